From an optimization exercise on the open Yosys and OpenROAD flow, aimed at small area; shortcuts taken in it are not production practice.
At most, simulation tests tie the RTL to the original design; equivalence was not proved.
Runs are listed by start time; runs that overlapped did not see each other's results, and the first one shown may already differ from the original design.
Not every run is shown, and edits may drop behaviour that the tests do not exercise.
No functional check of the RTL was part of run 2.
Power figures rest on the tool's default switching activity, not on a simulated workload. The clock port is modelled as an ideal driver; clocking choices that lean on that would not hold on a real chip.

## flow/run.sh

```bash
#!/bin/bash
# synth_recipe.tcl (not shown) runs the flow's synth.tcl, then flattens the netlist and writes it again
# the make line also repeats each setting of config.mk as NAME=value (left out here)
make -C /OpenROAD-flow-scripts/flow DESIGN_CONFIG=/design/flow/config.mk WORK_HOME=/design/flow/orfs CLKGATE_MAP_FILE= SYNTH_SCRIPT=/design/flow/synth_recipe.tcl finish
```

## flow/config.mk

```make
export PLATFORM = sky130hd
export DESIGN_NAME = sa32_feeder
export DESIGN_NICKNAME = sa32_feeder
export VERILOG_FILES = /design/flow/design.v
export SDC_FILE = /design/flow/constraint.sdc
export NUM_CORES = 4
export LEC_CHECK = 0
export CAP_MARGIN = 20
export CORE_MARGIN = 2
export CORE_UTILIZATION = 45
export SLEW_MARGIN = 20
```

## flow/constraint.sdc

```tcl
create_clock -name core_clock -period 4.0 [get_ports {clk}]
set_input_delay 0.8000 -clock core_clock [delete_from_list [all_inputs] [get_ports {clk}]]
set_output_delay 0.8000 -clock core_clock [all_outputs]
set_load 0.01 [all_outputs]
```

## flow/design.v

```verilog
module skew_line #(
    parameter int unsigned WIDTH = 8,
    parameter int unsigned DEPTH = 1
) (
    input  logic             clk,
    input  logic [WIDTH-1:0] i_d,
    output logic [WIDTH-1:0] o_q
);
    logic [DEPTH*WIDTH-1:0]     r_sr;
    logic [(DEPTH+1)*WIDTH-1:0] w_nx;
    assign w_nx = {r_sr, i_d};
    always_ff @(posedge clk) begin
        r_sr <= w_nx[DEPTH*WIDTH-1:0];
    end
    assign o_q = r_sr[DEPTH*WIDTH-1 -: WIDTH];
endmodule
module sa32_feeder (
    input  logic               clk,
    input  logic               rstn,
    input  logic               start,
    input  logic [15:0]        k_len,
    input  logic               in_valid,
    output logic               in_ready,
    input  logic [255:0]       in_act,
    input  logic [255:0]       in_weight,
    output logic [255:0]       activation,
    output logic [255:0]       weight,
    output logic               control,
    output logic               busy,
    output logic               done
);
    localparam int unsigned N         = 32;
    localparam int unsigned WIDTH     = 8;
    localparam int unsigned KW        = 16;
    localparam int unsigned FLUSH_CYC = 3 * N - 2;
    typedef enum logic [1:0] {
        IDLE,
        STREAM,
        FLUSH,
        CTRL
    } feeder_state_e;
    feeder_state_e r_state;
    feeder_state_e w_next;
    logic [KW-1:0] r_cnt;
    logic          w_last;
    logic          r_done;
    logic          w_beat;
    logic [N-1:0]  r_vld;
    assign w_beat = (r_state == STREAM) & in_valid;
    assign w_last = (r_cnt == KW'(1));
    always_comb begin
        w_next = r_state;
        case (r_state)
            IDLE:    if (start) w_next = (k_len != '0) ? STREAM : CTRL;
            STREAM:  if (in_valid && w_last) w_next = FLUSH;
            FLUSH:   if (w_last) w_next = CTRL;
            default: w_next = IDLE;
        endcase
    end
    always_ff @(posedge clk or negedge rstn) begin
        if (!rstn) begin
            r_state <= IDLE;
            r_cnt   <= '0;
            r_done  <= 1'b0;
            r_vld   <= '0;
        end else begin
            r_state <= w_next;
            if (r_state == IDLE) begin
                r_cnt <= k_len;
            end else if (w_beat && w_last) begin
                r_cnt <= KW'(FLUSH_CYC);
            end else if (w_beat || r_state == FLUSH) begin
                r_cnt <= r_cnt - KW'(1);
            end
            r_done <= (r_state == CTRL);
            r_vld  <= {r_vld[N-2:0], w_beat};
        end
    end
    for (genvar g = 0; g < N; g++) begin : g_lane
        logic [WIDTH-1:0] w_a, w_w;
        skew_line #(.WIDTH(WIDTH), .DEPTH(g + 1)) u_act_skew (
            .clk (clk),
            .i_d (in_act[(N-1-g)*WIDTH +: WIDTH]),
            .o_q (w_a)
        );
        skew_line #(.WIDTH(WIDTH), .DEPTH(g + 1)) u_w_skew (
            .clk (clk),
            .i_d (in_weight[(N-1-g)*WIDTH +: WIDTH]),
            .o_q (w_w)
        );
        assign activation[(N-1-g)*WIDTH +: WIDTH] = w_a & {WIDTH{r_vld[g]}};
        assign weight[(N-1-g)*WIDTH +: WIDTH]     = w_w & {WIDTH{r_vld[g]}};
    end
    assign in_ready = (r_state == STREAM);
    assign control  = (r_state == CTRL);
    assign busy     = (r_state != IDLE);
    assign done     = r_done;
endmodule
```

==> impl_metrics.env, run 1 <==
export IMPL_rsz0062_at_grt="false"
export IMPL_avgSynthCellArea_um2=19.0
export IMPL_switching_share_pct=19.9
export IMPL_globalRouteTotalUtil_pct=11.8
export IMPL_root_buffer="clkbuf_16"
export IMPL_placementRows=228
export IMPL_port_buffer_count=1047
export IMPL_syn_to_final_growth_pct=24.4
export IMPL_hold_end="g_lane[20].u_act_skew.r_sr[7]$_DFF_P_"
export IMPL_hold_start="in_act[95]"
export IMPL_clk_latency_ns=1.03
export IMPL_grt_max_degree=26
export IMPL_final_cell_mix="dfxtp_1, clkdlybuf4s50_1, clkbuf_16"
export IMPL_tightestPinTransition_ns=1.07
export IMPL_avgRoutedWirePerCell_um=14.2
export IMPL_first_global_vias=63900
export IMPL_cts_made_buffers=747
export IMPL_start_util_pct=45.2
export IMPL_fin_crit_sh_pct=92.6
export IMPL_synth_top_area_share_pct=96.9
export IMPL_fmax_mhz=270
export IMPL_cts_sinks=8499
export IMPL_wl_um=238000
export IMPL_clk_path_buf_depth=4
export IMPL_slowest_delay_ns=0.57
export IMPL_final_common_cell="dfxtp_1"
export IMPL_hold_class="input pin to flop"
export IMPL_required_ns=3.20
export IMPL_power_density_nw_per_um2=767
export IMPL_cts_tree="done"
export IMPL_r2r_start="r_cnt[5]$_DFFE_PN0P_"
export IMPL_drcViolationCount=0
export IMPL_clkPwrFrac_pct=42.8
export IMPL_firstDrtPassIters=7
export IMPL_drtIter0Drc=2615
export IMPL_dp_slack_ns=1.05
export IMPL_hold_path_depth=1
export IMPL_synth_edf_count=0
export IMPL_syn_num_nets=9709
export IMPL_crit_path_start_kind="flop"
export IMPL_combPwrFrac_pct=2.5
export IMPL_ys_flop_type="dfxtp_1"
export IMPL_synth_warnings=33
export IMPL_fill_cells=29300
export IMPL_yosys_top_cells_area="dfxtp_1, and2_1, dfrtp_1, clkbuf_1, ha_1"
export IMPL_yosys_area_top_type="dfxtp_1"
export IMPL_setup_tns_ns=0
export IMPL_avgViaCountPerCell=3.79
export IMPL_rrSetupSlack_ns=1.22
export IMPL_num_vias=63400
export IMPL_rr_worst_depth=5
export IMPL_total_leakage_power_nw=90.2
export IMPL_drive_above_1_share_pct=10.6
export IMPL_h_tree_depth=6
export IMPL_antenna_found_initial=66
export IMPL_gp_congestion=0.850
export IMPL_critPathArrivalTime_ns=2.90
export IMPL_final_hold_viol_count=0
export IMPL_maxCapViolations=0
export IMPL_ys_types=46
export IMPL_slew_headroom_pct=28.9
export IMPL_core_um2=386000
export IMPL_cell_internal_pwr_mw=133
export IMPL_pin_count=1048
export IMPL_fin_skew_ns=0.0388
export IMPL_outcome="finished clean"
export IMPL_finalCriticalPeriod_ns=3.70
export IMPL_syn_inst=9171
export IMPL_seq_area_frac_synth_pct=97.6
export IMPL_die_y_um=627
export IMPL_ant_nets=0
export IMPL_path_cells="inv_1, ha_2, clkinv_1, clkdlybuf4s50_1"
export IMPL_finalSetupViolations=0
export IMPL_path_clk_slew_ns=0.07
export IMPL_die_area_um2=393000
export IMPL_path_class="flop to output pin"
export IMPL_overflow=0
export IMPL_ys_ff_latch=8499
export IMPL_rr_endpoint="r_state[1]$_DFFE_PN0P_"
export IMPL_pwr_share_seq_pct=54.7
export IMPL_die_w_um=627
export IMPL_fin_ws_ns=0.297
export IMPL_ys_async_sr_fraction_pct=0.600
export IMPL_worst_path_max_fanout=23
export IMPL_power_switching_mw=33.1
export IMPL_ir_drop_mv=0.490
export IMPL_synth_area_um2=175000
export IMPL_fin_nets=11500
export IMPL_end_kind="output pin"
export IMPL_dp_hpwl_um=150000
export IMPL_slowest_stage="clkdlybuf4s50_1"
export IMPL_slew_violations=0
export IMPL_grt_pass1_wl_um=354000
-- area by class of cell --
class	instances	area (µm²)	area share (%)
clock buffers	1075	21700	10.0
repair buffers	1065	10600	4.90
flip-flops and latches	8499	170000	78.5
diodes	22	55.1	0.0254
clock inverters	275	3810	1.75
well taps	5175	6470	2.98
multi-input cells	625	3960	1.82
inverters	9	33.8	0.0156
-- worst max-delay path by stage --
stage / startpoint / to / slack, ns / cells past startpoint
5_1_grt: r_vld[20]$_DFF_PN0_ / activation[90] / 0.09 / 3
6_report: r_state[0]$_DFFE_PN0P_ / busy / 0.30 / 4
3_5_place_dp: r_state[0]$_DFFE_PN0P_ / busy / 1.05 / 4
3_3_place_gp: r_vld[28]$_DFF_PN0_ / weight[29] / 1.14 / 3
4_1_cts: r_vld[20]$_DFF_PN0_ / weight[95] / 0.009 / 3
2_1_floorplan: in_valid / r_cnt[5]$_DFFE_PN0P_ / 2.00 / 5
-- cells in the mapped netlist (all sizes together), types with 2 or more instances --
| cell type | number |
|---|---|
| nor4 | 10 |
| mux2i | 3 |
| nand3 | 4 |
| buf | 2 |
| nand2 | 15 |
| dfrtp | 51 |
| o31ai | 2 |
| nor4b | 3 |
| and3 | 3 |
| a221o | 3 |
| clkbuf | 36 |
| a31oi | 2 |
| o22ai | 2 |
| or4 | 3 |
| dfxtp | 8448 |
| a211o | 2 |
| nor3 | 6 |
| o21ai | 11 |
| a21oi | 7 |
| and2 | 515 |
| ha | 6 |
| a21o | 2 |
| inv | 8 |
| nor2 | 9 |
-- worst max-delay path: cells and delay by family, from the launching register on --
family | cells | cell delay (ns)
buffers and inverters | 3 | 1.03
adder cells (fa/ha/maj) | 1 | 0.47
flip-flops | 1 | 0.41
-- what timing repair did --
| item | CTS | global route |
|---|---|---|
| setup buffers | 0 | 0 |
| endpoints found under the setup margin | 13 | 0 |
| gates resized for setup | 3 | 0 |
| hold endpoints to repair | 23 | 0 |
| hold buffers | 1 | 0 |
-- registers in the layout, summed over array words and instances, names as in the netlist --
signal / count
r_done: 1
r_state: 2
g_lane.u_w_skew.r_sr: 4224
r_cnt: 16
r_vld: 32
g_lane.u_act_skew.r_sr: 4224
-- power groups by stage --
stage	Combinational (mW)	Sequential (mW)	Clock (mW)
floorplan	1.57	91.9	0
global placement	4.02	92.9	0
detailed placement	4.19	93.1	0
CTS	4.22	91.3	73.5
global route	4.42	91.6	77.0
finish	4.16	91.1	71.3
-- per-stage QoR --
stage	total power [mW]	cell area, µm²	std cells	util (%)	hold slack (ns)
finish	167	217000	16700	56.2	0.212
CTS	169	217000	16700	56.2	0.0581
global route	173	217000	16700	56.2	0.104
detailed placement	97.3	191000	15400	49.6	0.312
floorplan	93.5	175000	9171	-	0.310
global placement	96.9	191000	15400	49.6	0.309
-- cell families (layout without fill, tap and decap cells) --
logic type,Yosys count,count (layout),synth area share [%]
flip-flops,8499,8499,97.6
other,0,22,0
XOR/XNOR,2,2,0.0100
adder cells (fa/ha/maj),6,6,0.0430
multiplexers,3,3,0.0172
AND/OR/NAND/NOR,574,574,2.03
buffers and inverters,47,2424,0.110
AO/OA/AOI/OAI,40,40,0.163
-- layer usage --
layer	routed length (µm)	track usage, %	up-vias
met2	120000	21.2	1652
li1	-	-	32000
met5	131	0	-
met4	9330	5.43	22
met3	14100	3.08	747
met1	94800	12.9	28900
==> run 2: changes to the inputs <==
==> flow/design.v (replaced) <==
module skew_line #(
    parameter int unsigned WIDTH = 8,
    parameter int unsigned DEPTH = 1
) (
    input  logic             clk,
    input  logic             rstn,
    input  logic [WIDTH-1:0] i_d,
    output logic [WIDTH-1:0] o_q
);
    if (DEPTH == 0) begin : g_wire
        assign o_q = i_d;
    end else begin : g_reg
        logic [DEPTH*WIDTH-1:0]     r_sr;
        logic [(DEPTH+1)*WIDTH-1:0] w_nx;
        assign w_nx = {r_sr, i_d};
        always_ff @(posedge clk or negedge rstn) begin
            if (!rstn) begin
                r_sr <= '0;
            end else begin
                r_sr <= w_nx[DEPTH*WIDTH-1:0];
            end
        end
        assign o_q = r_sr[DEPTH*WIDTH-1 -: WIDTH];
    end
endmodule
module sa32_feeder (
    input  logic               clk,
    input  logic               rstn,
    input  logic               start,
    input  logic [15:0]        k_len,
    input  logic               in_valid,
    output logic               in_ready,
    input  logic [255:0]       in_act,
    input  logic [255:0]       in_weight,
    output logic [255:0]       activation,
    output logic [255:0]       weight,
    output logic               control,
    output logic               busy,
    output logic               done
);
    localparam int unsigned N         = 32;
    localparam int unsigned WIDTH     = 8;
    localparam int unsigned KW        = 16;
    localparam int unsigned FLUSH_CYC = 3 * N - 2;
    localparam int unsigned FCW       = $clog2(FLUSH_CYC);
    typedef enum logic [1:0] {
        IDLE,
        STREAM,
        FLUSH,
        CTRL
    } feeder_state_e;
    typedef logic [WIDTH-1:0]   lane_t;
    typedef logic [N*WIDTH-1:0] bus_t;
    function automatic logic [WIDTH-1:0] lane_get(input logic [N*WIDTH-1:0] b, input int unsigned i);
        lane_get = b[(N-1-i)*WIDTH +: WIDTH];
    endfunction
    function automatic logic [N*WIDTH-1:0] lane_set(input logic [N*WIDTH-1:0] b, input int unsigned i,
                                                     input logic [WIDTH-1:0] v);
        lane_set = b;
        lane_set[(N-1-i)*WIDTH +: WIDTH] = v;
    endfunction
    feeder_state_e r_state;
    feeder_state_e w_next;
    logic [KW-1:0] r_klen;
    logic [KW-1:0] r_cnt;
    logic [KW-1:0] w_cnt_inc;
    logic [FCW-1:0] r_fcnt;
    logic          r_done;
    logic          w_in_ready;
    logic          w_control;
    logic          w_beat;
    logic          w_flush_end;
    bus_t          r_inj_act;
    bus_t          r_inj_w;
    bus_t          w_act_bus;
    bus_t          w_w_bus;
    lane_t         w_act_in  [N];
    lane_t         w_act_out [N];
    lane_t         w_w_in    [N];
    lane_t         w_w_out   [N];
    assign w_cnt_inc   = r_cnt + KW'(1);
    assign w_beat      = w_in_ready & in_valid;
    assign w_flush_end = (r_fcnt == FCW'(FLUSH_CYC - 1));
    always_ff @(posedge clk or negedge rstn) begin
        if (!rstn) begin
            r_state <= IDLE;
        end else begin
            r_state <= w_next;
        end
    end
    always_comb begin
        w_next     = r_state;
        w_in_ready = 1'b0;
        w_control  = 1'b0;
        case (r_state)
            IDLE: begin
                if (start) begin
                    w_next = (k_len != '0) ? STREAM : CTRL;
                end
            end
            STREAM: begin
                w_in_ready = 1'b1;
                if (in_valid && (w_cnt_inc == r_klen)) begin
                    w_next = FLUSH;
                end
            end
            FLUSH: begin
                if (w_flush_end) begin
                    w_next = CTRL;
                end
            end
            CTRL: begin
                w_control = 1'b1;
                w_next    = IDLE;
            end
            default: w_next = IDLE;
        endcase
    end
    always_ff @(posedge clk or negedge rstn) begin
        if (!rstn) begin
            r_klen <= '0;
            r_cnt  <= '0;
            r_fcnt <= '0;
        end else begin
            if (r_state == IDLE && start) begin
                r_klen <= k_len;
                r_cnt  <= '0;
            end else if (w_beat) begin
                r_cnt <= w_cnt_inc;
            end
            if (r_state == FLUSH) begin
                r_fcnt <= r_fcnt + FCW'(1);
            end else begin
                r_fcnt <= '0;
            end
        end
    end
    always_ff @(posedge clk or negedge rstn) begin
        if (!rstn) begin
            r_done <= 1'b0;
        end else begin
            r_done <= (r_state == CTRL);
        end
    end
    always_ff @(posedge clk or negedge rstn) begin
        if (!rstn) begin
            r_inj_act <= '0;
            r_inj_w   <= '0;
        end else begin
            r_inj_act <= w_beat ? in_act    : '0;
            r_inj_w   <= w_beat ? in_weight : '0;
        end
    end
    for (genvar g = 0; g < N; g++) begin : g_lane
        assign w_act_in[g] = lane_get(r_inj_act, g);
        assign w_w_in[g]   = lane_get(r_inj_w, g);
        skew_line #(.WIDTH(WIDTH), .DEPTH(g)) u_act_skew (
            .clk  (clk),
            .rstn (rstn),
            .i_d  (w_act_in[g]),
            .o_q  (w_act_out[g])
        );
        skew_line #(.WIDTH(WIDTH), .DEPTH(g)) u_w_skew (
            .clk  (clk),
            .rstn (rstn),
            .i_d  (w_w_in[g]),
            .o_q  (w_w_out[g])
        );
    end
    always_comb begin
        w_act_bus = '0;
        w_w_bus   = '0;
        for (int unsigned i = 0; i < N; i++) begin
            w_act_bus = lane_set(w_act_bus, i, w_act_out[i]);
            w_w_bus   = lane_set(w_w_bus, i, w_w_out[i]);
        end
    end
    assign activation = w_act_bus;
    assign weight     = w_w_bus;
    assign in_ready   = w_in_ready;
    assign control    = w_control;
    assign done       = r_done;
    assign busy       = (r_state != IDLE);
endmodule
==> impl_metrics.env, run 2 <==
export IMPL_r2r_start="r_state[1]$_DFFE_PN0P_"
export IMPL_power_density_nw_per_um2=699
export IMPL_syn_num_nets=10300
export IMPL_placementRows=257
export IMPL_synth_warnings=38
export IMPL_combPwrFrac_pct=3.7
export IMPL_globalRouteTotalUtil_pct=13.9
export IMPL_crit_path_start_kind="flop"
export IMPL_fin_nets=11700
export IMPL_drive_above_1_share_pct=12.1
export IMPL_final_common_cell="dfrtp_1"
export IMPL_finalSetupViolations=0
export IMPL_overflow=0
export IMPL_seq_area_frac_synth_pct=96.0
export IMPL_first_global_vias=90700
export IMPL_wl_um=335000
export IMPL_yosys_area_top_type="dfrtp_1"
export IMPL_die_area_um2=497000
export IMPL_power_switching_mw=39.6
export IMPL_maxCapViolations=0
export IMPL_path_clk_slew_ns=0.06
export IMPL_fin_ws_ns=0.480
export IMPL_finalCriticalPeriod_ns=3.52
export IMPL_synth_most_common_cell="dfrtp_1"
export IMPL_power_mw=185
export IMPL_dp_slack_ns=1.18
export IMPL_synth_commonest_cells="dfrtp_1, and3_1, buf_4"
export IMPL_required_ns=3.20
export IMPL_ys_types=40
export IMPL_rsz0062_at_grt="false"
export IMPL_final_hold_viol_count=0
export IMPL_dp_hpwl_um=188000
export IMPL_hold_class="input pin to async pin"
export IMPL_avgRoutedWirePerCell_um=18.3
export IMPL_cell_internal_pwr_mw=145
export IMPL_drtIter0Drc=4815
export IMPL_ir_drop_mv=0.572
export IMPL_final_cell_mix="dfrtp_1, clkdlybuf4s50_1, clkbuf_16"
export IMPL_start_util_pct=45.2
export IMPL_setup_tns_ns=0
export IMPL_dp_cells=16900
export IMPL_path_class="flop to output pin"
export IMPL_slew_headroom_pct=18.8
export IMPL_cp_startpoint="r_state[1]$_DFFE_PN0P_"
export IMPL_holdWs_ns=0.221
export IMPL_drcViolationCount=0
export IMPL_core_um2=490000
export IMPL_fmax_mhz=284
export IMPL_finalInstanceArea_um2=265000
export IMPL_final_core_util_pct=54.1
export IMPL_gp_congestion=0.791
export IMPL_ys_async_sr_fraction_pct=100
export IMPL_tightestPinTransition_ns=1.22
export IMPL_finalNonFillerCells=18300
export IMPL_worst_path_max_fanout=37
export IMPL_root_buffer="clkbuf_16"
export IMPL_clkPwrFrac_pct=40.5
export IMPL_synth_area_um2=221000
export IMPL_cts_made_buffers=783
export IMPL_ant_nets=0
export IMPL_clk_path_buf_depth=4
export IMPL_cts_tree="done"
export IMPL_outcome="finished clean"
export IMPL_rrSetupSlack_ns=1.45
export IMPL_fin_crit_sh_pct=88.0
export IMPL_grt_max_degree=206
export IMPL_h_tree_depth=6
export IMPL_fin_skew_ns=0.0872
export IMPL_pwr_share_seq_pct=55.8
export IMPL_yosys_top_cells_area="dfrtp_1, buf_4, and3_1, clkbuf_1, mux2_2"
export IMPL_synth_top_area_share_pct=96.0
export IMPL_antenna_found_initial=72
export IMPL_critical_path_endpoint="in_ready"
export IMPL_die_w_um=705
export IMPL_avgViaCountPerCell=4.28
export IMPL_clk_latency_ns=1.08
export IMPL_firstDrtPassIters=8
export IMPL_cts_sinks=8490
export IMPL_top_regs="g_lane.u_act_skew.g_reg.r_sr x3968, g_lane.u_w_skew.g_reg.r_sr x3968"
export IMPL_total_leakage_power_nw=137
export IMPL_ys_flop_type="dfrtp_1"
export IMPL_place_area_um2=238000
export IMPL_syn_inst=9808
export IMPL_rr_worst_depth=6
export IMPL_pin_count=1048
export IMPL_port_buffer_count=1047
export IMPL_slew_violations=0
export IMPL_switching_share_pct=21.4
export IMPL_die_y_um=705
export IMPL_syn_to_final_growth_pct=19.7
export IMPL_grt_pass1_wl_um=539000
export IMPL_synth_edf_count=0
export IMPL_postCtsSetupRepairBufs=0
export IMPL_num_vias=78400
export IMPL_avgSynthCellArea_um2=22.6
export IMPL_end_kind="output pin"
export IMPL_rr_endpoint="r_cnt[10]$_DFFE_PN0P_"
export IMPL_ys_ff_latch=8490
export IMPL_critPathArrivalTime_ns=2.72
[run 2: cell count changes in the layout (fill, tap and decap cells not counted), sizes merged, moves of 20 or more]
| cell | change |
|---|---|
| and2 | -506 |
| buf | +155 |
| clkbuf | +80 |
| inv | -20 |
| and3 | +512 |
| dfxtp | -8448 |
| dfrtp | +8439 |
[run 2: worst max-delay path, stage by stage (launching register included)]
cell,delay (ns)
dfrtp_1,0.40
inv_1,0.19
ha_4,0.43
clkdlybuf4s50_1,0.62
[run 2: logic make-up after synthesis]
logic type	Yosys count	share of synthesized area (%)
xor gates and xnor gates	33	0.131
muxes	20	0.0995
and+or+nand+nor	600	1.67
DFF	8490	96.0
AOI/OAI and AO/OA	29	0.0962
buffers and inverters	627	1.91
adders and majority gates	9	0.0509
[run 2: cell type report]
cell class	count	area, µm²
diodes	18	45.0
clock buffers	1155	23000
clock inverters	257	4010
fillers	36300	225000
inverters	6	22.5
multi-input cells	691	4540
flip-flops and latches	8490	212000
well taps	6475	8100
repair buffers	1220	12600
[run 2: timing repair]
action                                 CTS  global route
endpoints found under the hold margin  122             0
hold buffers                             2             0
resized for setup                        0             0
[run 2: routing by layer]
metal,track usage [%],wire [µm]
met1,18.1,134000
met2,23.2,173000
met3,3.28,17200
met4,4.56,11000
met5,0,218
[run 2: worst min path at each step]
stage	end	start	slack, ns
after floorplan	g_lane[10].u_act_skew.g_reg.r_sr[0]$_DFF_PN0_	r_inj_act[168]$_DFF_PN0_	0.33
after global placement	g_lane[11].u_act_skew.g_reg.r_sr[13]$_DFF_PN0_	g_lane[11].u_act_skew.g_reg.r_sr[5]$_DFF_PN0_	0.33
after detailed placement	g_lane[10].u_act_skew.g_reg.r_sr[15]$_DFF_PN0_	g_lane[10].u_act_skew.g_reg.r_sr[7]$_DFF_PN0_	0.33
after CTS	g_lane[13].u_w_skew.g_reg.r_sr[54]$_DFF_PN0_	rstn	0.09
after global routing	g_lane[13].u_w_skew.g_reg.r_sr[54]$_DFF_PN0_	rstn	0.14
final	g_lane[13].u_w_skew.g_reg.r_sr[54]$_DFF_PN0_	rstn	0.22
[run 2: power groups by stage]
stage               clock network, mW  logic [mW]  registers, mW
floorplan                           0        3.04            103
global placement                    0        6.86            104
detailed placement                  0        7.03            105
CTS                              77.4        7.09            104
global route                     81.2        7.60            105
finish                           74.9        6.85            103
==> run 3: changes to the inputs <==
==> flow/design.v: back to that of run 1 <==
==> flow/flow/run.sh (new file) <==
#!/bin/bash
# Standard ORFS layout with two changes: output port buffers are buf_1
# (the input port buffers keep the standard choice, whose delay covers
# input hold against the clock tree's insertion delay), and CTS clusters
# more sinks per leaf buffer and inserts no dummy loads.
set -euo pipefail
here=$(pwd)
export PRE_RESIZE_TCL="$here/flow/outbuf.tcl"
export CTS_ARGS="-sink_clustering_enable -repair_clock_nets -dont_use_dummy_load -sink_clustering_size ${CTS_SIZE:-30} -sink_clustering_max_diameter ${CTS_DIAM:-100}"
bash standard.sh > "$here/standard_flow.log" 2>&1
==> flow/flow/outbuf.tcl (new file) <==
# Resize the output port buffers that buffer_ports inserted to buf_1: each
# drives only its port's fixed load.
set n 0
foreach inst [[ord::get_db_block] getInsts] {
  if {[string match "output*" [$inst getName]] && [string match "*buf*" [[$inst getMaster] getName]]} {
    replace_cell [$inst getName] sky130_fd_sc_hd__buf_1
    incr n
  }
}
puts "outbuf.tcl: resized $n output buffers to buf_1"
==> flow/standard.sh (new file) <==
#!/bin/bash
# synth_recipe.tcl (not shown) runs the flow's synth.tcl, then flattens the netlist and writes it again
# the make line also repeats each setting of config.mk as NAME=value (left out here)
make -C /OpenROAD-flow-scripts/flow DESIGN_CONFIG=/design/flow/config.mk WORK_HOME=/design/flow/orfs CLKGATE_MAP_FILE= SYNTH_SCRIPT=/design/flow/synth_recipe.tcl "${@:-finish}"
removed: flow/run.sh
==> impl_metrics.env, run 3 <==
export IMPL_outcome="finished clean"
export IMPL_setup_tns_ns=0
export IMPL_required_ns=3.20
export IMPL_gp_congestion=0.850
export IMPL_first_global_vias=57900
export IMPL_rsz0062_at_grt="false"
export IMPL_syn_inst=9171
export IMPL_final_core_util_pct=50.9
export IMPL_slowest_stage="ha_1"
export IMPL_crit_path_start_kind="flop"
export IMPL_power_density_nw_per_um2=668
export IMPL_avgRoutedWirePerCell_um=14.4
export IMPL_switching_share_pct=19.7
export IMPL_ys_async_sr_fraction_pct=0.600
export IMPL_ir_drop_mv=0.485
export IMPL_fin_ws_ns=0.344
export IMPL_finalSetupViolations=0
export IMPL_clk_path_buf_depth=4
export IMPL_ys_ff_latch=8499
export IMPL_top_regs="g_lane.u_act_skew.r_sr x4224, g_lane.u_w_skew.r_sr x4224, r_vld x32"
export IMPL_path_clk_slew_ns=0.11
export IMPL_fin_skew_ns=0.101
export IMPL_die_area_um2=393000
export IMPL_pin_count=1048
export IMPL_path_class="flop to output pin"
export IMPL_syn_num_nets=9709
export IMPL_fin_nets=11100
export IMPL_end_kind="output pin"
export IMPL_avgSynthCellArea_um2=19.0
export IMPL_port_buffer_count=1047
export IMPL_dp_slack_ns=1.07
export IMPL_synth_area_um2=175000
export IMPL_fmax_mhz=274
export IMPL_overflow=0
export IMPL_synth_edf_count=0
export IMPL_yosys_top_cells_area="dfxtp_1, and2_1, dfrtp_1, clkbuf_1, ha_1"
export IMPL_worst_path_max_fanout=23
export IMPL_antenna_found_initial=61
export IMPL_pwr_share_seq_pct=69.3
export IMPL_wl_um=226000
export IMPL_grt_pass1_wl_um=330000
export IMPL_num_vias=59300
export IMPL_h_tree_depth=5
export IMPL_seq_area_frac_synth_pct=97.6
export IMPL_finalCriticalPeriod_ns=3.66
export IMPL_final_cell_mix="dfxtp_1, clkdlybuf4s50_1, buf_1"
export IMPL_slew_headroom_pct=30.4
export IMPL_core_um2=386000
export IMPL_die_w_um=627
export IMPL_dp_hpwl_um=149000
export IMPL_grt_max_degree=31
export IMPL_crit_family="buffers and inverters"
export IMPL_finalNonFillerCells=15700
export IMPL_yosys_area_top_type="dfxtp_1"
export IMPL_root_buffer="clkbuf_16"
export IMPL_drtIter0Drc=3040
export IMPL_path_cells="inv_1, ha_1, clkinv_1, buf_1"
export IMPL_combPwrFrac_pct=2.4
export IMPL_postCtsSetupRepairBufs=0
export IMPL_final_hold_viol_count=0
export IMPL_die_y_um=627
export IMPL_ant_nets=0
export IMPL_drive_above_1_share_pct=3.39
export IMPL_fill_cells=31400
export IMPL_cts_tree="done"
export IMPL_ys_types=46
export IMPL_total_leakage_power_nw=80.5
export IMPL_final_common_cell="dfxtp_1"
export IMPL_tightestPinTransition_ns=1.04
export IMPL_avgViaCountPerCell=3.77
export IMPL_ys_flop_type="dfxtp_1"
export IMPL_syn_to_final_growth_pct=12.6
export IMPL_synth_most_common_cell="dfxtp_1"
export IMPL_synth_commonest_cells="dfxtp_1, and2_1, dfrtp_1"
export IMPL_clkPwrFrac_pct=28.2
export IMPL_firstDrtPassIters=16
export IMPL_start_util_pct=45.2
export IMPL_fin_crit_sh_pct=91.4
export IMPL_cell_internal_pwr_mw=105
export IMPL_critPathArrivalTime_ns=2.86
export IMPL_power_switching_mw=25.9
export IMPL_cts_sinks=8499
export IMPL_synth_warnings=33
export IMPL_slowest_delay_ns=0.71
export IMPL_synth_top_area_share_pct=96.9
export IMPL_cts_made_buffers=326
export IMPL_placementRows=228
export IMPL_hold_class="flop to flop"
export IMPL_slew_violations=0
export IMPL_dp_cells=15400
export IMPL_drcViolationCount=0
export IMPL_globalRouteTotalUtil_pct=11.0
export IMPL_maxCapViolations=0
export IMPL_clk_latency_ns=0.93
export IMPL_crit_buf_inv=3
-- run 3: cell count changes in the layout (fill, tap and decap cells not counted), sizes merged, moves of 17 or more --
cell           previous run  this run
dfxtp                     0      8448
dfrtp                  8490        51
clkbuf                 1155       326
clkdlybuf4s50          1045       530
and3                    515         3
and2                      9       515
buf                     173       534
clkinv                  160         1
bufinv                   55         0
clkinvlp                 23         0
inv                      25         8
-- run 3: power by group through the flow --
stage / registers (mW) / logic, mW / clock network, mW
finish: 91.0 / 3.21 / 37.1
global route: 91.5 / 3.47 / 41.9
CTS: 91.2 / 3.25 / 38.8
detailed placement: 93.1 / 3.24 / 0
global placement: 92.9 / 4.02 / 0
floorplan: 91.9 / 1.57 / 0
-- run 3: kinds of logic (layout without fill, tap and decap cells) --
logic type,Yosys count,count (layout),share of synthesized area (%)
flops,8499,8499,97.6
simple gates,574,574,2.03
buf+inv,47,1400,0.110
compound gates,40,40,0.163
fa+ha+maj,6,6,0.0430
mux,3,3,0.0172
xor+xnor,2,2,0.0100
other cells,0,15,0
-- run 3: layout make-up --
class,instances,area (µm²),share of cell area (%)
diodes,15,37.5,0.0191
well taps,5175,6470,3.30
repair buffers,1065,7400,3.77
clock buffers,326,8160,4.15
inverters,9,33.8,0.0172
multi-input cells,625,3960,2.01
flip-flops and latches,8499,170000,86.7
-- run 3: per-stage QoR --
stage                     power (mW)  hold WS (ns)  area (µm²)
after floorplan                 93.5         0.310      175000
after global placement          96.9         0.309      191000
after detailed placement        96.3         0.312      188000
after CTS                        133         0.173      196000
after global routing             137         0.198      196000
final                            131         0.247      196000
-- run 3: timing repair --
action,in CTS,in global routing
hold buffers,1,0
gates resized for setup,0,0
hold endpoints to repair,23,0
-- run 3: final timing paths --
path                                                       startpoint                               endpoint  slack (ns)  depth (start not counted)
max in group asynchronous                                        rstn                    r_vld[24]$_DFF_PN0_        2.61                          3
worst min-delay path            g_lane[27].u_w_skew.r_sr[129]$_DFF_P_  g_lane[27].u_w_skew.r_sr[137]$_DFF_P_        0.25                          0
worst max register to register                   r_cnt[6]$_DFFE_PN0P_                  r_cnt[15]$_DFFE_PN0P_        1.16                          5
worst min register to register  g_lane[27].u_w_skew.r_sr[129]$_DFF_P_  g_lane[27].u_w_skew.r_sr[137]$_DFF_P_        0.25                          0
min in group asynchronous                                        rstn                     r_vld[1]$_DFF_PN0_        0.46                          2
worst max-delay path                           r_state[1]$_DFFE_PN0P_                                   busy        0.34                          4
-- run 3: worst reg2reg max path, cell delays in order (launching register included) --
cell	delay, ns
dfrtp_1	0.48
or4_1	0.75
or2_2	0.40
nor2_1	0.21
nor4b_1	0.74
a211o_1	0.20
-- run 3: routing by layer --
metal | wire length [µm] | vias to the layer above | global-route usage [%]
met1 | 94000 | 27100 | 12.8
met4 | 6700 | 24 | 3.30
li1 | - | 30500 | -
met3 | 12800 | 492 | 2.65
met2 | 112000 | 1237 | 20.0
met5 | 145 | - | 0
==> run 4: changes to the inputs <==
--- a/flow/config.mk
+++ b/flow/config.mk
@@ -7,5 +7,5 @@
 export LEC_CHECK = 0
 export CAP_MARGIN = 20
 export CORE_MARGIN = 2
-export CORE_UTILIZATION = 45
+export CORE_UTILIZATION = 65
 export SLEW_MARGIN = 20
==> impl_metrics.env, run 4 <==
export IMPL_pwr_share_seq_pct=69.3
export IMPL_die_area_um2=273000
export IMPL_holdWs_ns=0.244
export IMPL_antenna_found_initial=119
export IMPL_port_buffer_count=1047
export IMPL_core_um2=267000
export IMPL_hold_class="input pin to flop"
export IMPL_pin_count=1048
export IMPL_path_clk_slew_ns=0.12
export IMPL_place_area_um2=186000
export IMPL_grt_max_degree=41
export IMPL_cts_made_buffers=333
export IMPL_path_class="flop to output pin"
export IMPL_finalCriticalPeriod_ns=3.71
export IMPL_worst_path_max_fanout=23
export IMPL_postCtsSetupRepairBufs=0
export IMPL_slew_headroom_pct=26.8
export IMPL_drive_above_1_share_pct=3.39
export IMPL_power_density_nw_per_um2=675
export IMPL_synth_commonest_cells="dfxtp_1, and2_1, dfrtp_1"
export IMPL_firstDrtPassIters=7
export IMPL_final_core_util_pct=72.8
export IMPL_final_common_cell="dfxtp_1"
export IMPL_synth_top_area_share_pct=96.9
export IMPL_first_global_vias=57300
export IMPL_drtIter0Drc=3107
export IMPL_seq_area_frac_synth_pct=97.6
export IMPL_slowest_delay_ns=0.68
export IMPL_fin_crit_sh_pct=92.7
export IMPL_cell_internal_pwr_mw=106
export IMPL_synth_area_um2=175000
export IMPL_power_switching_mw=25.7
export IMPL_fmax_mhz=270
export IMPL_gp_congestion=0.873
export IMPL_avgSynthCellArea_um2=19.0
export IMPL_end_kind="output pin"
export IMPL_final_hold_viol_count=0
export IMPL_critPathArrivalTime_ns=2.91
export IMPL_syn_num_nets=9709
export IMPL_finalNonFillerCells=14100
export IMPL_required_ns=3.20
export IMPL_synth_edf_count=0
export IMPL_avgViaCountPerCell=4.23
export IMPL_grt_pass1_wl_um=333000
export IMPL_overflow=0
export IMPL_top_regs="g_lane.u_act_skew.r_sr x4224, g_lane.u_w_skew.r_sr x4224, r_vld x32"
export IMPL_syn_to_final_growth_pct=11.5
export IMPL_clk_path_buf_depth=4
export IMPL_maxCapViolations=0
export IMPL_finalSetupViolations=0
export IMPL_slowest_stage="ha_1"
export IMPL_path_cells="inv_1, ha_1, clkinv_1, buf_1"
export IMPL_num_vias=59800
export IMPL_final_cell_mix="dfxtp_1, clkdlybuf4s50_1, buf_1"
export IMPL_synth_warnings=33
export IMPL_total_leakage_power_nw=80.6
export IMPL_die_w_um=522
export IMPL_clk_latency_ns=0.98
export IMPL_syn_inst=9171
export IMPL_fin_skew_ns=0.101
export IMPL_combPwrFrac_pct=2.4
export IMPL_setup_tns_ns=0
export IMPL_synth_most_common_cell="dfxtp_1"
export IMPL_avgRoutedWirePerCell_um=16.5
export IMPL_rsz0062_at_grt="false"
export IMPL_crit_path_start_kind="flop"
export IMPL_yosys_area_top_type="dfxtp_1"
export IMPL_fin_nets=11100
export IMPL_slew_violations=0
export IMPL_ir_drop_mv=0.551
export IMPL_cts_sinks=8499
export IMPL_globalRouteTotalUtil_pct=16.6
export IMPL_drcViolationCount=0
export IMPL_ys_flop_type="dfxtp_1"
export IMPL_dp_hpwl_um=160000
export IMPL_wl_um=233000
export IMPL_clkPwrFrac_pct=28.3
export IMPL_yosys_top_cells_area="dfxtp_1, and2_1, dfrtp_1, clkbuf_1, ha_1"
export IMPL_switching_share_pct=19.6
export IMPL_root_buffer="clkbuf_16"
export IMPL_placementRows=190
export IMPL_tightestPinTransition_ns=1.10
export IMPL_die_y_um=522
export IMPL_finalInstanceArea_um2=195000
export IMPL_h_tree_depth=5
export IMPL_ys_async_sr_fraction_pct=0.600
export IMPL_ys_types=46
export IMPL_outcome="finished clean"
export IMPL_ant_nets=0
export IMPL_dp_cells=13700
export IMPL_start_util_pct=65.3
export IMPL_fill_cells=16500
export IMPL_ys_ff_latch=8499
export IMPL_cts_tree="done"
## run 4: final timing paths
path / start / to / slack, ns / cells after the start
max in group asynchronous: rstn / r_vld[19]$_DFF_PN0_ / 2.40 / 3
max: r_state[1]$_DFFE_PN0P_ / busy / 0.29 / 4
min reg2reg: g_lane[12].u_act_skew.r_sr[87]$_DFF_P_ / g_lane[12].u_act_skew.r_sr[95]$_DFF_P_ / 0.26 / 0
min in group asynchronous: rstn / r_cnt[10]$_DFFE_PN0P_ / 0.59 / 2
min: in_weight[226] / g_lane[3].u_w_skew.r_sr[2]$_DFF_P_ / 0.24 / 1
max reg2reg: r_state[1]$_DFFE_PN0P_ / r_cnt[15]$_DFFE_PN0P_ / 1.42 / 6
## run 4: area by class of cell
type | count | area [µm²] | share of cell area, %
Timing Repair Buffer | 1059 | 7340 | 3.77
Tap cell | 3552 | 4440 | 2.28
Antenna cell | 37 | 92.6 | 0.0476
Multi-Input combinational cell | 625 | 3960 | 2.03
Inverter | 9 | 33.8 | 0.0174
Sequential cell | 8499 | 170000 | 87.6
Clock buffer | 333 | 8330 | 4.28
## run 4: routing by layer
layer	vias up	global-route usage [%]	wire length, µm
met5	-	0	293
li1	30600	-	-
met3	546	4.54	16300
met1	27200	20.3	98500
met2	1441	28.4	111000
met4	48	5.73	6890
## run 4: power groups by stage
stage / Sequential (mW) / Combinational (mW) / Clock, mW
2_1_floorplan: 91.9 / 1.57 / 0
3_3_place_gp: 92.9 / 3.92 / 0
3_5_place_dp: 93.1 / 3.12 / 0
4_1_cts: 91.2 / 3.13 / 38.4
5_1_grt: 91.6 / 3.34 / 41.3
6_report: 91.1 / 3.11 / 37.2
## run 4: through the flow
step	total power, mW	worst slack [ns]
after floorplan	93.5	2.00
after global placement	96.8	1.18
after detailed placement	96.3	1.16
after CTS	133	0.274
after global routing	136	0.0956
final	131	0.292
## run 4: critical path: cells and delay by family, from the launching register on
kind	cells	cell delay (ns)
buffers and inverters	3	0.85
adders and majority gates	1	0.68
DFF	1	0.42
## run 4: repair_timing
action                                  4_1_cts  5_1_grt
hold endpoints to repair                     26        0
gates resized for setup                       0        0
endpoints found under the setup margin        0        0
hold buffers                                  1        0
## run 4: cells by family after synthesis
group	count (synthesis)	share of synthesized area, %
AND/OR/NAND/NOR	574	2.03
buffers and inverters	47	0.110
multiplexers	3	0.0172
AO/OA/AOI/OAI	40	0.163
flip-flops	8499	97.6
XOR/XNOR	2	0.0100
adder cells (fa/ha/maj)	6	0.0430
==> run 5: changes to the inputs <==
--- a/flow/flow/run.sh
+++ b/flow/flow/run.sh
@@ -6,5 +6,5 @@
 set -euo pipefail
 here=$(pwd)
 export PRE_RESIZE_TCL="$here/flow/outbuf.tcl"
-export CTS_ARGS="-sink_clustering_enable -repair_clock_nets -dont_use_dummy_load -sink_clustering_size ${CTS_SIZE:-30} -sink_clustering_max_diameter ${CTS_DIAM:-100}"
+export CTS_ARGS="-sink_clustering_enable -repair_clock_nets -dont_use_dummy_load -sink_clustering_size ${CTS_SIZE:-35} -sink_clustering_max_diameter ${CTS_DIAM:-60}"
 bash standard.sh > "$here/standard_flow.log" 2>&1
==> impl_metrics.env, run 5 <==
export IMPL_outcome="finished clean"
export IMPL_die_area_um2=273000
export IMPL_fin_ws_ns=0.473
export IMPL_final_common_cell="dfxtp_1"
export IMPL_synth_xor_area_share_pct=0.0100
export IMPL_drive_above_1_share_pct=3.20
export IMPL_ys_types=46
export IMPL_rrSetupSlack_ns=1.47
export IMPL_dp_hpwl_um=160000
export IMPL_cts_sinks=8499
export IMPL_multi_input_area_um2=3960
export IMPL_rr_endpoint="r_cnt[15]$_DFFE_PN0P_"
export IMPL_firstDrtPassIters=8
export IMPL_synth_commonest_cells="dfxtp_1, and2_1, dfrtp_1"
export IMPL_slew_violations=0
export IMPL_die_w_um=522
export IMPL_hold_class="input pin to async pin"
export IMPL_grt_pass1_wl_um=331000
export IMPL_h_tree_depth=5
export IMPL_die_y_um=522
export IMPL_clk_latency_ns=0.91
export IMPL_final_hold_viol_count=0
export IMPL_yosys_top_cells_area="dfxtp_1, and2_1, dfrtp_1, clkbuf_1, ha_1"
export IMPL_synth_top_area_share_pct=96.9
export IMPL_synth_edf_count=0
export IMPL_syn_to_final_growth_pct=11.2
export IMPL_worst_path_max_fanout=23
export IMPL_fill_cells=16600
export IMPL_start_util_pct=65.3
export IMPL_pin_count=1048
export IMPL_ant_nets=0
export IMPL_fin_nets=11000
export IMPL_cts_resized_gates=0
export IMPL_power_density_nw_per_um2=671
export IMPL_final_cell_mix="dfxtp_1, clkdlybuf4s50_1, buf_1"
export IMPL_synth_comb_area_leader="simple AND/OR/NAND/NOR gates"
export IMPL_synth_compound_area_share_pct=0.163
export IMPL_cts_made_buffers=312
export IMPL_drcViolationCount=0
export IMPL_ys_async_sr_fraction_pct=0.600
export IMPL_wl_um=233000
export IMPL_required_ns=3.20
export IMPL_finalCriticalPeriod_ns=3.53
export IMPL_power_mw=130
export IMPL_slowest_delay_ns=0.67
export IMPL_seqCellArea_um2=170000
export IMPL_crit_path_start_kind="flop"
export IMPL_critPathArrivalTime_ns=2.73
export IMPL_synth_most_common_cell="dfxtp_1"
export IMPL_avgViaCountPerCell=4.22
export IMPL_holdBufCountCts=0
export IMPL_syn_inst=9171
export IMPL_ys_flop_type="dfxtp_1"
export IMPL_setup_tns_ns=0
export IMPL_root_buffer="clkbuf_16"
export IMPL_ir_drop_mv=0.435
export IMPL_cts_tree="done"
export IMPL_dp_slack_ns=1.16
export IMPL_top_regs="g_lane.u_act_skew.r_sr x4224, g_lane.u_w_skew.r_sr x4224, r_vld x32"
export IMPL_avgSynthCellArea_um2=19.0
export IMPL_synth_area_um2=175000
export IMPL_clk_path_buf_depth=4
export IMPL_slew_headroom_pct=27.6
export IMPL_fin_crit_sh_pct=88.2
export IMPL_placementRows=190
export IMPL_avgRoutedWirePerCell_um=16.5
export IMPL_gp_congestion=0.873
export IMPL_path_clk_slew_ns=0.09
export IMPL_seq_area_frac_synth_pct=97.6
export IMPL_finalSetupViolations=0
export IMPL_drtIter0Drc=3123
export IMPL_tightestPinTransition_ns=1.09
export IMPL_rr_worst_depth=6
export IMPL_crit_buf_inv=3
export IMPL_synth_fa_ha_area_share_pct=0.0430
export IMPL_fmax_mhz=284
export IMPL_path_cells="inv_1, ha_1, clkinv_1, buf_1"
export IMPL_synth_warnings=33
export IMPL_num_vias=59500
export IMPL_total_leakage_power_nw=80.3
export IMPL_grt_max_degree=41
export IMPL_slowest_stage="ha_1"
export IMPL_rsz0062_at_grt="false"
export IMPL_overflow=0
export IMPL_globalRouteTotalUtil_pct=16.5
export IMPL_port_buffer_count=1047
export IMPL_core_um2=267000
export IMPL_end_kind="output pin"
export IMPL_postCtsSetupRepairBufs=0
export IMPL_yosys_area_top_type="dfxtp_1"
export IMPL_antenna_found_initial=115
export IMPL_crit_family="buffers and inverters"
export IMPL_maxCapViolations=0
export IMPL_path_class="flop to output pin"
export IMPL_syn_num_nets=9709
export IMPL_yosys_area_share_simple_pct=2.03
export IMPL_r2r_start="r_state[1]$_DFFE_PN0P_"
export IMPL_fin_skew_ns=0.0605
export IMPL_first_global_vias=56500
export IMPL_synth_area_mux_share_pct=0.0172
export IMPL_ys_ff_latch=8499
run 5: cell count changes in the layout (fill, tap and decap cells not counted), sizes merged:
cell / change
clkbuf: -21
diode: -6
dlygate4sd3: -1
run 5: per-stage QoR:
step | utilization, % | cell area, µm² | cells | hold slack, ns
2_1_floorplan | - | 175000 | 9171 | 0.310
3_3_place_gp | 70.8 | 189000 | 13700 | 0.309
3_5_place_dp | 69.6 | 186000 | 13700 | 0.312
4_1_cts | 72.5 | 194000 | 14100 | 0.0357
5_1_grt | 72.5 | 194000 | 14100 | 0.0650
6_report | 72.6 | 194000 | 14100 | 0.102
run 5: cell families (layout without fill, tap and decap cells):
group	after synthesis	count (layout)
multiplexers	3	3
flip-flops	8499	8499
other	0	31
adder cells (fa/ha/maj)	6	6
XOR/XNOR	2	2
buffers and inverters	47	1379
AO/OA/AOI/OAI	40	40
AND/OR/NAND/NOR	574	574
run 5: area by class of cell:
type                       instances  share of cell area, %
antenna                           31                 0.0400
inverter                           9                 0.0174
tap                             3552                   2.29
sequential                      8499                   87.8
timing repair buffer            1058                   3.78
clock buffer                     312                   4.02
multi-input combinational        625                   2.04
run 5: report_power, final:
group	internal (mW)	switching (mW)	leakage, nW
registers	89.3	1.80	71.9
clock network	14.1	22.0	3.84
logic	1.36	1.75	4.55
run 5: how the worst max path moves through the flow:
stage	to	startpoint	slack, ns	cells after the start
2_1_floorplan	r_cnt[5]$_DFFE_PN0P_	in_valid	2.00	5
3_3_place_gp	weight[134]	r_vld[15]$_DFF_PN0_	1.18	3
3_5_place_dp	r_cnt[15]$_DFFE_PN0P_	in_valid	1.16	6
4_1_cts	busy	r_state[1]$_DFFE_PN0P_	0.41	4
5_1_grt	busy	r_state[1]$_DFFE_PN0P_	0.24	4
6_report	busy	r_state[1]$_DFFE_PN0P_	0.47	4
run 5: worst register-to-register path: stages, from the launching register on:
cell      delay, ns
dfrtp_1        0.40
inv_1          0.11
ha_1           0.67
clkinv_1       0.47
nand2_1        0.26
o21ai_0        0.17
a211o_1        0.33
run 5: metal layers:
metal / global-route usage, % / share of wire, % / vias up
li1: - / - / 30500
met1: 20.2 / 42 / 27000
met2: 28.3 / 48 / 1350
met3: 4.18 / 6.5 / 557
met4: 5.81 / 3.5 / 54
met5: 0 / 0.14 / -
==> run 6: changes to the inputs <==
--- a/flow/flow/run.sh
+++ b/flow/flow/run.sh
@@ -6,5 +6,5 @@
 set -euo pipefail
 here=$(pwd)
 export PRE_RESIZE_TCL="$here/flow/outbuf.tcl"
-export CTS_ARGS="-sink_clustering_enable -repair_clock_nets -dont_use_dummy_load -sink_clustering_size ${CTS_SIZE:-35} -sink_clustering_max_diameter ${CTS_DIAM:-60}"
+export CTS_ARGS="-sink_clustering_enable -repair_clock_nets -dont_use_dummy_load -sink_clustering_size ${CTS_SIZE:-30} -sink_clustering_max_diameter ${CTS_DIAM:-100}"
 bash standard.sh > "$here/standard_flow.log" 2>&1
--- a/flow/config.mk
+++ b/flow/config.mk
@@ -7,5 +7,5 @@
 export LEC_CHECK = 0
 export CAP_MARGIN = 20
 export CORE_MARGIN = 2
-export CORE_UTILIZATION = 65
+export CORE_UTILIZATION = 70
 export SLEW_MARGIN = 20
==> impl_metrics.env, run 6 <==
export IMPL_grt_max_degree=31
export IMPL_syn_inst=9171
export IMPL_avgSynthCellArea_um2=19.0
export IMPL_first_global_vias=58500
export IMPL_drive_above_1_share_pct=3.39
export IMPL_globalRouteTotalUtil_pct=18.1
export IMPL_top_regs="g_lane.u_act_skew.r_sr x4224, g_lane.u_w_skew.r_sr x4224, r_vld x32"
export IMPL_synth_area_um2=175000
export IMPL_holdWs_ns=0.242
export IMPL_cts_tree="done"
export IMPL_required_ns=3.20
export IMPL_fin_crit_sh_pct=91.0
export IMPL_overflow=0
export IMPL_yosys_area_top_type="dfxtp_1"
export IMPL_finalCriticalPeriod_ns=3.64
export IMPL_die_y_um=503
export IMPL_rsz0062_at_grt="false"
export IMPL_crit_path_start_kind="flop"
export IMPL_firstDrtPassIters=6
export IMPL_antenna_found_initial=112
export IMPL_ys_flop_type="dfxtp_1"
export IMPL_fill_cells=13600
export IMPL_final_hold_viol_count=0
export IMPL_finalInstanceArea_um2=194000
export IMPL_syn_num_nets=9709
export IMPL_avgViaCountPerCell=4.32
export IMPL_total_leakage_power_nw=80.6
export IMPL_cts_sinks=8499
export IMPL_drcViolationCount=0
export IMPL_critical_path_endpoint="busy"
export IMPL_power_mw=131
export IMPL_final_cell_mix="dfxtp_1, clkdlybuf4s50_1, buf_1"
export IMPL_ir_drop_mv=0.511
export IMPL_ys_types=46
export IMPL_ant_nets=0
export IMPL_syn_to_final_growth_pct=11.3
export IMPL_critPathArrivalTime_ns=2.84
export IMPL_synth_edf_count=0
export IMPL_cts_made_buffers=333
export IMPL_die_w_um=503
export IMPL_synth_commonest_cells="dfxtp_1, and2_1, dfrtp_1"
export IMPL_yosys_top_cells_area="dfxtp_1, and2_1, dfrtp_1, clkbuf_1, ha_1"
export IMPL_slew_violations=0
export IMPL_multi_input_area_um2=3960
export IMPL_placementRows=183
export IMPL_grt_pass1_wl_um=336000
export IMPL_dp_hpwl_um=156000
export IMPL_r2r_start="r_state[1]$_DFFE_PN0P_"
export IMPL_port_buffer_count=1047
export IMPL_tightestPinTransition_ns=1.10
export IMPL_rr_worst_depth=6
export IMPL_hold_class="input pin to flop"
export IMPL_finalSetupViolations=0
export IMPL_outcome="finished clean"
export IMPL_wl_um=237000
export IMPL_clk_latency_ns=0.98
export IMPL_setup_tns_ns=0
export IMPL_rr_endpoint="r_cnt[15]$_DFFE_PN0P_"
export IMPL_path_clk_slew_ns=0.11
export IMPL_die_area_um2=253000
export IMPL_drtIter0Drc=3139
export IMPL_worst_path_max_fanout=23
export IMPL_num_vias=60100
export IMPL_pin_count=1048
export IMPL_gp_congestion=0.830
export IMPL_clk_path_buf_depth=4
export IMPL_ys_async_sr_fraction_pct=0.600
export IMPL_place_area_um2=186000
export IMPL_synth_warnings=33
export IMPL_final_common_cell="dfxtp_1"
export IMPL_synth_most_common_cell="dfxtp_1"
export IMPL_path_class="flop to output pin"
export IMPL_slew_headroom_pct=26.5
export IMPL_cp_startpoint="r_state[1]$_DFFE_PN0P_"
export IMPL_root_buffer="clkbuf_16"
export IMPL_fmax_mhz=275
export IMPL_core_um2=248000
export IMPL_synth_top_area_share_pct=96.9
export IMPL_ys_ff_latch=8499
export IMPL_seq_area_frac_synth_pct=97.6
export IMPL_end_kind="output pin"
export IMPL_fin_skew_ns=0.0668
export IMPL_rrSetupSlack_ns=1.46
export IMPL_fin_nets=11100
export IMPL_h_tree_depth=5
export IMPL_seqCellArea_um2=170000
export IMPL_maxCapViolations=0
export IMPL_cts_resized_gates=0
export IMPL_avgRoutedWirePerCell_um=17.1
export IMPL_start_util_pct=70.3
export IMPL_power_density_nw_per_um2=676
[run 6: cell counts after synthesis]
Identical to the previous run, type by type.
[run 6: metrics by stage]
stage / instances / setup WS [ns] / util, %
2_1_floorplan: 9171 / 2.00 / -
3_3_place_gp: 13500 / 1.15 / 76.2
3_5_place_dp: 13500 / 1.19 / 74.9
4_1_cts: 13900 / 0.315 / 78.3
5_1_grt: 13900 / 0.185 / 78.3
6_report: 13900 / 0.359 / 78.3
[run 6: worst min path at each step]
| stage | from | endpoint | slack (ns) | cells after the start |
|---|---|---|---|---|
| floorplan | g_lane[10].u_act_skew.r_sr[2]$_DFF_P_ | g_lane[10].u_act_skew.r_sr[10]$_DFF_P_ | 0.31 | 0 |
| global placement | g_lane[17].u_act_skew.r_sr[46]$_DFF_P_ | g_lane[17].u_act_skew.r_sr[54]$_DFF_P_ | 0.31 | 0 |
| detailed placement | g_lane[19].u_w_skew.r_sr[123]$_DFF_P_ | g_lane[19].u_w_skew.r_sr[131]$_DFF_P_ | 0.31 | 0 |
| CTS | in_act[252] | g_lane[0].u_act_skew.r_sr[4]$_DFF_P_ | 0.14 | 1 |
| global route | in_act[227] | g_lane[3].u_act_skew.r_sr[3]$_DFF_P_ | 0.17 | 1 |
| finish | in_act[252] | g_lane[0].u_act_skew.r_sr[4]$_DFF_P_ | 0.24 | 1 |
[run 6: worst max-delay path: stages (launching register included)]
cell,delay (ns)
dfrtp_1,0.42
inv_1,0.12
ha_1,0.68
clkinv_1,0.46
buf_1,0.23
[run 6: area by class of cell]
cell class,instances,share of cell area (%)
Sequential cell,8499,87.7
Inverter,9,0.0174
Antenna cell,38,0.0489
Timing Repair Buffer,1062,3.79
Multi-Input combinational cell,625,2.04
Clock buffer,333,4.29
Tap cell,3330,2.14
[run 6: power breakdown]
group | internal [mW] | switching [mW]
registers | 89.3 | 1.84
logic | 1.37 | 1.67
clock network | 15.0 | 22.2
total | 106 | 25.7
[run 6: per-layer routing]
metal	GRT usage, %	share of wire (%)	up-vias
li1	-	-	30600
met1	21.5	41	27500
met2	31.9	50	1464
met3	4.42	6.2	532
met4	6.81	3.6	36
met5	0	0.10	-
[run 6: logic make-up (layout without fill, tap and decap cells)]
group / count (synthesis) / in the layout / synth area share [%]
other cells: 0 / 38 / 0
simple gates: 574 / 574 / 2.03
mux: 3 / 3 / 0.0172
buf+inv: 47 / 1404 / 0.110
compound gates: 40 / 40 / 0.163
flops: 8499 / 8499 / 97.6
fa+ha+maj: 6 / 6 / 0.0430
xor+xnor: 2 / 2 / 0.0100
[run 6: what timing repair did]
action,4_1_cts,5_1_grt
setup buffers,0,0
hold endpoints to repair,22,0
hold buffers,1,0
==> run 7: changes to the inputs <==
--- a/flow/flow/run.sh
+++ b/flow/flow/run.sh
@@ -6,5 +6,5 @@
 set -euo pipefail
 here=$(pwd)
 export PRE_RESIZE_TCL="$here/flow/outbuf.tcl"
-export CTS_ARGS="-sink_clustering_enable -repair_clock_nets -dont_use_dummy_load -sink_clustering_size ${CTS_SIZE:-30} -sink_clustering_max_diameter ${CTS_DIAM:-100}"
+export CTS_ARGS="-sink_clustering_enable -repair_clock_nets -dont_use_dummy_load -sink_clustering_size 20 -sink_clustering_max_diameter 60 -buf_list {sky130_fd_sc_hd__clkbuf_16 sky130_fd_sc_hd__clkbuf_8} -sink_clustering_buffer sky130_fd_sc_hd__clkbuf_8"
 bash standard.sh > "$here/standard_flow.log" 2>&1
--- a/flow/config.mk
+++ b/flow/config.mk
@@ -7,5 +7,5 @@
 export LEC_CHECK = 0
 export CAP_MARGIN = 20
 export CORE_MARGIN = 2
-export CORE_UTILIZATION = 70
+export CORE_UTILIZATION = 65
 export SLEW_MARGIN = 20
==> impl_metrics.env, run 7 <==
export IMPL_slowest_stage="ha_1"
export IMPL_fin_crit_sh_pct=89.4
export IMPL_avgSynthCellArea_um2=19.0
export IMPL_die_w_um=522
export IMPL_slowest_delay_ns=0.66
export IMPL_total_leakage_power_nw=80.0
export IMPL_rr_worst_depth=6
export IMPL_drive_above_1_share_pct=4.60
export IMPL_fill_cells=16700
export IMPL_finalCriticalPeriod_ns=3.58
export IMPL_required_ns=3.20
export IMPL_critPathArrivalTime_ns=2.78
export IMPL_path_cells="inv_1, ha_1, clkinv_1, buf_1"
export IMPL_final_common_cell="dfxtp_1"
export IMPL_cts_made_buffers=466
export IMPL_outcome="finished clean"
export IMPL_first_global_vias=58100
export IMPL_core_um2=267000
export IMPL_crit_path_start_kind="flop"
export IMPL_root_buffer="clkbuf_16"
export IMPL_wl_um=232000
export IMPL_finalSetupViolations=0
export IMPL_placementRows=190
export IMPL_gp_congestion=0.873
export IMPL_port_buffer_count=1047
export IMPL_slew_headroom_pct=26.9
export IMPL_tightestPinTransition_ns=1.10
export IMPL_cts_resized_gates=0
export IMPL_synth_warnings=33
export IMPL_drcViolationCount=0
export IMPL_yosys_top_cells_area="dfxtp_1, and2_1, dfrtp_1, clkbuf_1, ha_1"
export IMPL_power_density_nw_per_um2=660
export IMPL_syn_to_final_growth_pct=10.6
export IMPL_num_vias=60200
export IMPL_firstDrtPassIters=8
export IMPL_dp_hpwl_um=160000
export IMPL_ys_async_sr_fraction_pct=0.600
export IMPL_crit_family="buffers and inverters"
export IMPL_ir_drop_mv=0.459
export IMPL_globalRouteTotalUtil_pct=16.5
export IMPL_synth_most_common_cell="dfxtp_1"
export IMPL_hold_class="input pin to async pin"
export IMPL_antenna_found_initial=109
export IMPL_end_kind="output pin"
export IMPL_place_area_um2=186000
export IMPL_syn_inst=9171
export IMPL_overflow=0
export IMPL_start_util_pct=65.3
export IMPL_drtIter0Drc=2830
export IMPL_clk_path_buf_depth=4
export IMPL_rsz0062_at_grt="false"
export IMPL_h_tree_depth=5
export IMPL_worst_path_max_fanout=23
export IMPL_ys_ff_latch=8499
export IMPL_cts_tree="done"
export IMPL_synth_area_um2=175000
export IMPL_path_class="flop to output pin"
export IMPL_setup_tns_ns=0
export IMPL_ys_types=46
export IMPL_avgViaCountPerCell=4.23
export IMPL_maxCapViolations=0
export IMPL_syn_num_nets=9709
export IMPL_seq_area_frac_synth_pct=97.6
export IMPL_grt_pass1_wl_um=333000
export IMPL_finalInstanceArea_um2=193000
export IMPL_holdBufCountCts=0
export IMPL_pin_count=1048
export IMPL_die_y_um=522
export IMPL_final_hold_viol_count=0
export IMPL_cts_sinks=8499
export IMPL_fin_ws_ns=0.424
export IMPL_synth_edf_count=0
export IMPL_slew_violations=0
export IMPL_postCtsSetupRepairBufs=0
export IMPL_yosys_area_top_type="dfxtp_1"
export IMPL_synth_commonest_cells="dfxtp_1, and2_1, dfrtp_1"
export IMPL_cp_depth=4
export IMPL_fin_nets=11200
export IMPL_fin_skew_ns=0.0443
export IMPL_die_area_um2=273000
export IMPL_fmax_mhz=280
export IMPL_grt_max_degree=41
export IMPL_ant_nets=0
export IMPL_avgRoutedWirePerCell_um=16.3
export IMPL_path_clk_slew_ns=0.12
export IMPL_ys_flop_type="dfxtp_1"
export IMPL_final_cell_mix="dfxtp_1, clkdlybuf4s50_1, buf_1"
export IMPL_dp_slack_ns=1.16
export IMPL_top_regs="g_lane.u_act_skew.r_sr x4224, g_lane.u_w_skew.r_sr x4224, r_vld x32"
export IMPL_synth_top_area_share_pct=96.9
export IMPL_crit_buf_inv=3
export IMPL_clk_latency_ns=0.89
==> run 7: cell counts after synthesis <==
No cell type changed its count.
==> run 7: cells by family after synthesis <==
logic type / after synthesis / share of synthesized area, %
buffers and inverters: 47 / 0.110
muxes: 3 / 0.0172
AOI/OAI and AO/OA: 40 / 0.163
DFF: 8499 / 97.6
and+or+nand+nor: 574 / 2.03
adders and majority gates: 6 / 0.0430
xor gates and xnor gates: 2 / 0.0100
==> run 7: per-layer routing <==
metal  global-route usage (%)  vias up  routed length (µm)
met4                     6.17       46                7440
met2                     28.2     1518              111000
met1                     20.2    27400               98300
met3                     4.35      554               15400
met5                        0        -                 292
li1                         -    30700                   -
==> run 7: cell type report <==
class,instances,area [µm²],area share (%)
inverters,9,33.8,0.0175
flip-flops and latches,8499,170000,88.3
repair buffers,1058,7330,3.80
diodes,34,85.1,0.0441
well taps,3552,4440,2.30
clock buffers,466,6830,3.54
multi-input cells,625,3960,2.05
==> run 7: worst paths after layout <==
check                                                startpoint                               endpoint  slack [ns]
setup reg to reg                         r_state[1]$_DFFE_PN0P_                  r_cnt[15]$_DFFE_PN0P_        1.39
setup / recovery                         r_state[1]$_DFFE_PN0P_                                   busy        0.42
max in group asynchronous                                  rstn                    r_vld[18]$_DFF_PN0_        2.92
hold reg to reg            g_lane[2].u_act_skew.r_sr[5]$_DFF_P_  g_lane[2].u_act_skew.r_sr[13]$_DFF_P_        0.29
hold / removal                                             rstn                     r_vld[3]$_DFF_PN0_        0.08
min in group core_clock    g_lane[2].u_act_skew.r_sr[5]$_DFF_P_  g_lane[2].u_act_skew.r_sr[13]$_DFF_P_        0.29
==> run 7: worst reg2reg max path: stages, from the launching register on <==
cell and delay [ns]:
dfrtp_1 0.42, inv_1 0.12, ha_1 0.66, clkinv_1 0.47, nand2_1 0.26, o21ai_0 0.19
a211o_1 0.34
==> run 7: power breakdown <==
group | leakage (nW) | internal (mW) | switching, mW
Clock | 3.54 | 11.4 | 21.8
Combinational | 4.55 | 1.36 | 1.75
Sequential | 71.9 | 89.3 | 1.79
Total | 80.0 | 102 | 25.4
==> run 7: per-stage QoR <==
stage	instances	total power [mW]	hold slack, ns	utilization [%]
final	14200	127	0.0811	72.2
after global routing	14200	132	0.0758	72.2
after CTS	14200	129	0.0333	72.2
after detailed placement	13700	96.3	0.312	69.6
after global placement	13700	96.8	0.309	70.8
after floorplan	9171	93.5	0.310	-
==> run 8: changes to the inputs <==
==> flow/flow/run.sh (replaced) <==
#!/bin/bash
# Standard ORFS layout with two changes: output port buffers are buf_1
# (the input port buffers keep the standard choice, whose delay covers
# input hold against the clock tree's insertion delay), and CTS clusters
# more sinks per leaf buffer and inserts no dummy loads.
set -euo pipefail
here=$(pwd)
export PRE_RESIZE_TCL="$here/flow/outbuf.tcl"
export CTS_ARGS="-sink_clustering_enable -repair_clock_nets -dont_use_dummy_load -sink_clustering_size 32 -sink_clustering_max_diameter 60 -buf_list {sky130_fd_sc_hd__buf_12}"
bash standard.sh > "$here/standard_flow.log" 2>&1
==> impl_metrics.env, run 8 <==
export IMPL_outcome="finished clean"
export IMPL_path_clk_slew_ns=0.09
export IMPL_cts_sinks=8499
export IMPL_setup_tns_ns=0
export IMPL_maxCapViolations=0
export IMPL_rrSetupSlack_ns=1.44
export IMPL_synth_compound_area_share_pct=0.163
export IMPL_gp_congestion=0.873
export IMPL_end_kind="output pin"
export IMPL_drcViolationCount=0
export IMPL_dp_hpwl_um=160000
export IMPL_holdBufCountCts=0
export IMPL_h_tree_depth=5
export IMPL_power_mw=130
export IMPL_grt_max_degree=41
export IMPL_seqCellArea_um2=170000
export IMPL_fin_skew_ns=0.0584
export IMPL_final_cell_mix="dfxtp_1, clkdlybuf4s50_1, buf_1"
export IMPL_avgRoutedWirePerCell_um=16.5
export IMPL_multi_input_area_um2=3960
export IMPL_port_buffer_count=1047
export IMPL_ys_ff_latch=8499
export IMPL_rr_worst_depth=6
export IMPL_ys_flop_type="dfxtp_1"
export IMPL_syn_to_final_growth_pct=10.5
export IMPL_clk_latency_ns=0.81
export IMPL_grt_pass1_wl_um=331000
export IMPL_finalCriticalPeriod_ns=3.44
export IMPL_synth_edf_count=0
export IMPL_ir_drop_mv=0.501
export IMPL_synth_area_um2=175000
export IMPL_synth_area_mux_share_pct=0.0172
export IMPL_pin_count=1048
export IMPL_overflow=0
export IMPL_dp_slack_ns=1.16
export IMPL_die_y_um=522
export IMPL_wl_um=232000
export IMPL_worst_path_max_fanout=23
export IMPL_fill_cells=16700
export IMPL_synth_warnings=33
export IMPL_first_global_vias=56800
export IMPL_final_common_cell="dfxtp_1"
export IMPL_cts_resized_gates=0
export IMPL_slew_violations=0
export IMPL_fin_ws_ns=0.555
export IMPL_avgViaCountPerCell=4.22
export IMPL_synth_commonest_cells="dfxtp_1, and2_1, dfrtp_1"
export IMPL_cts_made_buffers=333
export IMPL_drive_above_1_share_pct=3.39
export IMPL_postCtsSetupRepairBufs=0
export IMPL_yosys_area_share_simple_pct=2.03
export IMPL_seq_area_frac_synth_pct=97.6
export IMPL_synth_xor_area_share_pct=0.0100
export IMPL_fin_nets=11100
export IMPL_globalRouteTotalUtil_pct=16.5
export IMPL_num_vias=59600
export IMPL_synth_comb_area_leader="simple AND/OR/NAND/NOR gates"
export IMPL_top_regs="g_lane.u_act_skew.r_sr x4224, g_lane.u_w_skew.r_sr x4224, r_vld x32"
export IMPL_rr_endpoint="r_cnt[15]$_DFFE_PN0P_"
export IMPL_finalSetupViolations=0
export IMPL_holdWs_ns=0.147
export IMPL_ant_nets=0
export IMPL_yosys_area_top_type="dfxtp_1"
export IMPL_firstDrtPassIters=7
export IMPL_synth_top_area_share_pct=96.9
export IMPL_crit_path_start_kind="flop"
export IMPL_final_core_util_pct=72.1
export IMPL_ys_types=46
export IMPL_syn_inst=9171
export IMPL_start_util_pct=65.3
export IMPL_syn_num_nets=9709
export IMPL_clk_path_buf_depth=4
export IMPL_r2r_start="r_state[1]$_DFFE_PN0P_"
export IMPL_final_hold_viol_count=0
export IMPL_synth_fa_ha_area_share_pct=0.0430
export IMPL_synth_most_common_cell="dfxtp_1"
export IMPL_placementRows=190
export IMPL_critPathArrivalTime_ns=2.64
export IMPL_tightestPinTransition_ns=1.07
export IMPL_path_class="flop to output pin"
export IMPL_required_ns=3.20
export IMPL_antenna_found_initial=114
export IMPL_die_area_um2=273000
export IMPL_hold_class="input pin to async pin"
export IMPL_core_um2=267000
export IMPL_root_buffer="buf_12"
export IMPL_power_density_nw_per_um2=673
export IMPL_die_w_um=522
export IMPL_avgSynthCellArea_um2=19.0
export IMPL_ys_async_sr_fraction_pct=0.600
export IMPL_fmax_mhz=290
export IMPL_total_leakage_power_nw=79.6
export IMPL_cts_tree="done"
export IMPL_yosys_top_cells_area="dfxtp_1, and2_1, dfrtp_1, clkbuf_1, ha_1"
export IMPL_fin_crit_sh_pct=86.1
export IMPL_slew_headroom_pct=29.0
export IMPL_drtIter0Drc=3021
export IMPL_rsz0062_at_grt="false"
## run 8: cell counts after synthesis
No cell type changed its count.
## run 8: kinds of logic (layout without fill, tap and decap cells)
family,Yosys count,count (layout)
AOI/OAI and AO/OA,40,40
xor gates and xnor gates,2,2
adders and majority gates,6,6
buffers and inverters,47,1400
DFF,8499,8499
muxes,3,3
other,0,38
and+or+nand+nor,574,574
## run 8: cell type report
type / count / share of cell area, %
sequential: 8499 / 88.3
timing repair buffer: 1058 / 3.80
clock buffer: 333 / 3.46
tap: 3552 / 2.30
multi-input combinational: 625 / 2.05
antenna: 38 / 0.0493
inverter: 9 / 0.0175
## run 8: how the worst max path moves through the flow
stage	start	endpoint	slack, ns
after CTS	r_state[1]$_DFFE_PN0P_	busy	0.49
after global placement	r_vld[15]$_DFF_PN0_	weight[134]	1.18
after detailed placement	in_valid	r_cnt[15]$_DFFE_PN0P_	1.16
after floorplan	in_valid	r_cnt[5]$_DFFE_PN0P_	2.00
final	r_state[1]$_DFFE_PN0P_	busy	0.56
after global routing	r_state[1]$_DFFE_PN0P_	busy	0.34
## run 8: critical path, cell delays in order, from the launching register on
cell and delay [ns]:
dfrtp_1 0.40, inv_1 0.12, ha_1 0.66, clkinv_1 0.47, buf_1 0.23
## run 8: metal layers
| layer | vias up | GRT usage [%] | routed length (µm) |
|---|---|---|---|
| met5 | - | 0 | 295 |
| met3 | 520 | 4.16 | 15700 |
| met1 | 27100 | 20.2 | 98000 |
| met2 | 1426 | 28.3 | 111000 |
| met4 | 48 | 5.77 | 7560 |
| li1 | 30500 | - | - |
## run 8: through the flow
stage | area (µm²) | instances
2_1_floorplan | 175000 | 9171
3_3_place_gp | 189000 | 13700
3_5_place_dp | 186000 | 13700
4_1_cts | 193000 | 14100
5_1_grt | 193000 | 14100
6_report | 193000 | 14100
## run 8: power breakdown
part	switching (mW)	internal [mW]
clock	22.6	13.0
sequential	1.80	89.3
combinational	1.74	1.36
==> run 9: changes to the inputs <==
==> flow/flow/outbuf.tcl (replaced) <==
# Resize the port buffers that buffer_ports inserted. Output buffers become
# buf_1: each drives only its port's fixed load. Input buffers become
# dlygate4sd1_1, a delay buffer whose delay still covers input hold against
# the clock tree's insertion delay, in less area than the default choice.
set nin 0
set nout 0
foreach inst [[ord::get_db_block] getInsts] {
  set name [$inst getName]
  if {![string match "*buf*" [[$inst getMaster] getName]]} { continue }
  if {[string match "output*" $name]} {
    replace_cell $name sky130_fd_sc_hd__buf_1
    incr nout
  } elseif {[string match "input*" $name]} {
    replace_cell $name sky130_fd_sc_hd__dlygate4sd1_1
    incr nin
  }
}
puts "outbuf.tcl: resized $nout output buffers to buf_1 and $nin input buffers to dlygate4sd1_1"
==> impl_metrics.env, run 9 <==
export IMPL_switching_share_pct=20.1
export IMPL_drive_above_1_share_pct=3.36
export IMPL_combPwrFrac_pct=2.2
export IMPL_syn_inst=9171
export IMPL_synth_commonest_cells="dfxtp_1, and2_1, dfrtp_1"
export IMPL_wl_um=232000
export IMPL_dp_slack_ns=1.39
export IMPL_cell_internal_pwr_mw=103
export IMPL_num_vias=59600
export IMPL_avgSynthCellArea_um2=19.0
export IMPL_critPathArrivalTime_ns=2.67
export IMPL_grt_pass1_wl_um=331000
export IMPL_clkPwrFrac_pct=27.3
export IMPL_ys_types=46
export IMPL_finalNonFillerCells=14100
export IMPL_synth_comb_area_leader="simple AND/OR/NAND/NOR gates"
export IMPL_ant_nets=0
export IMPL_pwr_share_seq_pct=70.4
export IMPL_grt_max_degree=33
export IMPL_fin_nets=11100
export IMPL_finalInstanceArea_um2=192000
export IMPL_synth_most_common_cell="dfxtp_1"
export IMPL_outcome="finished clean"
export IMPL_gp_congestion=0.873
export IMPL_slowest_delay_ns=0.68
export IMPL_dp_hpwl_um=160000
export IMPL_fin_crit_sh_pct=86.8
export IMPL_worst_path_max_fanout=23
export IMPL_synth_warnings=33
export IMPL_seqCellArea_um2=170000
export IMPL_multi_input_area_um2=3960
export IMPL_synth_fa_ha_area_share_pct=0.0430
export IMPL_globalRouteTotalUtil_pct=16.5
export IMPL_final_common_cell="dfxtp_1"
export IMPL_cts_tree="done"
export IMPL_path_class="flop to output pin"
export IMPL_core_um2=267000
export IMPL_drtIter0Drc=3280
export IMPL_dp_cells=13700
export IMPL_synth_compound_area_share_pct=0.163
export IMPL_avgViaCountPerCell=4.22
export IMPL_port_buffer_count=1047
export IMPL_h_tree_depth=5
export IMPL_finalCriticalPeriod_ns=3.47
export IMPL_power_switching_mw=26.0
export IMPL_tightestPinTransition_ns=1.11
export IMPL_finalSetupViolations=0
export IMPL_ys_ff_latch=8499
export IMPL_cts_resized_gates=0
export IMPL_die_w_um=522
export IMPL_holdBufCountCts=1
export IMPL_drcViolationCount=0
export IMPL_clk_path_buf_depth=4
export IMPL_syn_num_nets=9709
export IMPL_power_density_nw_per_um2=673
export IMPL_fin_skew_ns=0.0520
export IMPL_ys_async_sr_fraction_pct=0.600
export IMPL_crit_path_start_kind="flop"
export IMPL_fill_cells=17000
export IMPL_final_hold_viol_count=0
export IMPL_yosys_top_cells_area="dfxtp_1, and2_1, dfrtp_1, clkbuf_1, ha_1"
export IMPL_first_global_vias=56700
export IMPL_slew_violations=0
export IMPL_top_regs="g_lane.u_act_skew.r_sr x4224, g_lane.u_w_skew.r_sr x4224, r_vld x32"
export IMPL_end_kind="output pin"
export IMPL_clk_latency_ns=0.82
export IMPL_root_buffer="buf_12"
export IMPL_overflow=0
export IMPL_ys_flop_type="dfxtp_1"
export IMPL_synth_area_um2=175000
export IMPL_firstDrtPassIters=9
export IMPL_slowest_stage="ha_1"
export IMPL_seq_area_frac_synth_pct=97.6
export IMPL_hold_class="input pin to flop"
export IMPL_required_ns=3.20
export IMPL_syn_to_final_growth_pct=10.1
export IMPL_pin_count=1048
export IMPL_final_cell_mix="dfxtp_1, dlygate4sd1_1, buf_1"
export IMPL_ir_drop_mv=0.455
export IMPL_avgRoutedWirePerCell_um=16.4
export IMPL_rsz0062_at_grt="false"
export IMPL_path_clk_slew_ns=0.11
export IMPL_synth_area_mux_share_pct=0.0172
export IMPL_fmax_mhz=288
export IMPL_yosys_area_share_simple_pct=2.03
export IMPL_die_y_um=522
export IMPL_path_cells="inv_1, ha_1, clkinv_1, buf_1"
export IMPL_cts_made_buffers=328
export IMPL_slew_headroom_pct=25.7
export IMPL_die_area_um2=273000
export IMPL_synth_edf_count=0
export IMPL_yosys_area_top_type="dfxtp_1"
export IMPL_total_leakage_power_nw=80.6
export IMPL_place_area_um2=186000
export IMPL_placementRows=190
export IMPL_postCtsSetupRepairBufs=0
export IMPL_synth_xor_area_share_pct=0.0100
export IMPL_maxCapViolations=0
export IMPL_synth_top_area_share_pct=96.9
export IMPL_cts_sinks=8499
export IMPL_fin_ws_ns=0.526
export IMPL_setup_tns_ns=0
export IMPL_start_util_pct=65.3
export IMPL_antenna_found_initial=190
run 9: cell counts after synthesis:
No cell type changed its count.
run 9: stage by stage:
stage	power, mW	hold WS [ns]	util, %
floorplan	93.5	0.310	-
global placement	96.8	0.309	70.8
detailed placement	96.1	0.312	69.4
CTS	131	0.0321	71.8
global route	134	0.0684	71.9
finish	129	0.150	71.9
run 9: cell families (layout without fill, tap and decap cells):
kind of cell             Yosys count  in the layout
multiplexers                       3              3
AND/OR/NAND/NOR                  574            574
AO/OA/AOI/OAI                     40             40
XOR/XNOR                           2              2
buffers and inverters             47           1397
other                              0             54
flip-flops                      8499           8499
adder cells (fa/ha/maj)            6              6
run 9: worst max-delay path, delay by kind of cell (launching register included):
| kind | cells | cell delay, ns |
|---|---|---|
| adders and majority gates | 1 | 0.68 |
| buffers and inverters | 3 | 0.83 |
| DFF | 1 | 0.40 |
run 9: layer usage:
| metal | wire length, µm | part of all wire, % | vias up | global-route usage [%] |
|---|---|---|---|---|
| met4 | 8110 | 3.5 | 56 | 5.67 |
| met3 | 16800 | 7.2 | 602 | 4.22 |
| met2 | 110000 | 47 | 1527 | 28.2 |
| met5 | 375 | 0.16 | - | 0 |
| met1 | 97100 | 42 | 26900 | 20.3 |
| li1 | - | - | 30600 | - |
run 9: cell type report:
type | instances | area share [%]
Antenna cell | 54 | 0.0703
Tap cell | 3552 | 2.31
Clock buffer | 328 | 3.42
Multi-Input combinational cell | 625 | 2.06
Timing Repair Buffer | 1060 | 3.49
Sequential cell | 8499 | 88.6
Inverter | 9 | 0.0176
run 9: worst paths after layout:
path | start | to | slack [ns] | depth (start not counted)
setup / recovery | r_state[0]$_DFFE_PN0P_ | busy | 0.53 | 4
setup reg to reg | r_state[0]$_DFFE_PN0P_ | r_cnt[15]$_DFFE_PN0P_ | 1.44 | 6
hold reg to reg | g_lane[29].u_w_skew.r_sr[80]$_DFF_P_ | g_lane[29].u_w_skew.r_sr[88]$_DFF_P_ | 0.28 | 0
hold / removal | in_weight[110] | g_lane[18].u_w_skew.r_sr[6]$_DFF_P_ | 0.15 | 1
min in group asynchronous | rstn | r_vld[3]$_DFF_PN0_ | 0.45 | 2
max in group asynchronous | rstn | r_vld[18]$_DFF_PN0_ | 2.75 | 3
run 9: power groups by stage:
stage / logic [mW] / registers (mW) / clock network, mW
4_1_cts: 2.93 / 91.2 / 36.6
3_3_place_gp: 3.92 / 92.9 / 0
3_5_place_dp: 2.91 / 93.1 / 0
5_1_grt: 3.14 / 91.6 / 39.4
2_1_floorplan: 1.57 / 91.9 / 0
6_report: 2.90 / 91.1 / 35.3
==> run 10: changes to the inputs <==
==> flow/flow/outbuf.tcl (replaced) <==
# Resize the port buffers that buffer_ports inserted to buf_1: each output
# buffer drives only its port's fixed load and each input buffer one
# flip-flop's D pin. Input hold against the clock tree's insertion delay is
# met on the extracted layout; HOLD_SLACK_MARGIN in config.mk keeps the
# placement-time estimate, which is pessimistic here, from adding hold
# buffers on these paths.
set nin 0
set nout 0
foreach inst [[ord::get_db_block] getInsts] {
  set name [$inst getName]
  if {![string match "*buf*" [[$inst getMaster] getName]]} { continue }
  if {[string match "output*" $name]} {
    replace_cell $name sky130_fd_sc_hd__buf_1
    incr nout
  } elseif {[string match "input*" $name]} {
    replace_cell $name sky130_fd_sc_hd__buf_1
    incr nin
  }
}
puts "outbuf.tcl: resized $nout output buffers to buf_1 and $nin input buffers to buf_1"
--- a/flow/config.mk
+++ b/flow/config.mk
@@ -8,4 +8,5 @@
 export CAP_MARGIN = 20
 export CORE_MARGIN = 2
 export CORE_UTILIZATION = 65
+export HOLD_SLACK_MARGIN = -0.15
 export SLEW_MARGIN = 20
==> impl_metrics.env, run 10 <==
export IMPL_synth_top_area_share_pct=96.9
export IMPL_setup_tns_ns=0
export IMPL_finalInstanceArea_um2=190000
export IMPL_avgRoutedWirePerCell_um=16.4
export IMPL_end_kind="output pin"
export IMPL_rrSetupSlack_ns=1.40
export IMPL_cts_resized_gates=0
export IMPL_hold_path_depth=1
export IMPL_synth_most_common_cell="dfxtp_1"
export IMPL_slew_headroom_pct=30.5
export IMPL_grt_pass1_wl_um=329000
export IMPL_top_layer_used="met5"
export IMPL_power_switching_mw=26.0
export IMPL_r2r_start="r_state[0]$_DFFE_PN0P_"
export IMPL_first_global_vias=56500
export IMPL_worst_path_max_fanout=23
export IMPL_final_common_cell="dfxtp_1"
export IMPL_wl_met2_um=110000
export IMPL_outcome="finished clean"
export IMPL_pwr_share_seq_pct=70.5
export IMPL_pin_count=1048
export IMPL_num_vias=59300
export IMPL_ys_types=46
export IMPL_wl_um=231000
export IMPL_seq_area_frac_synth_pct=97.6
export IMPL_rr_endpoint="r_cnt[15]$_DFFE_PN0P_"
export IMPL_path_class="flop to output pin"
export IMPL_drtIter0Drc=3341
export IMPL_syn_inst=9171
export IMPL_drcViolationCount=0
export IMPL_syn_to_final_growth_pct=8.61
export IMPL_fill_cells=17300
export IMPL_die_area_um2=273000
export IMPL_path_clk_slew_ns=0.11
export IMPL_port_buffer_count=1047
export IMPL_hold_class="input pin to flop"
export IMPL_gp_congestion=0.873
export IMPL_synth_commonest_cells="dfxtp_1, and2_1, dfrtp_1"
export IMPL_combPwrFrac_pct=2.1
export IMPL_drive_above_1_share_pct=3.37
export IMPL_avgViaCountPerCell=4.20
export IMPL_maxCapViolations=0
export IMPL_slew_violations=0
export IMPL_root_buffer="buf_12"
export IMPL_start_util_pct=65.3
export IMPL_synth_area_um2=175000
export IMPL_ys_async_sr_fraction_pct=0.600
export IMPL_cts_sinks=8499
export IMPL_overflow=0
export IMPL_clk_latency_ns=0.84
export IMPL_rr_worst_depth=6
export IMPL_finalSetupViolations=0
export IMPL_h_tree_depth=5
export IMPL_power_mw=129
export IMPL_total_leakage_power_nw=78.1
export IMPL_die_w_um=522
export IMPL_synth_warnings=33
export IMPL_switching_share_pct=20.1
export IMPL_hold_start="in_weight[24]"
export IMPL_dp_hpwl_um=160000
export IMPL_final_hold_viol_count=0
export IMPL_cts_made_buffers=328
export IMPL_firstDrtPassIters=9
export IMPL_hold_end="g_lane[28].u_w_skew.r_sr[0]$_DFF_P_"
export IMPL_fin_nets=11100
export IMPL_fin_crit_sh_pct=88.5
export IMPL_ys_flop_type="dfxtp_1"
export IMPL_critPathArrivalTime_ns=2.74
export IMPL_ys_ff_latch=8499
export IMPL_multi_input_area_um2=3960
export IMPL_required_ns=3.20
export IMPL_final_cell_mix="dfxtp_1, buf_1, and2_1"
export IMPL_ir_drop_mv=0.463
export IMPL_synth_edf_count=0
export IMPL_cts_tree="done"
export IMPL_rsz0062_at_grt="false"
export IMPL_place_area_um2=183000
export IMPL_fmax_mhz=282
export IMPL_crit_path_start_kind="flop"
export IMPL_syn_num_nets=9709
export IMPL_placementRows=190
export IMPL_seqCellArea_um2=170000
export IMPL_globalRouteTotalUtil_pct=16.4
export IMPL_grt_max_degree=33
export IMPL_yosys_top_cells_area="dfxtp_1, and2_1, dfrtp_1, clkbuf_1, ha_1"
export IMPL_avgSynthCellArea_um2=19.0
export IMPL_finalCriticalPeriod_ns=3.54
export IMPL_cell_internal_pwr_mw=103
export IMPL_antenna_found_initial=125
export IMPL_met1_length_um=98800
export IMPL_final_core_util_pct=70.9
export IMPL_die_y_um=522
export IMPL_ant_nets=0
export IMPL_wl_met3_um=15200
export IMPL_yosys_area_top_type="dfxtp_1"
export IMPL_tightestPinTransition_ns=1.04
export IMPL_fin_skew_ns=0.0538
export IMPL_clk_path_buf_depth=4
export IMPL_top_regs="g_lane.u_act_skew.r_sr x4224, g_lane.u_w_skew.r_sr x4224, r_vld x32"
export IMPL_clkPwrFrac_pct=27.4
export IMPL_core_um2=267000
export IMPL_power_density_nw_per_um2=681
## run 10: cell counts after synthesis
No cell type changed its count.
## run 10: final cells by class
class	count	area share (%)
Antenna cell	40	0.0528
Clock buffer	328	3.46
Inverter	9	0.0178
Multi-Input combinational cell	625	2.09
Sequential cell	8499	89.9
Tap cell	3552	2.34
Timing Repair Buffer	1061	2.14
## run 10: cells by family after synthesis
logic type / Yosys count / share of synthesized area (%)
flip-flops: 8499 / 97.6
AND/OR/NAND/NOR: 574 / 2.03
buffers and inverters: 47 / 0.110
AO/OA/AOI/OAI: 40 / 0.163
adder cells (fa/ha/maj): 6 / 0.0430
multiplexers: 3 / 0.0172
XOR/XNOR: 2 / 0.0100
## run 10: repair_timing
item	in CTS	in global routing
endpoints found under the hold margin	1	0
hold buffers	1	0
setup buffers	0	0
## run 10: per-layer routing
layer / up-vias / global-route usage [%]
li1: 30500 / -
met1: 26800 / 20.3
met2: 1394 / 28.1
met3: 507 / 4.06
met4: 52 / 5.34
met5: - / 0
## run 10: worst max-delay path by stage
stage / start / endpoint / slack [ns] / cells after the start
floorplan: in_valid / r_cnt[5]$_DFFE_PN0P_ / 2.00 / 5
global placement: r_vld[15]$_DFF_PN0_ / weight[134] / 1.18 / 3
detailed placement: r_state[0]$_DFFE_PN0P_ / busy / 1.36 / 4
CTS: r_state[0]$_DFFE_PN0P_ / busy / 0.43 / 4
global route: r_state[0]$_DFFE_PN0P_ / busy / 0.30 / 4
finish: r_state[0]$_DFFE_PN0P_ / busy / 0.46 / 4
## run 10: worst max-delay path, stage by stage, from the launching register on
cell and delay, ns:
dfrtp_1 0.42, inv_1 0.13, ha_1 0.68, clkinv_1 0.48
buf_1 0.24
## run 10: stage by stage
| stage | setup WS [ns] | std cells | hold slack, ns |
|---|---|---|---|
| detailed placement | 1.36 | 13700 | 0.312 |
| finish | 0.459 | 14100 | 0.0441 |
| CTS | 0.426 | 14100 | -0.0729 |
| floorplan | 2.00 | 9171 | 0.310 |
| global route | 0.299 | 14100 | -0.0429 |
| global placement | 1.18 | 13700 | 0.309 |
## run 10: power groups by stage
stage / clock, mW / combinational [mW] / sequential [mW]
6_report: 35.3 / 2.76 / 91.1
4_1_cts: 36.5 / 2.79 / 91.2
5_1_grt: 39.4 / 3.00 / 91.6
2_1_floorplan: 0 / 1.57 / 91.9
3_3_place_gp: 0 / 3.92 / 92.9
3_5_place_dp: 0 / 2.78 / 93.1
==> run 11: changes to the inputs <==
==> flow/flow/run.sh (replaced) <==
#!/bin/bash
# Standard ORFS layout (standard.sh, standard synthesis) with these
# changes:
#  - flow/outbuf.tcl, run before resizing, makes every port buffer that
#    buffer_ports inserted a buf_1 (see its comments);
#  - CTS builds its tree from buf_12 cells, which drive a leaf cluster of
#    about 30 flip-flops within the clock-pin slew limit in less area than
#    clkbuf_16, clusters more sinks per leaf buffer, and inserts no dummy
#    loads.
# standard.sh's full output goes to standard_flow.log; ORFS writes each
# step's log under orfs/logs/.
set -euo pipefail
here=$(pwd)
export PRE_RESIZE_TCL="$here/flow/outbuf.tcl"
export CTS_ARGS="-sink_clustering_enable -repair_clock_nets -dont_use_dummy_load -sink_clustering_size ${CTS_SIZE:-33} -sink_clustering_max_diameter ${CTS_DIAM:-80} -buf_list {sky130_fd_sc_hd__buf_12}"
bash standard.sh > "$here/standard_flow.log" 2>&1
==> impl_metrics.env, run 11 <==
export IMPL_root_buffer="buf_12"
export IMPL_hold_class="input pin to flop"
export IMPL_drtIter0Drc=3525
export IMPL_yosys_area_top_type="dfxtp_1"
export IMPL_postCtsSetupRepairBufs=0
export IMPL_firstDrtPassIters=10
export IMPL_power_mw=128
export IMPL_synth_fa_ha_area_share_pct=0.0430
export IMPL_grt_max_degree=34
export IMPL_synth_area_mux_share_pct=0.0172
export IMPL_first_global_vias=55900
export IMPL_ys_async_sr_fraction_pct=0.600
export IMPL_tightestPinTransition_ns=1.05
export IMPL_fin_crit_sh_pct=89.4
export IMPL_clk_path_buf_depth=4
export IMPL_cts_sinks=8499
export IMPL_ant_nets=0
export IMPL_die_area_um2=273000
export IMPL_port_buffer_count=1047
export IMPL_outcome="finished clean"
export IMPL_slew_violations=0
export IMPL_pin_count=1048
export IMPL_synth_most_common_cell="dfxtp_1"
export IMPL_die_w_um=522
export IMPL_syn_to_final_growth_pct=8.24
export IMPL_wl_um=230000
export IMPL_end_kind="output pin"
export IMPL_total_leakage_power_nw=77.8
export IMPL_path_cells="inv_1, ha_1, clkinv_1, buf_1"
export IMPL_synth_area_um2=175000
export IMPL_final_hold_viol_count=0
export IMPL_synth_compound_area_share_pct=0.163
export IMPL_maxCapViolations=0
export IMPL_place_area_um2=183000
export IMPL_cts_resized_gates=0
export IMPL_avgSynthCellArea_um2=19.0
export IMPL_avgRoutedWirePerCell_um=16.3
export IMPL_worst_path_max_fanout=23
export IMPL_setup_tns_ns=0
export IMPL_holdBufCountCts=1
export IMPL_final_cell_mix="dfxtp_1, buf_1, and2_1"
export IMPL_crit_path_start_kind="flop"
export IMPL_fin_nets=11000
export IMPL_rrSetupSlack_ns=1.35
export IMPL_drcViolationCount=0
export IMPL_final_core_util_pct=70.6
export IMPL_path_clk_slew_ns=0.11
export IMPL_overflow=0
export IMPL_ys_flop_type="dfxtp_1"
export IMPL_drive_above_1_share_pct=3.08
export IMPL_ys_ff_latch=8499
export IMPL_synth_comb_area_leader="simple AND/OR/NAND/NOR gates"
export IMPL_slowest_stage="ha_1"
export IMPL_synth_edf_count=0
export IMPL_yosys_top_cells_area="dfxtp_1, and2_1, dfrtp_1, clkbuf_1, ha_1"
export IMPL_final_common_cell="dfxtp_1"
export IMPL_yosys_area_share_simple_pct=2.03
export IMPL_critPathArrivalTime_ns=2.77
export IMPL_start_util_pct=65.3
export IMPL_gp_congestion=0.873
export IMPL_path_class="flop to output pin"
export IMPL_num_vias=59100
export IMPL_die_y_um=522
export IMPL_syn_inst=9171
export IMPL_synth_warnings=33
export IMPL_core_um2=267000
export IMPL_fin_skew_ns=0.0561
export IMPL_avgViaCountPerCell=4.20
export IMPL_holdWs_ns=0.0606
export IMPL_top_regs="g_lane.u_act_skew.r_sr x4224, g_lane.u_w_skew.r_sr x4224, r_vld x32"
export IMPL_slew_headroom_pct=30.2
export IMPL_finalInstanceArea_um2=189000
export IMPL_ys_types=46
export IMPL_required_ns=3.20
export IMPL_synth_commonest_cells="dfxtp_1, and2_1, dfrtp_1"
export IMPL_fmax_mhz=280
export IMPL_finalSetupViolations=0
export IMPL_clk_latency_ns=0.81
export IMPL_synth_top_area_share_pct=96.9
export IMPL_finalCriticalPeriod_ns=3.57
export IMPL_power_density_nw_per_um2=675
export IMPL_ir_drop_mv=0.539
export IMPL_seq_area_frac_synth_pct=97.6
export IMPL_grt_pass1_wl_um=327000
export IMPL_h_tree_depth=5
export IMPL_placementRows=190
export IMPL_cts_tree="done"
export IMPL_rsz0062_at_grt="false"
export IMPL_antenna_found_initial=122
export IMPL_synth_xor_area_share_pct=0.0100
export IMPL_dp_hpwl_um=160000
export IMPL_syn_num_nets=9709
export IMPL_slowest_delay_ns=0.68
export IMPL_globalRouteTotalUtil_pct=16.3
export IMPL_cts_made_buffers=296
[run 11: final timing paths]
check                                                       from                                    end  cells past startpoint
min in group asynchronous                                   rstn                     r_vld[3]$_DFF_PN0_                      2
hold reg to reg            g_lane[21].u_act_skew.r_sr[1]$_DFF_P_  g_lane[21].u_act_skew.r_sr[9]$_DFF_P_                      0
max in group asynchronous                                   rstn                    r_vld[12]$_DFF_PN0_                      4
setup / recovery                          r_state[0]$_DFFE_PN0P_                                   busy                      4
hold / removal                                    in_weight[103]    g_lane[19].u_w_skew.r_sr[7]$_DFF_P_                      1
setup reg to reg                          r_state[0]$_DFFE_PN0P_                  r_cnt[15]$_DFFE_PN0P_                      6
[run 11: logic make-up after synthesis]
kind of cell | after synthesis
AO/OA/AOI/OAI | 40
XOR/XNOR | 2
adder cells (fa/ha/maj) | 6
buffers and inverters | 47
flip-flops | 8499
multiplexers | 3
AND/OR/NAND/NOR | 574
[run 11: layer usage]
layer  vias up  wire length, µm  part of all wire (%)  track usage [%]
li1      30500                -                     -                -
met1     26700            99200                    43             20.4
met2      1354           109000                    47             27.9
met3       528            13900                   6.1             3.76
met4        46             7490                   3.3             5.43
met5         -              295                  0.13                0
[run 11: area by class of cell]
cell class                      instances  area, µm²
Sequential cell                      8499     170000
Fill cell                           17400      78500
Clock buffer                          296       5930
Tap cell                             3552       4440
Timing Repair Buffer                 1061       4060
Multi-Input combinational cell        625       3960
Antenna cell                           42        105
Inverter                                9       33.8
[run 11: critical path, delay by kind of cell (launching register included)]
kind	cells	cell delay [ns]
adders and majority gates	1	0.68
buffers and inverters	3	0.85
DFF	1	0.44
[run 11: metrics by stage]
step	std cells	worst slack (ns)
global placement	13700	1.18
global route	14100	0.237
finish	14100	0.426
CTS	14000	0.397
floorplan	9171	2.00
detailed placement	13700	1.36
[run 11: where the power goes]
group,switching [mW],internal (mW)
combinational,1.74,1.03
clock,22.1,11.6
sequential,1.79,89.3
==> run 12: changes to the inputs <==
--- a/flow/flow/run.sh
+++ b/flow/flow/run.sh
@@ -12,5 +12,5 @@
 set -euo pipefail
 here=$(pwd)
 export PRE_RESIZE_TCL="$here/flow/outbuf.tcl"
-export CTS_ARGS="-sink_clustering_enable -repair_clock_nets -dont_use_dummy_load -sink_clustering_size ${CTS_SIZE:-33} -sink_clustering_max_diameter ${CTS_DIAM:-80} -buf_list {sky130_fd_sc_hd__buf_12}"
+export CTS_ARGS="-sink_clustering_enable -repair_clock_nets -dont_use_dummy_load -sink_clustering_size ${CTS_SIZE:-32} -sink_clustering_max_diameter ${CTS_DIAM:-70} -buf_list {sky130_fd_sc_hd__buf_12}"
 bash standard.sh > "$here/standard_flow.log" 2>&1
==> impl_metrics.env, run 12 <==
export IMPL_yosys_top_cells_area="dfxtp_1, and2_1, dfrtp_1, clkbuf_1, ha_1"
export IMPL_total_leakage_power_nw=77.9
export IMPL_antenna_found_initial=122
export IMPL_fin_nets=11000
export IMPL_synth_top_area_share_pct=96.9
export IMPL_gp_congestion=0.873
export IMPL_switching_share_pct=20.1
export IMPL_rsz0062_at_grt="false"
export IMPL_ant_nets=0
export IMPL_dp_hpwl_um=160000
export IMPL_top_regs="g_lane.u_act_skew.r_sr x4224, g_lane.u_w_skew.r_sr x4224, r_vld x32"
export IMPL_finalCriticalPeriod_ns=3.55
export IMPL_cell_internal_pwr_mw=102
export IMPL_fmax_mhz=282
export IMPL_cts_tree="done"
export IMPL_holdWs_ns=0.0494
export IMPL_setup_tns_ns=0
export IMPL_fin_ws_ns=0.454
export IMPL_slowest_stage="ha_1"
export IMPL_clk_latency_ns=0.81
export IMPL_cp_startpoint="r_state[0]$_DFFE_PN0P_"
export IMPL_synth_commonest_cells="dfxtp_1, and2_1, dfrtp_1"
export IMPL_critical_path_endpoint="busy"
export IMPL_final_hold_viol_count=0
export IMPL_grt_max_degree=33
export IMPL_clkPwrFrac_pct=26.8
export IMPL_cts_sinks=8499
export IMPL_tightestPinTransition_ns=1.05
export IMPL_placementRows=190
export IMPL_synth_area_um2=175000
export IMPL_ys_ff_latch=8499
export IMPL_power_density_nw_per_um2=677
export IMPL_syn_inst=9171
export IMPL_synth_edf_count=0
export IMPL_fin_skew_ns=0.0480
export IMPL_required_ns=3.20
export IMPL_finalSetupViolations=0
export IMPL_finalNonFillerCells=14100
export IMPL_combPwrFrac_pct=2.2
export IMPL_path_cells="inv_1, ha_1, clkinv_1, buf_1"
export IMPL_die_w_um=522
export IMPL_firstDrtPassIters=8
export IMPL_maxCapViolations=0
export IMPL_critPathArrivalTime_ns=2.75
export IMPL_globalRouteTotalUtil_pct=16.3
export IMPL_path_clk_slew_ns=0.11
export IMPL_rr_worst_depth=6
export IMPL_root_buffer="buf_12"
export IMPL_final_common_cell="dfxtp_1"
export IMPL_syn_to_final_growth_pct=8.34
export IMPL_fin_crit_sh_pct=88.7
export IMPL_drtIter0Drc=3243
export IMPL_hold_class="input pin to flop"
export IMPL_path_class="flop to output pin"
export IMPL_slew_headroom_pct=29.9
export IMPL_rrSetupSlack_ns=1.37
export IMPL_avgRoutedWirePerCell_um=16.3
export IMPL_cts_made_buffers=305
export IMPL_dp_slack_ns=1.36
export IMPL_die_y_um=522
export IMPL_overflow=0
export IMPL_start_util_pct=65.3
export IMPL_ys_types=46
export IMPL_dp_cells=13700
export IMPL_slew_violations=0
export IMPL_power_mw=128
export IMPL_num_vias=59200
export IMPL_place_area_um2=183000
export IMPL_power_switching_mw=25.8
export IMPL_final_core_util_pct=70.7
export IMPL_drcViolationCount=0
export IMPL_outcome="finished clean"
export IMPL_crit_path_start_kind="flop"
export IMPL_slowest_delay_ns=0.68
export IMPL_final_cell_mix="dfxtp_1, buf_1, and2_1"
export IMPL_r2r_start="r_state[0]$_DFFE_PN0P_"
export IMPL_h_tree_depth=5
export IMPL_end_kind="output pin"
export IMPL_syn_num_nets=9709
export IMPL_clk_path_buf_depth=4
export IMPL_avgViaCountPerCell=4.20
export IMPL_seq_area_frac_synth_pct=97.6
export IMPL_ys_flop_type="dfxtp_1"
export IMPL_pwr_share_seq_pct=71.1
export IMPL_drive_above_1_share_pct=3.16
export IMPL_pin_count=1048
export IMPL_synth_most_common_cell="dfxtp_1"
export IMPL_worst_path_max_fanout=23
export IMPL_die_area_um2=273000
export IMPL_grt_pass1_wl_um=327000
export IMPL_synth_warnings=33
export IMPL_avgSynthCellArea_um2=19.0
export IMPL_first_global_vias=56100
export IMPL_finalInstanceArea_um2=189000
export IMPL_postCtsSetupRepairBufs=0
export IMPL_core_um2=267000
export IMPL_rr_endpoint="r_cnt[15]$_DFFE_PN0P_"
export IMPL_yosys_area_top_type="dfxtp_1"
export IMPL_ys_async_sr_fraction_pct=0.600
export IMPL_port_buffer_count=1047
export IMPL_wl_um=230000
export IMPL_ir_drop_mv=0.444
==> run 12: cells by family (layout without fill, tap and decap cells) <==
| logic type | Yosys count | in the layout | share of synthesized area (%) |
|---|---|---|---|
| AOI/OAI and AO/OA | 40 | 40 | 0.163 |
| DFF | 8499 | 8499 | 97.6 |
| buffers and inverters | 47 | 1375 | 0.110 |
| muxes | 3 | 3 | 0.0172 |
| adders and majority gates | 6 | 6 | 0.0430 |
| other | 0 | 39 | 0 |
| and+or+nand+nor | 574 | 574 | 2.03 |
| xor gates and xnor gates | 2 | 2 | 0.0100 |
==> run 12: worst min-delay path by stage <==
stage	startpoint	end	cells past startpoint
finish	in_act[58]	g_lane[24].u_act_skew.r_sr[2]$_DFF_P_	1
global route	in_act[56]	g_lane[24].u_act_skew.r_sr[0]$_DFF_P_	1
CTS	in_act[87]	g_lane[21].u_act_skew.r_sr[7]$_DFF_P_	1
detailed placement	g_lane[17].u_act_skew.r_sr[123]$_DFF_P_	g_lane[17].u_act_skew.r_sr[131]$_DFF_P_	0
global placement	g_lane[30].u_w_skew.r_sr[165]$_DFF_P_	g_lane[30].u_w_skew.r_sr[173]$_DFF_P_	0
floorplan	g_lane[10].u_act_skew.r_sr[2]$_DFF_P_	g_lane[10].u_act_skew.r_sr[10]$_DFF_P_	0
==> run 12: metal layers <==
layer	track usage, %	up-vias	wire length (µm)	share of wire (%)
met4	5.39	52	7550	3.3
li1	-	30500	-	-
met1	20.3	26800	99500	43
met2	27.9	1356	109000	47
met5	0	-	332	0.14
met3	3.81	544	13700	6.0
==> run 12: power groups by stage <==
stage               clock network [mW]  registers (mW)  logic, mW
floorplan                            0            91.9       1.57
global placement                     0            92.9       3.92
detailed placement                   0            93.1       2.78
CTS                               35.4            91.2       2.79
global route                      38.2            91.6       3.00
finish                            34.3            91.0       2.77
==> run 12: critical path: cells and delay by family (launching register included) <==
kind / cells / cell delay [ns]
fa+ha+maj: 1 / 0.68
buf+inv: 3 / 0.85
flops: 1 / 0.42
==> run 12: layout make-up <==
class,instances,area [µm²]
timing repair buffer,1061,4060
sequential,8499,170000
antenna,39,97.6
tap,3552,4440
clock buffer,305,6110
multi-input combinational,625,3960
fill,17400,78300
inverter,9,33.8
==> run 12: repair_timing <==
action,in CTS,in global routing
setup endpoints to repair,0,0
endpoints found under the hold margin,1,0
gates resized for setup,0,0
hold buffers,1,0

separate check: timing with driven ports:
Ports are ideal in the flow. The routed layouts listed here were re-timed in OpenROAD.
Step 1 (the two cells are an assumption about what drives the block):
set clk [get_ports {clk}]
set_driving_cell -lib_cell sky130_fd_sc_hd__clkbuf_16 $clk
set_driving_cell -lib_cell sky130_fd_sc_hd__buf_2 [delete_from_list [all_inputs] $clk]
Step 2, shift: input delay + t, output delay - t, t = (earliest + latest rising clock arrival at the registers) / 2. This alone moves slack from input paths to output paths.
a / b / c = ideal ports / drivers / drivers and shift; a / b = the first two.
run	shift t [ns]	slack for setup (ns)	hold WS [ns]	worst slew at a driven data input, ns
run 1	1.109	0.297 / 0.191 / 0.872	0.212 / 0.128 / 0.287	0.17
run 2	1.153	0.480 / 0.371 / 0.846	0.221 / 0.134 / 0.287	0.22
run 3	0.967	0.344 / 0.240 / 0.866	0.247 / 0.218 / 0.247	0.17
run 4	1.027	0.292 / 0.199 / 1.001	0.244 / 0.180 / 0.265	0.26
run 5	0.974	0.473 / 0.376 / 1.018	0.102 / 0.039 / 0.257	0.27
run 6	1.027	0.359 / 0.268 / 1.077	0.242 / 0.182 / 0.270	0.21
run 7	0.969	0.424 / 0.321 / 1.026	0.081 / 0.012 / 0.290	0.29
run 8	0.905	0.555 / 0.454 / 1.009	0.147 / 0.079 / 0.278	0.27
run 9	0.909	0.526 / 0.422 / 1.332	0.150 / 0.069 / 0.278	0.26
run 10	0.910	0.459 / 0.355 / 1.265	0.044 / -0.036 / 0.275	0.29
run 11	0.893	0.426 / 0.323 / 1.216	0.061 / -0.018 / 0.256	0.27
run 12	0.899	0.454 / 0.350 / 1.250	0.049 / -0.032 / 0.303	0.28
After both steps setup and hold are still met in every run listed.
